This design comes from an exercise in tuning for small area on the open sky130 flow, not from production work. Function was checked by simulation only, so behaviour that the tests miss may differ from the original. Order is by start time. A run may have started before the one above it ended, and the first run may already hold edits. Not every run is shown, and edits may drop behaviour that the tests do not exercise. Power and IR drop assume default switching activity.

==> flow/design.v <==
package wb_register_file_pkg;
  localparam int WB_DATA_W    = 32;
  localparam int WB_SEL_W     = 5;
  localparam int WB_REG_COUNT = 32;
  localparam int WB_ZERO_IDX  = 0;
endpackage
module wb_read_port
#(
  parameter int DATA_W = wb_register_file_pkg::WB_DATA_W,
  parameter int SEL_W  = wb_register_file_pkg::WB_SEL_W
) (
  input  logic              clk,
  input  logic              rst,
  input  logic [SEL_W-1:0]  rd_sel_i,
  input  logic [DATA_W-1:0] rd_stored_i,
  input  logic              wr_en_i,
  input  logic [SEL_W-1:0]  wr_sel_i,
  input  logic [DATA_W-1:0] wr_data_i,
  output logic [DATA_W-1:0] rd_data_o
);
  logic [DATA_W-1:0] rd_data_d;
  logic [DATA_W-1:0] rd_data_q;
  logic              sel_is_zero;
  logic              bypass_hit;
  assign sel_is_zero = (rd_sel_i == SEL_W'(wb_register_file_pkg::WB_ZERO_IDX));
  assign bypass_hit  = wr_en_i && !sel_is_zero && (wr_sel_i == rd_sel_i);
  always_comb begin
    rd_data_d = rd_stored_i;
    if (sel_is_zero) begin
      rd_data_d = '0;
    end else if (bypass_hit) begin
      rd_data_d = wr_data_i;
    end
  end
  always_ff @(posedge clk) begin
    if (rst) begin
      rd_data_q <= '0;
    end else begin
      rd_data_q <= rd_data_d;
    end
  end
  assign rd_data_o = rd_data_q;
endmodule
module wb_register_file
#(
  parameter int DATA_W    = wb_register_file_pkg::WB_DATA_W,
  parameter int SEL_W     = wb_register_file_pkg::WB_SEL_W,
  parameter int REG_COUNT = wb_register_file_pkg::WB_REG_COUNT
) (
  input  logic              clk,
  input  logic              rst,
  input  logic [DATA_W-1:0] S3_WriteData,
  input  logic [SEL_W-1:0]  S3_WriteSelect,
  input  logic              S3_WriteEnable,
  input  logic [SEL_W-1:0]  ReadSelect1,
  input  logic [SEL_W-1:0]  ReadSelect2,
  output logic [DATA_W-1:0] ReadData1,
  output logic [DATA_W-1:0] ReadData2
);
  logic [DATA_W-1:0] regs_q [REG_COUNT];
  logic              wr_fire;
  assign wr_fire = S3_WriteEnable && (S3_WriteSelect != SEL_W'(wb_register_file_pkg::WB_ZERO_IDX));
  always_ff @(posedge clk) begin
    if (rst) begin
      for (int i = 0; i < REG_COUNT; i++) begin
        regs_q[i] <= '0;
      end
    end else if (wr_fire) begin
      regs_q[S3_WriteSelect] <= S3_WriteData;
    end
  end
  wb_read_port #(
    .DATA_W (DATA_W),
    .SEL_W  (SEL_W)
  ) u_read_port1 (
    .clk         (clk),
    .rst         (rst),
    .rd_sel_i    (ReadSelect1),
    .rd_stored_i (regs_q[ReadSelect1]),
    .wr_en_i     (S3_WriteEnable),
    .wr_sel_i    (S3_WriteSelect),
    .wr_data_i   (S3_WriteData),
    .rd_data_o   (ReadData1)
  );
  wb_read_port #(
    .DATA_W (DATA_W),
    .SEL_W  (SEL_W)
  ) u_read_port2 (
    .clk         (clk),
    .rst         (rst),
    .rd_sel_i    (ReadSelect2),
    .rd_stored_i (regs_q[ReadSelect2]),
    .wr_en_i     (S3_WriteEnable),
    .wr_sel_i    (S3_WriteSelect),
    .wr_data_i   (S3_WriteData),
    .rd_data_o   (ReadData2)
  );
endmodule
==> flow/run.sh <==
#!/bin/bash
# synth_recipe.tcl (not shown) runs the flow's synth.tcl, then flattens the netlist and writes it again
# the make line also repeats each setting of config.mk as NAME=value (left out here)
make -C /OpenROAD-flow-scripts/flow DESIGN_CONFIG=/design/flow/config.mk WORK_HOME=/design/flow/orfs CLKGATE_MAP_FILE= SYNTH_SCRIPT=/design/flow/synth_recipe.tcl finish
==> flow/config.mk <==
export PLATFORM = sky130hd
export DESIGN_NAME = wb_register_file
export DESIGN_NICKNAME = wb_register_file
export VERILOG_FILES = /design/flow/design.v
export SDC_FILE = /design/flow/constraint.sdc
export NUM_CORES = 4
export LEC_CHECK = 0
export CAP_MARGIN = 20
export CORE_MARGIN = 2
export CORE_UTILIZATION = 40
export SLEW_MARGIN = 20
==> flow/constraint.sdc <==
create_clock -name core_clock -period 5.0 [get_ports {clk}]
set_input_delay 1.0000 -clock core_clock [delete_from_list [all_inputs] [get_ports {clk}]]
set_output_delay 1.0000 -clock core_clock [all_outputs]
set_load 0.01 [all_outputs]
==> tab_implementation.tex, run 1 <==
\begin{tabular}{lr}
\hline
Metric & Value \\
\hline
\multicolumn{2}{l}{\textbf{Outcome}} \\
\quad Run status & no timing/DRC/antenna violations \\
\multicolumn{2}{l}{\textbf{Yosys}} \\
\quad Combined area of all synthesized cells & 56600 µm² \\
\quad Synth top area share & 0.543 \\
\quad FFs w/ async S/R, synth & 0 \\
\quad Post-synthesis register bit count & 1088 \\
\quad Post-synth cell types & 43 \\
\quad Top cells by count, synth & 1024 x sky130\_fd\_sc\_hd\_\_edfxtp\_1, 992 x sky130\_fd\_sc\_hd\_\_and2\_1, 448 x sky130\_fd\_sc\_hd\_\_mux2i\_1 \\
\quad Number of synthesized flops with an enable pin & 1024 \\
\quad Synthesis warning total & 2 \\
\quad Mean instance size in the synthesized netlist & 14.0 µm² \\
\quad Biggest area contributors in the synthesized netlist & sky130\_fd\_sc\_hd\_\_edfxtp\_1 54\%, sky130\_fd\_sc\_hd\_\_mux4\_2 11\%, sky130\_fd\_sc\_hd\_\_and2\_1 11\% \\
\quad Cell type with the largest total area after synthesis & sky130\_fd\_sc\_hd\_\_edfxtp\_1 \\
\quad Leading cell type by number of instances after synthesis & sky130\_fd\_sc\_hd\_\_edfxtp\_1 \\
\quad Post-synth top flop & sky130\_fd\_sc\_hd\_\_edfxtp\_1 \\
\quad Sequential share of the synthesized area & 0.566 \\
\quad Synthesized instance count & 4037 \\
\multicolumn{2}{l}{\textbf{Clocking}} \\
\quad Clk pin slew, worst setup/hold paths & 0.06 ns \\
\quad Number of buffers on the longest clock path & 3 \\
\quad Number of buffers added to fix hold violations after cts & 0 \\
\quad TritonCTS Buffers & 116 \\
\quad Count of buffers added by post-CTS timing repair for setup & 0 \\
\quad Clock latency on the worst-skew pair & 0.73 ns \\
\quad Num Clock Sinks & 1088 \\
\quad TritonCTS clock tree & done \\
\quad Quantity of gates resized following cts & 0 \\
\quad Root Driver & sky130\_fd\_sc\_hd\_\_clkbuf\_16 \\
\quad Depth of the CTS H-tree & 3 \\
\multicolumn{2}{l}{\textbf{Placement}} \\
\quad Cells after DPL & 5828 \\
\quad Routability congestion estimate & 0.864 \\
\quad Buffers on Ports & 113 \\
\quad Post-detailed-placement half-perimeter wirelength & 117000 µm \\
\quad Area of placed instances & 60800 µm² \\
\quad Pre-CTS setup slack & 0.730 ns \\
\multicolumn{2}{l}{\textbf{Floorplanning}} \\
\quad Overall die height & 380 µm \\
\quad Starting Density & 0.401 \\
\quad Total Die Area & 145000 µm² \\
\quad Total core area & 141000 µm² \\
\quad Number of placement rows & 138 \\
\quad Num ports & 114 \\
\quad Die width & 380 µm \\
\multicolumn{2}{l}{\textbf{Setup path}} \\
\quad Cell breakdown of the critical path & clkdlybuf4s50\_1 > or3\_1 > o311ai\_4 > o21ai\_4 > buf\_4 > nor3\_1 > a211o\_1 \\
\quad Crit Path Max Fanout & 20 \\
\quad Worst endpoint data arrival time & 4.24 ns \\
\quad Worst EP required & 5.62 ns \\
\quad Kind of start point of the critical path & input port \\
\quad Biggest cell delay along the critical path & 0.74 ns \\
\quad Worst setup EP type & flip-flop \\
\quad Type of the worst setup path & input port to flip-flop \\
\quad Cell with the largest stage delay on the worst path & sky130\_fd\_sc\_hd\_\_clkdlybuf4s50\_1 \\
\quad Number of cells on the critical path & 7 \\
\quad Bufs and invs on worst path & 2 \\
\quad CP delay by family, top & buffers and inverters \\
\quad Number of cells on the worst reg-to-reg path & 5 \\
\multicolumn{2}{l}{\textbf{STA}} \\
\quad Post-route clock period utilization & 0.725 \\
\quad Setup WS post-layout & 1.38 ns \\
\quad Worst-margin pin slew & 1.16 ns \\
\quad Worst Clk Skew & 0.0203 ns \\
\quad Final Hold Slack & 0.901 ns \\
\quad Shortest clock period the worst path allows after layout & 3.62 ns \\
\quad Max frequency & 0.276 GHz \\
\quad RSZ-0062 raised after global routing & false \\
\quad Worst slew slack as a fraction of its limit & 0.226 \\
\quad Final setup vio count & 0 \\
\quad Accumulated negative setup slack & 0 ns \\
\quad Number of hold violations in the final report & 0 \\
\quad Number of max-slew violations in the final report & 0 \\
\multicolumn{2}{l}{\textbf{GRT}} \\
\quad Number of antenna violations at the first check in global routing & 15 \\
\quad Global Route Usage Sum & 0.272 \\
\quad Vias in the first global route & 37200 \\
\quad Wire length of the first global-routing pass & 281000 µm \\
\quad Total congestion overflow after global routing & 0 \\
\quad Largest net degree at the start of global routing & 78 \\
\multicolumn{2}{l}{\textbf{Detailed routing}} \\
\quad Average routed wire per standard cell & 32.9 µm \\
\quad Count of nets left with antenna violations after detail routing & 0 \\
\quad Vias per inst & 6.27 \\
\quad Post-detailed-route DRC marker count & 0 \\
\quad Pre-antenna DRT Iters & 8 \\
\quad Number of vias after detailed routing & 38000 \\
\quad DRT iter0 DRCs & 4954 \\
\quad Post-detailed-routing wire length & 199000 µm \\
\multicolumn{2}{l}{\textbf{Cells and area}} \\
\quad Proportion of layout cells with a drive suffix above 1 & 0.178 \\
\quad Filler Cells Inserted & 12300 \\
\quad Total number of nets in the final design & 4106 \\
\quad Layout Cell Area excl Fill & 64600 µm² \\
\quad Final std cells w/o fill & 6057 \\
\quad Final Util & 0.458 \\
\quad Layout overhead on the synthesized area & 14.1\% \\
\multicolumn{2}{l}{\textbf{Power and ir drop}} \\
\quad NetSw & 5.67 mW \\
\quad Proportion of power drawn by combinational gates & 0.121 \\
\quad Pwr Total & 22.1 mW \\
\quad Ratio of total power to cell area & 343 nW/µm² \\
\quad Cell internal power dissipation & 16.5 mW \\
\quad Static power due to leakage & 23.0 nW \\
\quad Switching part of the total & 0.256 \\
\quad Share of total power in the clock network & 0.391 \\
\quad Maximum VDD drop & 0.271 mV \\
\quad Fraction of power consumed by sequential logic & 0.488 \\
\multicolumn{2}{l}{\textbf{Run}} \\
\quad Max-cap violations & 0 \\
\multicolumn{2}{l}{\textbf{Hold path}} \\
\quad Classification of the worst-slack hold path & flip-flop to flip-flop \\
\quad Hold Path Stages & 4 \\
\hline
\end{tabular}
[kinds of logic (layout without fill, tap and decap cells)]
family | Yosys count | count (layout) | share of synthesized area
AOI/OAI and AO/OA | 678 | 678 | 0.0860
DFF | 1088 | 1088 | 0.566
xor gates and xnor gates | 10 | 10 | 0.00168
other | 1 | 43 | 0.0000663
and+or+nand+nor | 1088 | 1088 | 0.118
muxes | 736 | 736 | 0.194
buffers and inverters | 436 | 524 | 0.0346
[worst min-delay path: stages, from the launching register on]
cell and delay (ns):
sky130_fd_sc_hd__edfxtp_1 0.34, sky130_fd_sc_hd__mux4_2 0.23, sky130_fd_sc_hd__a22oi_1 0.06, sky130_fd_sc_hd__a21oi_1 0.13, sky130_fd_sc_hd__a211o_1 0.11
[layer usage]
layer | share of wire | up-vias | global-route usage
met3 | 0.11 | 365 | 0.0643
li1 | - | 15600 | -
met2 | 0.44 | 2252 | 0.410
met5 | 0.00023 | - | 0
met1 | 0.41 | 19700 | 0.384
met4 | 0.037 | 8 | 0.0952
[worst paths after layout]
check | slack [ns] | start | end
worst max register to register | 2.95 | regs_q[0][9]$_SDFFCE_PN0P_ | u_read_port1.rd_data_q[9]$_SDFF_PP0_
worst min register to register | 0.90 | regs_q[30][5]$_SDFFCE_PN0P_ | u_read_port2.rd_data_q[5]$_SDFF_PP0_
worst max-delay path | 1.38 | S3_WriteSelect[4] | u_read_port2.rd_data_q[16]$_SDFF_PP0_
worst min-delay path | 0.90 | regs_q[30][5]$_SDFFCE_PN0P_ | u_read_port2.rd_data_q[5]$_SDFF_PP0_
[power by group through the flow]
| stage | Combinational, mW | Sequential, mW | Clock [mW] |
|---|---|---|---|
| 2_1_floorplan | 1.52 | 10.9 | 0 |
| 3_3_place_gp | 2.62 | 11.0 | 0 |
| 3_5_place_dp | 2.63 | 11.0 | 0 |
| 4_1_cts | 2.64 | 10.8 | 8.71 |
| 5_1_grt | 2.77 | 10.9 | 9.05 |
| 6_report | 2.67 | 10.8 | 8.65 |
[final cells by class]
| type | count | area (µm²) | share of cell area |
|---|---|---|---|
| tap | 1890 | 2360 | 0.0366 |
| timing repair buffer | 301 | 3070 | 0.0475 |
| antenna | 11 | 27.5 | 0.000426 |
| clock buffer | 162 | 3230 | 0.0500 |
| sequential | 1088 | 32000 | 0.496 |
| multi-input combinational | 2544 | 23300 | 0.361 |
| clock inverter | 56 | 498 | 0.00771 |
| inverter | 5 | 18.8 | 0.000291 |
[state kept, by name (all words and copies together) (netlist names)]
signal                  cells
u_read_port2.rd_data_q     32
regs_q                   1024
u_read_port1.rd_data_q     32
[placed cells by master, fill, tap and decap left out, types with 3 or more instances in the layout]
master                            netlist  routed
sky130_fd_sc_hd__nand3b_1               6       6
sky130_fd_sc_hd__nor2_4                 0      19
sky130_fd_sc_hd__dfxtp_1               64      64
sky130_fd_sc_hd__buf_4                 37     146
sky130_fd_sc_hd__inv_2                  1       4
sky130_fd_sc_hd__clkbuf_16              0     121
sky130_fd_sc_hd__o21ai_0              127      96
sky130_fd_sc_hd__diode_2                0      11
sky130_fd_sc_hd__a22oi_1               96      96
sky130_fd_sc_hd__bufinv_16              0       8
sky130_fd_sc_hd__a21oi_1               96      96
sky130_fd_sc_hd__mux2i_1              448     448
sky130_fd_sc_hd__clkbuf_1             302      36
sky130_fd_sc_hd__nand2_1                3       3
sky130_fd_sc_hd__nor3_1                36      34
sky130_fd_sc_hd__xnor2_1                9       9
sky130_fd_sc_hd__o21ai_4                0      32
sky130_fd_sc_hd__buf_12                 0      44
sky130_fd_sc_hd__clkinv_2               0      16
sky130_fd_sc_hd__and2_1               992     992
sky130_fd_sc_hd__nor2_2                 0      16
sky130_fd_sc_hd__mux4_2               288     288
sky130_fd_sc_hd__clkdlybuf4s50_1        0     100
sky130_fd_sc_hd__a221oi_1             192     192
sky130_fd_sc_hd__clkinv_1               1      18
sky130_fd_sc_hd__edfxtp_1            1024    1024
sky130_fd_sc_hd__clkbuf_8               0       6
sky130_fd_sc_hd__buf_2                 75       7
sky130_fd_sc_hd__nand3_1                5       4
sky130_fd_sc_hd__clkinvlp_4             0      10
sky130_fd_sc_hd__o22ai_1               32      32
sky130_fd_sc_hd__a211oi_1              64      64
sky130_fd_sc_hd__a211o_1               64      64
sky130_fd_sc_hd__conb_1                 1      32
==> run 2, diff against run 1 <==
==> flow/design.v (replaced) <==
package wb_register_file_pkg;
  localparam int WB_DATA_W    = 32;
  localparam int WB_SEL_W     = 5;
  localparam int WB_REG_COUNT = 32;
  localparam int WB_ZERO_IDX  = 0;
endpackage
module wb_hold_bit (
  input  logic q_i,
  input  logic hold_i,
  input  logic wr_i,
  input  logic d_i,
  output logic d_o
);
  assign d_o = (q_i & hold_i) | (wr_i & d_i);
endmodule
module wb_aoi222 (
  input  logic a0, b0, a1, b1, a2, b2,
  output logic y_n
);
  assign y_n = ~((a0 & b0) | (a1 & b1) | (a2 & b2));
endmodule
module wb_nand
#(
  parameter int N = 4
) (
  input  logic [N-1:0] a,
  output logic         y
);
  assign y = ~&a;
endmodule
module wb_or
#(
  parameter int N = 3
) (
  input  logic [N-1:0] a,
  output logic         y
);
  assign y = |a;
endmodule
module wb_read_bit (
  input  logic [30:0] sel_i,
  input  logic [30:0] data_i,
  output logic        bit_o
);
  logic [9:0] g_n;
  logic       t_n;
  logic [2:0] p;
  for (genvar g = 0; g < 10; g++) begin : g_aoi
    wb_aoi222 u_aoi (
      .a0 (sel_i[3*g]),   .b0 (data_i[3*g]),
      .a1 (sel_i[3*g+1]), .b1 (data_i[3*g+1]),
      .a2 (sel_i[3*g+2]), .b2 (data_i[3*g+2]),
      .y_n(g_n[g])
    );
  end
  wb_nand #(.N(2)) u_t   (.a ({sel_i[30], data_i[30]}), .y (t_n));
  wb_nand #(.N(4)) u_p0  (.a (g_n[3:0]),                .y (p[0]));
  wb_nand #(.N(4)) u_p1  (.a (g_n[7:4]),                .y (p[1]));
  wb_nand #(.N(3)) u_p2  (.a ({t_n, g_n[9:8]}),         .y (p[2]));
  wb_or   #(.N(3)) u_out (.a (p),                       .y (bit_o));
endmodule
module wb_read_port
#(
  parameter int DATA_W    = wb_register_file_pkg::WB_DATA_W,
  parameter int SEL_W     = wb_register_file_pkg::WB_SEL_W,
  parameter int REG_COUNT = wb_register_file_pkg::WB_REG_COUNT
) (
  input  logic                            clk,
  input  logic [SEL_W-1:0]                rd_sel_i,
  input  logic [(REG_COUNT-1)*DATA_W-1:0] regs_i,
  output logic [DATA_W-1:0]               rd_data_o
);
  logic [SEL_W-1:0]     rd_sel_q;
  logic [REG_COUNT-1:1] onehot;
  always_ff @(posedge clk) begin
    rd_sel_q <= rd_sel_i;
  end
  always_comb begin
    for (int i = 1; i < REG_COUNT; i++) begin
      onehot[i] = (rd_sel_q == SEL_W'(i));
    end
  end
  for (genvar b = 0; b < DATA_W; b++) begin : g_bit
    logic [REG_COUNT-2:0] col;
    for (genvar i = 1; i < REG_COUNT; i++) begin : g_col
      assign col[i-1] = regs_i[(i-1)*DATA_W + b];
    end
    wb_read_bit u_bit (
      .sel_i  (onehot),
      .data_i (col),
      .bit_o  (rd_data_o[b])
    );
  end
endmodule
module wb_register_file
#(
  parameter int DATA_W    = wb_register_file_pkg::WB_DATA_W,
  parameter int SEL_W     = wb_register_file_pkg::WB_SEL_W,
  parameter int REG_COUNT = wb_register_file_pkg::WB_REG_COUNT
) (
  input  logic              clk,
  input  logic              rst,
  input  logic [DATA_W-1:0] S3_WriteData,
  input  logic [SEL_W-1:0]  S3_WriteSelect,
  input  logic              S3_WriteEnable,
  input  logic [SEL_W-1:0]  ReadSelect1,
  input  logic [SEL_W-1:0]  ReadSelect2,
  output logic [DATA_W-1:0] ReadData1,
  output logic [DATA_W-1:0] ReadData2
);
  logic [(REG_COUNT-1)*DATA_W-1:0] regs_q;
  logic [(REG_COUNT-1)*DATA_W-1:0] regs_d;
  logic [DATA_W-1:0]               wr_data;
  logic [REG_COUNT-1:1]            row_wr;
  logic [REG_COUNT-1:1]            row_hold;
  assign wr_data = rst ? '0 : S3_WriteData;
  always_comb begin
    for (int i = 1; i < REG_COUNT; i++) begin
      row_wr[i]   = rst || (S3_WriteEnable && (S3_WriteSelect == SEL_W'(i)));
      row_hold[i] = !row_wr[i];
    end
  end
  for (genvar i = 1; i < REG_COUNT; i++) begin : g_row
    for (genvar b = 0; b < DATA_W; b++) begin : g_bit
      wb_hold_bit u_hold (
        .q_i    (regs_q[(i-1)*DATA_W + b]),
        .hold_i (row_hold[i]),
        .wr_i   (row_wr[i]),
        .d_i    (wr_data[b]),
        .d_o    (regs_d[(i-1)*DATA_W + b])
      );
    end
  end
  always_ff @(posedge clk) begin
    regs_q <= regs_d;
  end
  wb_read_port #(
    .DATA_W    (DATA_W),
    .SEL_W     (SEL_W),
    .REG_COUNT (REG_COUNT)
  ) u_read_port1 (
    .clk       (clk),
    .rd_sel_i  (ReadSelect1),
    .regs_i    (regs_q),
    .rd_data_o (ReadData1)
  );
  wb_read_port #(
    .DATA_W    (DATA_W),
    .SEL_W     (SEL_W),
    .REG_COUNT (REG_COUNT)
  ) u_read_port2 (
    .clk       (clk),
    .rd_sel_i  (ReadSelect2),
    .regs_i    (regs_q),
    .rd_data_o (ReadData2)
  );
endmodule
--- a/flow/config.mk
+++ b/flow/config.mk
@@ -9,3 +9,4 @@
 export CORE_MARGIN = 2
 export CORE_UTILIZATION = 40
 export SLEW_MARGIN = 20
+export SYNTH_HIERARCHICAL = 1
==> tab_implementation.tex, run 2 <==
\begin{tabular}{lr}
\hline
Metric & Value \\
\hline
\multicolumn{2}{l}{\textbf{Floorplanning}} \\
\quad Starting Density & 0.403 (+0.00155) \\
\quad Overall die height & 313 µm (-18\%) \\
\quad Total core area & 94900 µm² (-33\%) \\
\quad Die width & 313 µm (-18\%) \\
\quad Number of placement rows & 113 (-18\%) \\
\quad Total Die Area & 98000 µm² (-32\%) \\
\quad Num ports & 114 (unchanged) \\
\multicolumn{2}{l}{\textbf{Yosys}} \\
\quad Leading cell type by number of instances after synthesis & sky130\_fd\_sc\_hd\_\_dfxtp\_1 \\
\quad Simple-gate share of the synthesized area & 0.0654 (-0.0525) \\
\quad Compound-gate portion of the synthesized area & 0.406 (+0.320) \\
\quad Cell type with the largest total area after synthesis & sky130\_fd\_sc\_hd\_\_dfxtp\_1 \\
\quad FFs w/ async S/R, synth & 0 (unchanged) \\
\quad Mux contribution to synthesized area & 0 (-0.194) \\
\quad Biggest area contributors in the synthesized netlist & sky130\_fd\_sc\_hd\_\_dfxtp\_1 52\%, sky130\_fd\_sc\_hd\_\_a22o\_1 23\%, sky130\_fd\_sc\_hd\_\_a222oi\_1 17\% \\
\quad Number of synthesized flops with an enable pin & 0 (-100\%) \\
\quad Post-synth cell types & 30 (-30\%) \\
\quad Xor/xnor share of the synthesized area & 0 (-0.00168) \\
\quad Post-synth top flop & sky130\_fd\_sc\_hd\_\_dfxtp\_1 \\
\quad Top cells by count, synth & 1002 x sky130\_fd\_sc\_hd\_\_dfxtp\_1, 992 x sky130\_fd\_sc\_hd\_\_a22o\_1, 640 x sky130\_fd\_sc\_hd\_\_a222oi\_1 \\
\quad Synth top area share & 0.525 (-0.0183) \\
\quad Combined area of all synthesized cells & 38200 µm² (-32\%) \\
\quad Synthesis warning total & 8 (+6) \\
\quad Sequential share of the synthesized area & 0.525 (-0.0410) \\
\quad Mean instance size in the synthesized netlist & 12.0 µm² (-14\%) \\
\quad Largest family of logic cells by synthesized area & compound AO/OA/AOI/OAI gates \\
\quad Adder-cell share of the synthesized area & 0 (unchanged) \\
\quad Post-synthesis register bit count & 1002 (-7.9\%) \\
\quad Synthesized instance count & 3179 (-21\%) \\
\multicolumn{2}{l}{\textbf{GRT}} \\
\quad Wire length of the first global-routing pass & 257000 µm (-8.7\%) \\
\quad Largest net degree at the start of global routing & 80 (+2.6\%) \\
\quad Vias in the first global route & 35300 (-5.1\%) \\
\quad Number of antenna violations at the first check in global routing & 4 (-11) \\
\quad Global Route Usage Sum & 0.354 (+0.0823) \\
\quad Total congestion overflow after global routing & 0 (unchanged) \\
\multicolumn{2}{l}{\textbf{Cells and area}} \\
\quad Area taken by flip-flops and latches & 20100 µm² (-37\%) \\
\quad Commonest non-fill, non-tap cell in the layout & sky130\_fd\_sc\_hd\_\_dfxtp\_1 \\
\quad Proportion of layout cells with a drive suffix above 1 & 0.141 (-0.0363) \\
\quad Total number of nets in the final design & 3612 (-12\%) \\
\quad Largest register by flop count & regs\_q \\
\quad Leading cell types in the layout, fill and taps excluded & 1002 x sky130\_fd\_sc\_hd\_\_dfxtp\_1, 992 x sky130\_fd\_sc\_hd\_\_a22o\_1, 640 x sky130\_fd\_sc\_hd\_\_a222oi\_1 \\
\quad Antenna cells & 0 (-11) \\
\quad Filler Cells Inserted & 8466 (-31\%) \\
\quad Layout Cell Area excl Fill & 47100 µm² (-27\%) \\
\quad Layout overhead on the synthesized area & 23.2\% \\
\quad Largest regs & regs\_q: 992 flops, u\_read\_port1.rd\_sel\_q: 5 flops, u\_read\_port2.rd\_sel\_q: 5 flops \\
\quad Area of combinational cells with multiple inputs & 19000 µm² (-19\%) \\
\quad Largest register FFs & 992 (-3.1\%) \\
\multicolumn{2}{l}{\textbf{Detailed routing}} \\
\quad Average routed wire per standard cell & 37.5 µm (+14\%) \\
\quad Post-detailed-routing wire length & 184000 µm (-7.7\%) \\
\quad Vias per inst & 7.83 (+25\%) \\
\quad Pre-antenna DRT Iters & 14 (+6) \\
\quad DRT iter0 DRCs & 9466 (+91\%) \\
\quad Count of nets left with antenna violations after detail routing & 0 (unchanged) \\
\quad Post-detailed-route DRC marker count & 0 (unchanged) \\
\quad Number of vias after detailed routing & 38500 (+1.3\%) \\
\multicolumn{2}{l}{\textbf{Setup path}} \\
\quad Biggest cell delay along the critical path & 0.98 ns (+0.24 ns) \\
\quad Setup slack of the worst register-to-register path & 4.29 ns (+1.34 ns) \\
\quad Worst EP required & 4.00 ns (-1.62 ns) \\
\quad Number of cells on the worst reg-to-reg path & 1 (-4) \\
\quad Type of the worst setup path & flip-flop to output pin \\
\quad Cell with the largest stage delay on the worst path & sky130\_fd\_sc\_hd\_\_nor2\_4 \\
\quad Worst setup EP type & output pin \\
\quad Origin of the critical flop-to-flop path & regs\_q[274]\$\_DFF\_P\_ \\
\quad Worst endpoint data arrival time & 4.13 ns (-0.11 ns) \\
\quad Crit Path Max Fanout & 32 (+60\%) \\
\quad Start point of the critical path & u\_read\_port2.rd\_sel\_q[3]\$\_DFF\_P\_ \\
\quad Cell breakdown of the critical path & or2\_2 > nor2\_4 > a222oi\_1 > nand4\_1 > or3\_1 > clkdlybuf4s50\_1 \\
\quad Capture instance of the worst register-to-register path & regs\_q[274]\$\_DFF\_P\_ \\
\quad Kind of start point of the critical path & flip-flop \\
\multicolumn{2}{l}{\textbf{Power and ir drop}} \\
\quad Proportion of power drawn by combinational gates & 0.115 (-0.006) \\
\quad Ratio of total power to cell area & 418 nW/µm² (+22\%) \\
\quad Fraction of power consumed by sequential logic & 0.469 (-0.019) \\
\quad Switching part of the total & 0.270 (+0.0136) \\
\quad Share of total power in the clock network & 0.417 (+0.026) \\
\quad Static power due to leakage & 18.0 nW (-22\%) \\
\quad Cell internal power dissipation & 14.4 mW (-13\%) \\
\quad NetSw & 5.32 mW (-6.3\%) \\
\quad Maximum VDD drop & 0.339 mV (+25\%) \\
\multicolumn{2}{l}{\textbf{STA}} \\
\quad Post-route clock period utilization & 1.03 (+0.302) \\
\quad Number of max-slew violations in the final report & 0 (unchanged) \\
\quad Setup WS post-layout & -0.134 ns (-1.51 ns) \\
\quad RSZ-0062 raised after global routing & true \\
\quad Worst slew slack as a fraction of its limit & 0.131 (-0.0946) \\
\quad Final setup vio count & 15 (+15) \\
\quad Max frequency & 0.195 GHz (-29\%) \\
\quad Shortest clock period the worst path allows after layout & 5.13 ns (+1.51 ns) \\
\quad Number of hold violations in the final report & 0 (unchanged) \\
\quad Worst Clk Skew & 0 ns (-0.0203 ns) \\
\quad Worst-margin pin slew & 1.30 ns (+0.143 ns) \\
\multicolumn{2}{l}{\textbf{Clocking}} \\
\quad Depth of the CTS H-tree & 3 (unchanged) \\
\quad Clk pin slew, worst setup/hold paths & 0.07 ns (about the same) \\
\quad TritonCTS Buffers & 103 (-11\%) \\
\quad Root Driver & sky130\_fd\_sc\_hd\_\_clkbuf\_16 \\
\quad Num Clock Sinks & 1002 (-7.9\%) \\
\quad TritonCTS clock tree & done \\
\quad Number of buffers on the longest clock path & 3 (unchanged) \\
\quad Clock latency on the worst-skew pair & 0.68 ns (-0.05 ns) \\
\multicolumn{2}{l}{\textbf{Placement}} \\
\quad Post-detailed-placement half-perimeter wirelength & 107000 µm (-7.8\%) \\
\quad Routability congestion estimate & 0.903 (+4.5\%) \\
\quad Area of placed instances & 43300 µm² (-29\%) \\
\quad Buffers on Ports & 113 (unchanged) \\
\quad Pre-CTS setup slack & 0.835 ns (+0.105 ns) \\
\multicolumn{2}{l}{\textbf{Hold path}} \\
\quad Worst min-delay path startpoint & regs\_q[827]\$\_DFF\_P\_ \\
\quad Classification of the worst-slack hold path & flip-flop to flip-flop \\
\quad Hold Path Stages & 1 (-3) \\
\quad Hold Path Sink & regs\_q[827]\$\_DFF\_P\_ \\
\multicolumn{2}{l}{\textbf{Outcome}} \\
\quad Run status & complete, but fails checks \\
\quad Violated layout checks & setup timing \\
\multicolumn{2}{l}{\textbf{Run}} \\
\quad Max-cap violations & 0 (unchanged) \\
\hline
\end{tabular}
[run 2: worst max-delay path by stage]
stage,cells past startpoint,endpoint
2_1_floorplan,5,ReadData1[0]
3_3_place_gp,6,ReadData1[23]
3_5_place_dp,6,ReadData1[15]
4_1_cts,6,ReadData1[5]
5_1_grt,6,ReadData1[15]
6_report,6,ReadData2[1]
[run 2: per-module statistics from Yosys (local to each module, per instance), excerpt]
module,cells,cell area (µm²),flops+latches
wb_register_file,1125,20700,992
wb_aoi222,1,10.0,0
wb_hold_bit,1,8.76,0
[run 2: timing repair]
| item | in CTS | in global routing |
|---|---|---|
| endpoints found under the setup margin | 0 | 10 |
| gates resized for setup | 0 | 1 |
| hold buffers | 0 | 0 |
| endpoints found under the hold margin | 0 | 0 |
| setup buffers | 0 | 7 |
[run 2: power groups by stage]
stage / clock [mW] / combinational, mW / sequential (mW)
6_report: 8.20 / 2.26 / 9.22
5_1_grt: 8.55 / 2.31 / 9.30
4_1_cts: 8.21 / 2.17 / 9.19
3_5_place_dp: 0 / 2.17 / 9.35
3_3_place_gp: 0 / 2.14 / 9.35
2_1_floorplan: 0 / 1.18 / 9.21
[run 2: metrics by stage]
step,instances,hold slack [ns],power (mW),util,setup TNS (ns)
after floorplan,3179,0.475,10.4,-,0
after global placement,4705,0.486,11.5,0.455,0
after detailed placement,4708,0.492,11.5,0.456,0
after CTS,4898,0.508,19.6,0.494,0
after global routing,4912,0.518,20.2,0.496,-0.00555
final,4912,0.508,19.7,0.496,-0.652
[run 2: layout make-up]
cell class              count  share of cell area
clock inverters            41              0.0113
repair buffers            305              0.0606
multi-input cells        2150               0.403
clock buffers             149              0.0657
flip-flops and latches   1002               0.426
well taps                1265              0.0336
[run 2: routing by layer]
layer  up-vias  track usage  routed length, µm
met4         8        0.205              12700
met5         -       0.0102                226
met3       720        0.109              27100
li1      15500            -                  -
met2      3416        0.502              74400
met1     18800        0.473              69700
[run 2: logic make-up after synthesis]
family	Yosys count
AO/OA/AOI/OAI	1694
AND/OR/NAND/NOR	452
buffers and inverters	31
flip-flops	1002
[run 2: critical path, delay by kind of cell, from the launching register on]
kind | cells | cell delay, ns
buffers and inverters | 1 | 0.53
DFF | 1 | 0.34
and+or+nand+nor | 4 | 2.26
AOI/OAI and AO/OA | 1 | 0.29
==> run 3, diff against run 2 <==
--- a/flow/config.mk
+++ b/flow/config.mk
@@ -7,6 +7,9 @@
 export LEC_CHECK = 0
 export CAP_MARGIN = 20
 export CORE_MARGIN = 2
-export CORE_UTILIZATION = 40
+export CORE_UTILIZATION = 70
+export CTS_BUF_LIST = sky130_fd_sc_hd__clkbuf_16
+export CTS_CLUSTER_DIAMETER = 80
+export CTS_CLUSTER_SIZE = 30
 export SLEW_MARGIN = 20
 export SYNTH_HIERARCHICAL = 1
==> tab_implementation.tex, run 3 <==
\begin{tabular}{lr}
\hline
Metric & Value \\
\hline
\multicolumn{2}{l}{\textbf{Outcome}} \\
\quad Run status & complete, but fails checks \\
\quad Violated layout checks & setup timing \\
\multicolumn{2}{l}{\textbf{Cells and area}} \\
\quad Area taken by flip-flops and latches & 20100 µm² (unchanged) \\
\quad Commonest non-fill, non-tap cell in the layout & sky130\_fd\_sc\_hd\_\_dfxtp\_1 \\
\quad Final Util & 0.805 (+0.309) \\
\quad Area of combinational cells with multiple inputs & 18800 µm² (-1.1\%) \\
\quad Largest register by flop count & regs\_q \\
\quad Largest regs & regs\_q: 992 flops, u\_read\_port1.rd\_sel\_q: 5 flops, u\_read\_port2.rd\_sel\_q: 5 flops \\
\quad Layout overhead on the synthesized area & 13.6\% \\
\quad Largest register FFs & 992 (unchanged) \\
\quad Filler Cells Inserted & 3286 (-61\%) \\
\quad Final std cells w/o fill & 4187 (-15\%) \\
\quad Leading cell types in the layout, fill and taps excluded & 1002 x sky130\_fd\_sc\_hd\_\_dfxtp\_1, 992 x sky130\_fd\_sc\_hd\_\_a22o\_1, 640 x sky130\_fd\_sc\_hd\_\_a222oi\_1 \\
\quad Proportion of layout cells with a drive suffix above 1 & 0.105 (-0.0365) \\
\quad Total number of nets in the final design & 3524 (-2.4\%) \\
\multicolumn{2}{l}{\textbf{Floorplanning}} \\
\quad Total Die Area & 56500 µm² (-42\%) \\
\quad Number of placement rows & 85 (-25\%) \\
\quad Num ports & 114 (unchanged) \\
\quad Overall die height & 238 µm (-24\%) \\
\quad Total core area & 53900 µm² (-43\%) \\
\quad Starting Density & 0.709 (+0.306) \\
\quad Die width & 238 µm (-24\%) \\
\multicolumn{2}{l}{\textbf{STA}} \\
\quad RSZ-0062 raised after global routing & false \\
\quad Worst Clk Skew & 0 ns (unchanged) \\
\quad Worst slew slack as a fraction of its limit & 0.209 (+0.0773) \\
\quad Post-route clock period utilization & 1.02 (-0.00448) \\
\quad Setup WS post-layout & -0.111 ns (+0.0224 ns) \\
\quad Shortest clock period the worst path allows after layout & 5.11 ns (-0.0224 ns) \\
\quad Max frequency & 0.196 GHz (+0.44\%) \\
\quad Number of max-slew violations in the final report & 0 (unchanged) \\
\quad Number of hold violations in the final report & 0 (unchanged) \\
\quad Worst-margin pin slew & 1.19 ns (-0.116 ns) \\
\quad Final setup vio count & 11 (-4) \\
\multicolumn{2}{l}{\textbf{Detailed routing}} \\
\quad Pre-antenna DRT Iters & 17 (+3) \\
\quad Count of nets left with antenna violations after detail routing & 0 (unchanged) \\
\quad Number of vias after detailed routing & 40500 (+5.3\%) \\
\quad Post-detailed-routing wire length & 172000 µm (-6.7\%) \\
\quad Post-detailed-route DRC marker count & 0 (unchanged) \\
\quad Vias per inst & 9.67 (+24\%) \\
\quad Average routed wire per standard cell & 41.0 µm (+9.4\%) \\
\quad DRT iter0 DRCs & 11000 (+16\%) \\
\multicolumn{2}{l}{\textbf{Placement}} \\
\quad Routability congestion estimate & 0.958 (+6.1\%) \\
\quad Post-detailed-placement half-perimeter wirelength & 96400 µm (-10\%) \\
\quad Cells after DPL & 4126 (-12\%) \\
\quad Buffers on Ports & 113 (unchanged) \\
\multicolumn{2}{l}{\textbf{Setup path}} \\
\quad Biggest cell delay along the critical path & 0.66 ns (-0.32 ns) \\
\quad Worst setup EP type & output pin \\
\quad Setup slack of the worst register-to-register path & 4.25 ns (-0.04 ns) \\
\quad Type of the worst setup path & flip-flop to output pin \\
\quad Cell with the largest stage delay on the worst path & sky130\_fd\_sc\_hd\_\_nand4\_1 \\
\quad Bufs and invs on worst path & 2 (+1) \\
\quad Worst endpoint data arrival time & 4.11 ns (-0.02 ns) \\
\quad Crit Path Max Fanout & 32 (unchanged) \\
\quad Cell breakdown of the critical path & nand3b\_1 > nor2\_4 > buf\_4 > a222oi\_1 > nand4\_1 > or3\_1 > clkdlybuf4s50\_1 \\
\quad Capture instance of the worst register-to-register path & regs\_q[355]\$\_DFF\_P\_ \\
\quad CP delay by family, top & simple AND/OR/NAND/NOR gates \\
\quad Number of cells on the critical path & 7 (+1) \\
\quad Number of cells on the worst reg-to-reg path & 1 (unchanged) \\
\quad Kind of start point of the critical path & flip-flop \\
\quad Worst EP required & 4.00 ns (about the same) \\
\quad Origin of the critical flop-to-flop path & regs\_q[355]\$\_DFF\_P\_ \\
\multicolumn{2}{l}{\textbf{Clocking}} \\
\quad Clk pin slew, worst setup/hold paths & 0.12 ns (+0.05 ns) \\
\quad Number of buffers on the longest clock path & 3 (unchanged) \\
\quad Count of buffers added by post-CTS timing repair for setup & 0 (unchanged) \\
\quad Quantity of gates resized following cts & 0 (unchanged) \\
\quad Depth of the CTS H-tree & 2 (-1) \\
\quad Number of buffers added to fix hold violations after cts & 0 (unchanged) \\
\quad TritonCTS clock tree & done \\
\quad Root Driver & sky130\_fd\_sc\_hd\_\_clkbuf\_16 \\
\quad TritonCTS Buffers & 41 (-60\%) \\
\quad Num Clock Sinks & 1002 (unchanged) \\
\quad Clock latency on the worst-skew pair & 0.65 ns (-0.03 ns) \\
\multicolumn{2}{l}{\textbf{Yosys}} \\
\quad Synthesis warning total & 8 (unchanged) \\
\quad Post-synth top flop & sky130\_fd\_sc\_hd\_\_dfxtp\_1 \\
\quad Top cells by count, synth & 1002 x sky130\_fd\_sc\_hd\_\_dfxtp\_1, 992 x sky130\_fd\_sc\_hd\_\_a22o\_1, 640 x sky130\_fd\_sc\_hd\_\_a222oi\_1 \\
\quad Post-synthesis register bit count & 1002 (unchanged) \\
\quad Biggest area contributors in the synthesized netlist & sky130\_fd\_sc\_hd\_\_dfxtp\_1 52\%, sky130\_fd\_sc\_hd\_\_a22o\_1 23\%, sky130\_fd\_sc\_hd\_\_a222oi\_1 17\% \\
\quad Synthesized instance count & 3179 (unchanged) \\
\quad Cell type with the largest total area after synthesis & sky130\_fd\_sc\_hd\_\_dfxtp\_1 \\
\quad Sequential share of the synthesized area & 0.525 (unchanged) \\
\quad Mean instance size in the synthesized netlist & 12.0 µm² (unchanged) \\
\quad Post-synth cell types & 30 (unchanged) \\
\quad Leading cell type by number of instances after synthesis & sky130\_fd\_sc\_hd\_\_dfxtp\_1 \\
\quad Synth top area share & 0.525 (unchanged) \\
\quad Combined area of all synthesized cells & 38200 µm² (unchanged) \\
\quad FFs w/ async S/R, synth & 0 (unchanged) \\
\quad Number of synthesized flops with an enable pin & 0 (unchanged) \\
\multicolumn{2}{l}{\textbf{Power and ir drop}} \\
\quad Ratio of total power to cell area & 361 nW/µm² (-14\%) \\
\quad Maximum VDD drop & 0.353 mV (+4.1\%) \\
\quad Static power due to leakage & 16.6 nW (-7.5\%) \\
\quad Pwr Total & 15.7 mW (-20\%) \\
\multicolumn{2}{l}{\textbf{GRT}} \\
\quad Global Route Usage Sum & 0.578 (+0.224) \\
\quad Wire length of the first global-routing pass & 245000 µm (-4.7\%) \\
\quad Vias in the first global route & 38900 (+10\%) \\
\quad Number of antenna violations at the first check in global routing & 11 (+7) \\
\quad Largest net degree at the start of global routing & 72 (-10\%) \\
\quad Total congestion overflow after global routing & 0 (unchanged) \\
\multicolumn{2}{l}{\textbf{Hold path}} \\
\quad Hold Path Sink & regs\_q[76]\$\_DFF\_P\_ \\
\quad Hold Path Stages & 1 (unchanged) \\
\quad Classification of the worst-slack hold path & flip-flop to flip-flop \\
\quad Worst min-delay path startpoint & regs\_q[76]\$\_DFF\_P\_ \\
\multicolumn{2}{l}{\textbf{Run}} \\
\quad Max-cap violations & 0 (unchanged) \\
\hline
\end{tabular}
==> run 3: per-stage QoR <==
step	instance area, µm²	worst slack, ns	TNS [ns]	hold slack [ns]
2_1_floorplan	38200	1.64	0	0.475
3_3_place_gp	42100	0.840	0	0.485
3_5_place_dp	42100	0.720	0	0.493
4_1_cts	43300	0.0301	0	0.521
5_1_grt	43400	0.00481	0	0.533
6_report	43400	-0.111	-0.529	0.523
==> run 3: cells by family after synthesis <==
logic type	count (synthesis)	synth area share
and+or+nand+nor	452	0.0654
AOI/OAI and AO/OA	1694	0.406
buffers and inverters	31	0.00386
DFF	1002	0.525
==> run 3: area by class of cell <==
type | count | share of cell area
tap | 696 | 0.0201
clock buffer | 41 | 0.0236
sequential | 1002 | 0.462
timing repair buffer | 283 | 0.0581
antenna | 5 | 0.000288
clock inverter | 14 | 0.00363
multi-input combinational | 2146 | 0.432
==> run 3: modules after synthesis (local to each module, per instance), excerpt <==
module            cells inside  flops+latches
wb_register_file          1125            992
wb_hold_bit                  1              0
wb_aoi222                    1              0
==> run 3: where the power goes <==
part / total [mW] / internal (mW) / switching, mW
clock: 4.21 / 1.63 / 2.57
sequential: 9.23 / 8.66 / 0.569
combinational: 2.25 / 0.914 / 1.34
total: 15.7 / 11.2 / 4.48
==> run 3: worst max-delay path by stage <==
stage | slack, ns | from | endpoint
floorplan | 1.64 | u_read_port1.rd_sel_q[1]$_DFF_P_ | ReadData1[0]
global placement | 0.84 | u_read_port1.rd_sel_q[4]$_DFF_P_ | ReadData1[1]
detailed placement | 0.72 | u_read_port1.rd_sel_q[0]$_DFF_P_ | ReadData1[20]
CTS | 0.03 | u_read_port1.rd_sel_q[0]$_DFF_P_ | ReadData1[20]
global route | 0.005 | u_read_port2.rd_sel_q[4]$_DFF_P_ | ReadData2[21]
finish | -0.11 | u_read_port1.rd_sel_q[4]$_DFF_P_ | ReadData1[21]
==> run 3: per-layer routing <==
layer | up-vias | track usage | wire length [µm]
met5 | - | 0.0372 | 142
met4 | 10 | 0.487 | 19100
met3 | 1523 | 0.315 | 34200
met2 | 4798 | 0.771 | 65100
met1 | 18900 | 0.669 | 53100
li1 | 15300 | - | -
==> run 4, diff against run 3 <==
--- a/flow/design.v
+++ b/flow/design.v
@@ -37,6 +37,29 @@
 );
   assign y = |a;
 endmodule
+module wb_and2 (
+  input  logic a,
+  input  logic b,
+  output logic y
+);
+  assign y = a & b;
+endmodule
+module wb_a21o (
+  input  logic a,
+  input  logic b,
+  input  logic c,
+  output logic y
+);
+  assign y = (a & b) | c;
+endmodule
+module wb_o21a (
+  input  logic a,
+  input  logic b,
+  input  logic c,
+  output logic y
+);
+  assign y = (a | b) & c;
+endmodule
 module wb_read_bit (
   input  logic [30:0] sel_i,
   input  logic [30:0] data_i,
@@ -71,14 +94,20 @@
   output logic [DATA_W-1:0]               rd_data_o
 );
   logic [SEL_W-1:0]     rd_sel_q;
+  logic [3:0]           sel_lo;
+  logic [7:0]           sel_hi;
   logic [REG_COUNT-1:1] onehot;
   always_ff @(posedge clk) begin
     rd_sel_q <= rd_sel_i;
   end
-  always_comb begin
-    for (int i = 1; i < REG_COUNT; i++) begin
-      onehot[i] = (rd_sel_q == SEL_W'(i));
-    end
+  for (genvar k = 0; k < 4; k++) begin : g_lo
+    assign sel_lo[k] = (rd_sel_q[1:0] == 2'(k));
+  end
+  for (genvar j = 0; j < 8; j++) begin : g_hi
+    assign sel_hi[j] = (rd_sel_q[4:2] == 3'(j));
+  end
+  for (genvar i = 1; i < REG_COUNT; i++) begin : g_sel
+    wb_and2 u_sel (.a (sel_hi[i/4]), .b (sel_lo[i%4]), .y (onehot[i]));
   end
   for (genvar b = 0; b < DATA_W; b++) begin : g_bit
     logic [REG_COUNT-2:0] col;
@@ -113,14 +142,24 @@
   logic [DATA_W-1:0]               wr_data;
   logic [REG_COUNT-1:1]            row_wr;
   logic [REG_COUNT-1:1]            row_hold;
-  assign wr_data = rst ? '0 : S3_WriteData;
-  always_comb begin
-    for (int i = 1; i < REG_COUNT; i++) begin
-      row_wr[i]   = rst || (S3_WriteEnable && (S3_WriteSelect == SEL_W'(i)));
-      row_hold[i] = !row_wr[i];
-    end
+  logic                            rst_n;
+  logic [3:0]                      wr_lo, wr_lo_n;
+  logic [7:0]                      wr_hi, wr_hi_n;
+  assign rst_n = !rst;
+  for (genvar k = 0; k < 4; k++) begin : g_lo
+    assign wr_lo[k]   = S3_WriteEnable && (S3_WriteSelect[1:0] == 2'(k));
+    assign wr_lo_n[k] = !wr_lo[k];
+  end
+  for (genvar j = 0; j < 8; j++) begin : g_hi
+    assign wr_hi[j]   = (S3_WriteSelect[4:2] == 3'(j));
+    assign wr_hi_n[j] = !wr_hi[j];
+  end
+  for (genvar b = 0; b < DATA_W; b++) begin : g_data
+    wb_and2 u_data (.a (S3_WriteData[b]), .b (rst_n), .y (wr_data[b]));
   end
   for (genvar i = 1; i < REG_COUNT; i++) begin : g_row
+    wb_a21o u_wr   (.a (wr_hi[i/4]),   .b (wr_lo[i%4]),   .c (rst),   .y (row_wr[i]));
+    wb_o21a u_hold (.a (wr_hi_n[i/4]), .b (wr_lo_n[i%4]), .c (rst_n), .y (row_hold[i]));
     for (genvar b = 0; b < DATA_W; b++) begin : g_bit
       wb_hold_bit u_hold (
         .q_i    (regs_q[(i-1)*DATA_W + b]),
==> flow/flow/run.sh (new file) <==
#!/bin/bash
# The standard ORFS layout (standard.sh, with the standard synthesis), with
# three changes:
#  - input and output ports get sky130_fd_sc_hd__buf_1 port buffers;
#  - before global placement, flow/presize.tcl upsizes the gates that drive
#    the long row, column and select lines, so that they need no buffer trees;
#  - CTS uses clusters of up to 30 flip-flops on clkbuf_16 leaf buffers,
#    without dummy loads.
# The whole make output goes to flow_make.log; ORFS's per-step logs are under
# orfs/logs/.
set -euo pipefail
cd "$(dirname "${BASH_SOURCE[0]}")/.."
export BUFFER_PORTS_ARGS="-buffer_cell sky130_fd_sc_hd__buf_1"
export PRE_GLOBAL_PLACE_TCL="$PWD/flow/presize.tcl"
export CTS_ARGS="-sink_clustering_enable -repair_clock_nets -buf_list sky130_fd_sc_hd__clkbuf_16 -sink_clustering_size 30 -sink_clustering_max_diameter 80 -dont_use_dummy_load"
bash standard.sh finish > flow_make.log 2>&1
==> flow/flow/presize.tcl (new file) <==
# Upsize the single-strength AND/AO/OA gates that drive the register file's
# long row, column and select lines, instead of buffering those lines.
set nsized 0
foreach net [[ord::get_db_block] getNets] {
  set iterms [$net getITerms]
  if {[llength $iterms] < 17} { continue }
  foreach it $iterms {
    if {![$it isOutputSignal]} { continue }
    set inst [$it getInst]
    set m [[$inst getMaster] getName]
    if {[regexp {^(sky130_fd_sc_hd__(and2|a21o|o21a))_[01]$} $m -> base]} {
      set size [expr {$base eq "sky130_fd_sc_hd__and2" ? 4 : 2}]
      replace_cell [$inst getName] ${base}_$size
      incr nsized
    }
  }
}
puts "presize: upsized $nsized line drivers"
==> flow/standard.sh (new file) <==
#!/bin/bash
# synth_recipe.tcl (not shown) runs the flow's synth.tcl, then flattens the netlist and writes it again
# the make line also repeats each setting of config.mk as NAME=value (left out here)
make -C /OpenROAD-flow-scripts/flow DESIGN_CONFIG=/design/flow/config.mk WORK_HOME=/design/flow/orfs CLKGATE_MAP_FILE= SYNTH_SCRIPT=/design/flow/synth_recipe.tcl "${@:-finish}"
--- a/flow/config.mk
+++ b/flow/config.mk
@@ -7,9 +7,6 @@
 export LEC_CHECK = 0
 export CAP_MARGIN = 20
 export CORE_MARGIN = 2
-export CORE_UTILIZATION = 70
-export CTS_BUF_LIST = sky130_fd_sc_hd__clkbuf_16
-export CTS_CLUSTER_DIAMETER = 80
-export CTS_CLUSTER_SIZE = 30
+export CORE_UTILIZATION = 55
 export SLEW_MARGIN = 20
 export SYNTH_HIERARCHICAL = 1
removed: flow/run.sh
==> tab_implementation.tex, run 4 <==
\begin{tabular}{lr}
\hline
Metric & Value \\
\hline
\multicolumn{2}{l}{\textbf{Power and ir drop}} \\
\quad Maximum VDD drop & 0.316 mV (-11\%) \\
\quad Ratio of total power to cell area & 373 nW/µm² (+3.1\%) \\
\quad Static power due to leakage & 15.7 nW (-5.7\%) \\
\multicolumn{2}{l}{\textbf{Yosys}} \\
\quad Number of synthesized flops with an enable pin & 0 (unchanged) \\
\quad Biggest area contributors in the synthesized netlist & sky130\_fd\_sc\_hd\_\_dfxtp\_1 52\%, sky130\_fd\_sc\_hd\_\_a22o\_1 23\%, sky130\_fd\_sc\_hd\_\_a222oi\_1 17\% \\
\quad Mean instance size in the synthesized netlist & 12.1 µm² (+0.92\%) \\
\quad Cell type with the largest total area after synthesis & sky130\_fd\_sc\_hd\_\_dfxtp\_1 \\
\quad FFs w/ async S/R, synth & 0 (unchanged) \\
\quad Synth top area share & 0.523 (-0.00199) \\
\quad Combined area of all synthesized cells & 38400 µm² (+0.38\%) \\
\quad Sequential share of the synthesized area & 0.523 (-0.00199) \\
\quad Leading cell type by number of instances after synthesis & sky130\_fd\_sc\_hd\_\_dfxtp\_1 \\
\quad Post-synth top flop & sky130\_fd\_sc\_hd\_\_dfxtp\_1 \\
\quad Post-synth cell types & 22 (-27\%) \\
\quad Synthesized instance count & 3162 (-0.53\%) \\
\quad Top cells by count, synth & 1002 x sky130\_fd\_sc\_hd\_\_dfxtp\_1, 992 x sky130\_fd\_sc\_hd\_\_a22o\_1, 640 x sky130\_fd\_sc\_hd\_\_a222oi\_1 \\
\quad Synthesis warning total & 8 (unchanged) \\
\quad Post-synthesis register bit count & 1002 (unchanged) \\
\multicolumn{2}{l}{\textbf{Clocking}} \\
\quad Quantity of gates resized following cts & 0 (unchanged) \\
\quad Count of buffers added by post-CTS timing repair for setup & 0 (unchanged) \\
\quad Clk pin slew, worst setup/hold paths & 0.11 ns (about the same) \\
\quad TritonCTS clock tree & done \\
\quad Clock latency on the worst-skew pair & 0.64 ns (about the same) \\
\quad Number of buffers on the longest clock path & 3 (unchanged) \\
\quad Number of buffers added to fix hold violations after cts & 0 (unchanged) \\
\quad Root Driver & sky130\_fd\_sc\_hd\_\_clkbuf\_16 \\
\quad Depth of the CTS H-tree & 2 (unchanged) \\
\quad Num Clock Sinks & 1002 (unchanged) \\
\quad TritonCTS Buffers & 45 (+9.8\%) \\
\multicolumn{2}{l}{\textbf{Setup path}} \\
\quad Origin of the critical flop-to-flop path & regs\_q[314]\$\_DFF\_P\_ \\
\quad Kind of start point of the critical path & flip-flop \\
\quad Bufs and invs on worst path & 1 (-1) \\
\quad Worst endpoint data arrival time & 3.40 ns (-0.71 ns) \\
\quad Biggest cell delay along the critical path & 0.59 ns (-0.07 ns) \\
\quad Cell breakdown of the critical path & and2\_1 > and2\_4 > a222oi\_1 > nand4\_1 > or3\_1 > buf\_1 \\
\quad Number of cells on the worst reg-to-reg path & 1 (unchanged) \\
\quad Capture instance of the worst register-to-register path & regs\_q[314]\$\_DFF\_P\_ \\
\quad CP delay by family, top & simple AND/OR/NAND/NOR gates \\
\quad Setup slack of the worst register-to-register path & 4.29 ns (+0.04 ns) \\
\quad Worst setup EP type & output pin \\
\quad Worst EP required & 4.00 ns (about the same) \\
\quad Crit Path Max Fanout & 32 (unchanged) \\
\quad Cell with the largest stage delay on the worst path & sky130\_fd\_sc\_hd\_\_or3\_1 \\
\quad Type of the worst setup path & flip-flop to output pin \\
\multicolumn{2}{l}{\textbf{STA}} \\
\quad Accumulated negative setup slack & 0 ns (+0.529 ns) \\
\quad Final setup vio count & 0 (-11) \\
\quad Post-route clock period utilization & 0.881 (-0.142) \\
\quad Number of max-slew violations in the final report & 0 (unchanged) \\
\quad RSZ-0062 raised after global routing & false \\
\quad Worst-margin pin slew & 1.31 ns (+0.125 ns) \\
\quad Number of hold violations in the final report & 0 (unchanged) \\
\quad Shortest clock period the worst path allows after layout & 4.40 ns (-0.708 ns) \\
\quad Final Hold Slack & 0.490 ns (-0.0333 ns) \\
\quad Max frequency & 0.227 GHz (+16\%) \\
\quad Worst Clk Skew & 0 ns (unchanged) \\
\quad Worst slew slack as a fraction of its limit & 0.126 (-0.0822) \\
\multicolumn{2}{l}{\textbf{Floorplanning}} \\
\quad Total core area & 68800 µm² (+28\%) \\
\quad Total Die Area & 71900 µm² (+27\%) \\
\quad Die width & 268 µm (+13\%) \\
\quad Number of placement rows & 96 (+13\%) \\
\quad Num ports & 114 (unchanged) \\
\quad Overall die height & 268 µm (+13\%) \\
\quad Starting Density & 0.557 (-0.151) \\
\multicolumn{2}{l}{\textbf{GRT}} \\
\quad Wire length of the first global-routing pass & 255000 µm (+4.2\%) \\
\quad Total congestion overflow after global routing & 0 (unchanged) \\
\quad Vias in the first global route & 37600 (-3.1\%) \\
\quad Largest net degree at the start of global routing & 45 (-38\%) \\
\quad Global Route Usage Sum & 0.483 (-0.0950) \\
\quad Number of antenna violations at the first check in global routing & 10 (-1) \\
\multicolumn{2}{l}{\textbf{Detailed routing}} \\
\quad Average routed wire per standard cell & 42.7 µm (+4.1\%) \\
\quad Post-detailed-route DRC marker count & 0 (unchanged) \\
\quad Count of nets left with antenna violations after detail routing & 0 (unchanged) \\
\quad Post-detailed-routing wire length & 182000 µm (+5.9\%) \\
\quad Number of vias after detailed routing & 39000 (-3.7\%) \\
\quad Pre-antenna DRT Iters & 14 (-3) \\
\quad Vias per inst & 9.16 (-5.2\%) \\
\quad DRT iter0 DRCs & 9981 (-8.9\%) \\
\multicolumn{2}{l}{\textbf{Placement}} \\
\quad Area of placed instances & 40300 µm² (-4.5\%) \\
\quad Post-detailed-placement half-perimeter wirelength & 94900 µm (-1.6\%) \\
\quad Buffers on Ports & 113 (unchanged) \\
\quad Routability congestion estimate & 0.976 (+1.9\%) \\
\multicolumn{2}{l}{\textbf{Cells and area}} \\
\quad Layout overhead on the synthesized area & 8.11\% \\
\quad Commonest non-fill, non-tap cell in the layout & sky130\_fd\_sc\_hd\_\_dfxtp\_1 \\
\quad Largest register FFs & 992 (unchanged) \\
\quad Largest regs & regs\_q: 992 flops, u\_read\_port1.rd\_sel\_q: 5 flops, u\_read\_port2.rd\_sel\_q: 5 flops \\
\quad Proportion of layout cells with a drive suffix above 1 & 0.0653 (-0.0396) \\
\quad Layout Cell Area excl Fill & 41500 µm² (-4.5\%) \\
\quad Leading cell types in the layout, fill and taps excluded & 1002 x sky130\_fd\_sc\_hd\_\_dfxtp\_1, 992 x sky130\_fd\_sc\_hd\_\_a22o\_1, 640 x sky130\_fd\_sc\_hd\_\_a222oi\_1 \\
\quad Largest register by flop count & regs\_q \\
\quad Total number of nets in the final design & 3373 (-4.3\%) \\
\multicolumn{2}{l}{\textbf{Hold path}} \\
\quad Worst min-delay path startpoint & ReadSelect1[0] \\
\quad Hold Path Stages & 1 (unchanged) \\
\quad Hold Path Sink & u\_read\_port1.rd\_sel\_q[0]\$\_DFF\_P\_ \\
\quad Classification of the worst-slack hold path & input port to flip-flop \\
\multicolumn{2}{l}{\textbf{Run}} \\
\quad Max-cap violations & 0 (unchanged) \\
\multicolumn{2}{l}{\textbf{Outcome}} \\
\quad Run status & no timing/DRC/antenna violations \\
\hline
\end{tabular}
-- run 4: per-stage QoR --
step                total power, mW   util  setup WS, ns  instances
floorplan                      10.4      -          2.07       3162
CTS                            15.3  0.601         0.782       4251
global placement               11.2  0.585          1.53       4206
detailed placement             11.3  0.585          1.45       4206
global route                   15.8  0.602         0.640       4252
finish                         15.5  0.602         0.597       4257
-- run 4: area by class of cell --
type                       instances  area [µm²]
fill                            5581       27400
sequential                      1002       20100
multi-input combinational       2156       18600
tap                              931        1160
clock buffer                      45        1130
timing repair buffer             117         467
antenna                            5        12.5
inverter                           1        3.75
-- run 4: worst max path at each step --
stage                          to                             start  depth (start not counted)  slack (ns)
finish              ReadData2[31]  u_read_port2.rd_sel_q[0]$_DFF_P_                          6        0.60
CTS                  ReadData1[1]  u_read_port1.rd_sel_q[4]$_DFF_P_                          6        0.78
detailed placement   ReadData1[1]  u_read_port1.rd_sel_q[4]$_DFF_P_                          6        1.45
global placement     ReadData1[1]  u_read_port1.rd_sel_q[4]$_DFF_P_                          6        1.53
floorplan            ReadData1[0]  u_read_port1.rd_sel_q[3]$_DFF_P_                          5        2.07
global route        ReadData1[24]  u_read_port1.rd_sel_q[4]$_DFF_P_                          6        0.64
-- run 4: cell families after synthesis --
logic type      share of synthesized area
compound gates                      0.406
simple gates                       0.0706
flops                               0.523
buf+inv                          0.000685
-- run 4: Yosys stat by module, one instance, submodules excluded, excerpt --
| module | cells | times used | cell area, µm² | flops+latches |
|---|---|---|---|---|
| wb_a21o | 1 | 31 | 7.51 | 0 |
| wb_and2 | 1 | 94 | 6.26 | 0 |
| wb_aoi222 | 1 | 640 | 10.0 | 0 |
| wb_hold_bit | 1 | 992 | 8.76 | 0 |
| wb_o21a | 1 | 31 | 7.51 | 0 |
| wb_register_file | 1020 | 1 | 20100 | 992 |
-- run 4: where the power goes --
group | switching, mW | internal, mW
combinational | 1.30 | 0.737
sequential | 0.559 | 8.66
clock | 2.57 | 1.62
-- run 4: per-layer routing --
metal | track usage | wire [µm] | up-vias
li1 | - | - | 14900
met1 | 0.583 | 61000 | 18700
met2 | 0.676 | 72800 | 4195
met3 | 0.194 | 30800 | 1172
met4 | 0.392 | 17000 | 10
met5 | 0.00608 | 240 | -
==> run 5, diff against run 4 <==
--- a/flow/design.v
+++ b/flow/design.v
@@ -44,13 +44,13 @@
 );
   assign y = a & b;
 endmodule
-module wb_a21o (
+module wb_and3 (
   input  logic a,
   input  logic b,
   input  logic c,
   output logic y
 );
-  assign y = (a & b) | c;
+  assign y = a & b & c;
 endmodule
 module wb_o21a (
   input  logic a,
@@ -154,11 +154,9 @@
     assign wr_hi[j]   = (S3_WriteSelect[4:2] == 3'(j));
     assign wr_hi_n[j] = !wr_hi[j];
   end
-  for (genvar b = 0; b < DATA_W; b++) begin : g_data
-    wb_and2 u_data (.a (S3_WriteData[b]), .b (rst_n), .y (wr_data[b]));
-  end
+  assign wr_data = S3_WriteData;
   for (genvar i = 1; i < REG_COUNT; i++) begin : g_row
-    wb_a21o u_wr   (.a (wr_hi[i/4]),   .b (wr_lo[i%4]),   .c (rst),   .y (row_wr[i]));
+    wb_and3 u_wr   (.a (wr_hi[i/4]),   .b (wr_lo[i%4]),   .c (rst_n), .y (row_wr[i]));
     wb_o21a u_hold (.a (wr_hi_n[i/4]), .b (wr_lo_n[i%4]), .c (rst_n), .y (row_hold[i]));
     for (genvar b = 0; b < DATA_W; b++) begin : g_bit
       wb_hold_bit u_hold (
--- a/flow/flow/presize.tcl
+++ b/flow/flow/presize.tcl
@@ -8,7 +8,7 @@
     if {![$it isOutputSignal]} { continue }
     set inst [$it getInst]
     set m [[$inst getMaster] getName]
-    if {[regexp {^(sky130_fd_sc_hd__(and2|a21o|o21a))_[01]$} $m -> base]} {
+    if {[regexp {^(sky130_fd_sc_hd__(and2|and3|o21a))_[01]$} $m -> base]} {
       set size [expr {$base eq "sky130_fd_sc_hd__and2" ? 4 : 2}]
       replace_cell [$inst getName] ${base}_$size
       incr nsized
==> tab_implementation.tex, run 5 <==
\begin{tabular}{lr}
\hline
Metric & Value \\
\hline
\multicolumn{2}{l}{\textbf{STA}} \\
\quad Worst Clk Skew & 0 ns (unchanged) \\
\quad Number of hold violations in the final report & 0 (unchanged) \\
\quad Accumulated negative setup slack & 0 ns (unchanged) \\
\quad Final Hold Slack & 0.516 ns (+0.0260 ns) \\
\quad Worst-margin pin slew & 1.26 ns (-0.0552 ns) \\
\quad Final setup vio count & 0 (unchanged) \\
\quad Post-route clock period utilization & 0.920 (+0.0390) \\
\quad Setup WS post-layout & 0.402 ns (-0.195 ns) \\
\quad RSZ-0062 raised after global routing & false \\
\quad Number of max-slew violations in the final report & 0 (unchanged) \\
\quad Shortest clock period the worst path allows after layout & 4.60 ns (+0.195 ns) \\
\quad Worst slew slack as a fraction of its limit & 0.163 (+0.0368) \\
\quad Max frequency & 0.217 GHz (-4.2\%) \\
\multicolumn{2}{l}{\textbf{Detailed routing}} \\
\quad Met3 wire len & 29300 µm (-4.6\%) \\
\quad Post-detailed-route DRC marker count & 0 (unchanged) \\
\quad Top layer used by detailed routing & met5 \\
\quad Vias per inst & 9.00 (-1.8\%) \\
\quad Number of vias after detailed routing & 38300 (-1.7\%) \\
\quad Average routed wire per standard cell & 42.1 µm (-1.5\%) \\
\quad DRT iter0 DRCs & 10200 (+2.3\%) \\
\quad Post-detailed-routing wire length & 179000 µm (-1.4\%) \\
\quad Total met2 wirelength after detailed routing & 72600 µm (-0.32\%) \\
\quad Count of nets left with antenna violations after detail routing & 0 (unchanged) \\
\quad Pre-antenna DRT Iters & 14 (unchanged) \\
\quad Met1 WL & 60000 µm (-1.7\%) \\
\multicolumn{2}{l}{\textbf{Setup path}} \\
\quad Worst EP required & 4.00 ns (about the same) \\
\quad Worst setup EP type & output pin \\
\quad Capture instance of the worst register-to-register path & regs\_q[304]\$\_DFF\_P\_ \\
\quad Kind of start point of the critical path & flip-flop \\
\quad Worst endpoint data arrival time & 3.60 ns (+0.20 ns) \\
\quad Type of the worst setup path & flip-flop to output pin \\
\quad Setup slack of the worst register-to-register path & 4.27 ns (-0.02 ns) \\
\quad Number of cells on the worst reg-to-reg path & 1 (unchanged) \\
\quad Origin of the critical flop-to-flop path & regs\_q[304]\$\_DFF\_P\_ \\
\quad Crit Path Max Fanout & 32 (unchanged) \\
\multicolumn{2}{l}{\textbf{Clocking}} \\
\quad Quantity of gates resized following cts & 0 (unchanged) \\
\quad Root Driver & sky130\_fd\_sc\_hd\_\_clkbuf\_16 \\
\quad Clk pin slew, worst setup/hold paths & 0.11 ns (about the same) \\
\quad Number of buffers added to fix hold violations after cts & 0 (unchanged) \\
\quad TritonCTS Buffers & 44 (-2.2\%) \\
\quad Num Clock Sinks & 1002 (unchanged) \\
\quad TritonCTS clock tree & done \\
\quad Depth of the CTS H-tree & 2 (unchanged) \\
\quad Number of buffers on the longest clock path & 3 (unchanged) \\
\quad Count of buffers added by post-CTS timing repair for setup & 0 (unchanged) \\
\quad Clock latency on the worst-skew pair & 0.62 ns (-0.02 ns) \\
\multicolumn{2}{l}{\textbf{GRT}} \\
\quad Largest net degree at the start of global routing & 40 (-11\%) \\
\quad Global Route Usage Sum & 0.481 (-0.00269) \\
\quad Total congestion overflow after global routing & 0 (unchanged) \\
\quad Number of antenna violations at the first check in global routing & 13 (+3) \\
\quad Vias in the first global route & 36300 (-3.6\%) \\
\quad Wire length of the first global-routing pass & 251000 µm (-1.5\%) \\
\multicolumn{2}{l}{\textbf{Placement}} \\
\quad Pre-CTS setup slack & 1.49 ns (+0.0496 ns) \\
\quad Post-detailed-placement half-perimeter wirelength & 95800 µm (+0.92\%) \\
\quad Routability congestion estimate & 0.943 (-3.3\%) \\
\quad Buffers on Ports & 113 (unchanged) \\
\quad Area of placed instances & 40200 µm² (-0.24\%) \\
\multicolumn{2}{l}{\textbf{Floorplanning}} \\
\quad Starting Density & 0.556 (-0.00153) \\
\quad Die width & 267 µm (-0.31\%) \\
\quad Num ports & 114 (unchanged) \\
\quad Total Die Area & 71400 µm² (-0.61\%) \\
\quad Number of placement rows & 96 (unchanged) \\
\quad Overall die height & 267 µm (-0.31\%) \\
\quad Total core area & 68600 µm² (-0.35\%) \\
\multicolumn{2}{l}{\textbf{Cells and area}} \\
\quad Layout Cell Area excl Fill & 41300 µm² (-0.29\%) \\
\quad Total number of nets in the final design & 3370 (-0.089\%) \\
\quad Proportion of layout cells with a drive suffix above 1 & 0.0648 (-0.000544) \\
\quad Leading cell types in the layout, fill and taps excluded & 1002 x sky130\_fd\_sc\_hd\_\_dfxtp\_1, 992 x sky130\_fd\_sc\_hd\_\_a22o\_1, 640 x sky130\_fd\_sc\_hd\_\_a222oi\_1 \\
\quad Largest register FFs & 992 (unchanged) \\
\quad Largest regs & regs\_q: 992 flops, u\_read\_port1.rd\_sel\_q: 5 flops, u\_read\_port2.rd\_sel\_q: 5 flops \\
\quad Filler Cells Inserted & 5589 (+0.14\%) \\
\quad Largest register by flop count & regs\_q \\
\quad Layout overhead on the synthesized area & 8.48\% \\
\quad Commonest non-fill, non-tap cell in the layout & sky130\_fd\_sc\_hd\_\_dfxtp\_1 \\
\quad Final Util & 0.603 (about the same) \\
\multicolumn{2}{l}{\textbf{Hold path}} \\
\quad Classification of the worst-slack hold path & flip-flop to flip-flop \\
\quad Hold Path Stages & 1 (unchanged) \\
\quad Hold Path Sink & regs\_q[926]\$\_DFF\_P\_ \\
\quad Worst min-delay path startpoint & regs\_q[926]\$\_DFF\_P\_ \\
\multicolumn{2}{l}{\textbf{Yosys}} \\
\quad Synthesis warning total & 8 (unchanged) \\
\quad Synthesized instance count & 3130 (-1.0\%) \\
\quad Number of synthesized flops with an enable pin & 0 (unchanged) \\
\quad Synth top area share & 0.526 (+0.00328) \\
\quad Cell type with the largest total area after synthesis & sky130\_fd\_sc\_hd\_\_dfxtp\_1 \\
\quad Top cells by count, synth & 1002 x sky130\_fd\_sc\_hd\_\_dfxtp\_1, 992 x sky130\_fd\_sc\_hd\_\_a22o\_1, 640 x sky130\_fd\_sc\_hd\_\_a222oi\_1 \\
\quad Post-synthesis register bit count & 1002 (unchanged) \\
\quad Leading cell type by number of instances after synthesis & sky130\_fd\_sc\_hd\_\_dfxtp\_1 \\
\quad Post-synth cell types & 21 (-4.5\%) \\
\quad FFs w/ async S/R, synth & 0 (unchanged) \\
\quad Biggest area contributors in the synthesized netlist & sky130\_fd\_sc\_hd\_\_dfxtp\_1 53\%, sky130\_fd\_sc\_hd\_\_a22o\_1 23\%, sky130\_fd\_sc\_hd\_\_a222oi\_1 17\% \\
\quad Sequential share of the synthesized area & 0.526 (+0.00328) \\
\quad Mean instance size in the synthesized netlist & 12.2 µm² (+0.39\%) \\
\quad Combined area of all synthesized cells & 38100 µm² (-0.62\%) \\
\quad Post-synth top flop & sky130\_fd\_sc\_hd\_\_dfxtp\_1 \\
\multicolumn{2}{l}{\textbf{Outcome}} \\
\quad Run status & no timing/DRC/antenna violations \\
\multicolumn{2}{l}{\textbf{Power and ir drop}} \\
\quad Maximum VDD drop & 0.291 mV (-7.8\%) \\
\quad Static power due to leakage & 14.7 nW (-6.1\%) \\
\quad Ratio of total power to cell area & 315 nW/µm² (-16\%) \\
\multicolumn{2}{l}{\textbf{Run}} \\
\quad Max-cap violations & 0 (unchanged) \\
\hline
\end{tabular}
run 5: cell types whose count changed after synthesis, sizes merged:
cell	change
and3	+31
and2	-32
a21o	-31
run 5: cells by family after synthesis:
logic type             Yosys count  synth area share
buffers and inverters            4          0.000689
and+or+nand+nor                461            0.0709
AOI/OAI and AO/OA             1663             0.402
DFF                           1002             0.526
run 5: final cells by class:
cell class | instances | area (µm²) | area share
Antenna cell | 12 | 30.0 | 0.000726
Clock buffer | 44 | 1100 | 0.0266
Inverter | 1 | 3.75 | 0.0000908
Multi-Input combinational cell | 2124 | 18300 | 0.442
Sequential cell | 1002 | 20100 | 0.485
Tap cell | 931 | 1160 | 0.0282
Timing Repair Buffer | 147 | 702 | 0.0170
run 5: power breakdown:
group	switching [mW]	internal (mW)
Sequential	0.0537	8.04
Clock	2.54	1.59
Combinational	0.660	0.138
run 5: per-module statistics from Yosys (local to each module, per instance), a selection:
| module | copies in the design | flops+latches | cells |
|---|---|---|---|
| wb_hold_bit | 992 | 0 | 1 |
| wb_aoi222 | 640 | 0 | 1 |
| wb_register_file | 1 | 992 | 1020 |
| wb_o21a | 31 | 0 | 1 |
| wb_and2 | 62 | 0 | 1 |
| wb_and3 | 31 | 0 | 1 |
run 5: worst max path at each step:
stage                                           from            end  slack [ns]  cells past startpoint
finish              u_read_port2.rd_sel_q[4]$_DFF_P_   ReadData2[8]        0.40                      6
global route        u_read_port2.rd_sel_q[4]$_DFF_P_   ReadData2[8]        0.45                      6
CTS                 u_read_port2.rd_sel_q[0]$_DFF_P_  ReadData2[31]        0.84                      6
detailed placement  u_read_port1.rd_sel_q[3]$_DFF_P_  ReadData1[12]        1.49                      6
global placement    u_read_port2.rd_sel_q[4]$_DFF_P_   ReadData2[8]        1.54                      6
floorplan           u_read_port1.rd_sel_q[3]$_DFF_P_   ReadData1[0]        2.07                      5
run 5: metal layers:
metal,vias up,GRT usage
met5,-,0.00901
met4,10,0.392
met2,3917,0.684
met1,18500,0.574
met3,1047,0.184
li1,14900,-
run 5: critical path: stages (launching register included):
cell and delay (ns):
sky130_fd_sc_hd__dfxtp_1 0.43, sky130_fd_sc_hd__and3b_2 0.26, sky130_fd_sc_hd__and2_4 0.35, sky130_fd_sc_hd__a222oi_1 0.39, sky130_fd_sc_hd__nand4_1 0.74, sky130_fd_sc_hd__or3_1 0.63, sky130_fd_sc_hd__buf_1 0.14
run 5: metrics by stage:
| stage | total power, mW | instances |
|---|---|---|
| after global routing | 13.3 | 4253 |
| after detailed placement | 9.00 | 4204 |
| after CTS | 12.9 | 4248 |
| after global placement | 8.98 | 4204 |
| after floorplan | 8.53 | 3130 |
| final | 13.0 | 4261 |
==> run 6, diff against run 5 <==
==> flow/design.v (replaced) <==
package wb_register_file_pkg;
  localparam int WB_DATA_W    = 32;
  localparam int WB_SEL_W     = 5;
  localparam int WB_REG_COUNT = 32;
  localparam int WB_ZERO_IDX  = 0;
endpackage
module wb_hold_col
#(
  parameter int N = 31
) (
  input  logic [N-1:0] q_i,
  input  logic [N-1:0] hold_i,
  input  logic [N-1:0] wr_i,
  input  logic [N-1:0] d_i,
  output logic [N-1:0] d_o
);
  assign d_o = (q_i & hold_i) | (wr_i & d_i);
endmodule
module wb_aoi222_x10 (
  input  logic [29:0] s_i,
  input  logic [29:0] d_i,
  output logic [9:0]  y_n
);
  for (genvar g = 0; g < 10; g++) begin : g_aoi
    assign y_n[g] = ~((s_i[3*g] & d_i[3*g]) | (s_i[3*g+1] & d_i[3*g+1]) |
                      (s_i[3*g+2] & d_i[3*g+2]));
  end
endmodule
module wb_nand
#(
  parameter int N = 4
) (
  input  logic [N-1:0] a,
  output logic         y
);
  assign y = ~&a;
endmodule
module wb_or
#(
  parameter int N = 3
) (
  input  logic [N-1:0] a,
  output logic         y
);
  assign y = |a;
endmodule
module wb_and2 (
  input  logic a,
  input  logic b,
  output logic y
);
  assign y = a & b;
endmodule
module wb_and3 (
  input  logic a,
  input  logic b,
  input  logic c,
  output logic y
);
  assign y = a & b & c;
endmodule
module wb_o21a (
  input  logic a,
  input  logic b,
  input  logic c,
  output logic y
);
  assign y = (a | b) & c;
endmodule
module wb_read_bit (
  input  logic [30:0] sel_i,
  input  logic [30:0] data_i,
  output logic        bit_o
);
  logic [9:0] g_n;
  logic       t_n;
  logic [2:0] p;
  wb_aoi222_x10 u_aoi (.s_i (sel_i[29:0]), .d_i (data_i[29:0]), .y_n (g_n));
  wb_nand #(.N(2)) u_t   (.a ({sel_i[30], data_i[30]}), .y (t_n));
  wb_nand #(.N(4)) u_p0  (.a (g_n[3:0]),                .y (p[0]));
  wb_nand #(.N(4)) u_p1  (.a (g_n[7:4]),                .y (p[1]));
  wb_nand #(.N(3)) u_p2  (.a ({t_n, g_n[9:8]}),         .y (p[2]));
  wb_or   #(.N(3)) u_out (.a (p),                       .y (bit_o));
endmodule
module wb_read_port
#(
  parameter int SEL_W     = wb_register_file_pkg::WB_SEL_W,
  parameter int REG_COUNT = wb_register_file_pkg::WB_REG_COUNT
) (
  input  logic                 clk,
  input  logic [SEL_W-1:0]     rd_sel_i,
  output logic [REG_COUNT-2:0] onehot_o
);
  logic [SEL_W-1:0] rd_sel_q;
  logic [3:0]       sel_lo;
  logic [7:0]       sel_hi;
  always_ff @(posedge clk) begin
    rd_sel_q <= rd_sel_i;
  end
  for (genvar k = 0; k < 4; k++) begin : g_lo
    assign sel_lo[k] = (rd_sel_q[1:0] == 2'(k));
  end
  for (genvar j = 0; j < 8; j++) begin : g_hi
    assign sel_hi[j] = (rd_sel_q[4:2] == 3'(j));
  end
  for (genvar i = 1; i < REG_COUNT; i++) begin : g_sel
    wb_and2 u_sel (.a (sel_hi[i/4]), .b (sel_lo[i%4]), .y (onehot_o[i-1]));
  end
endmodule
module wb_register_file
#(
  parameter int DATA_W    = wb_register_file_pkg::WB_DATA_W,
  parameter int SEL_W     = wb_register_file_pkg::WB_SEL_W,
  parameter int REG_COUNT = wb_register_file_pkg::WB_REG_COUNT
) (
  input  logic              clk,
  input  logic              rst,
  input  logic [DATA_W-1:0] S3_WriteData,
  input  logic [SEL_W-1:0]  S3_WriteSelect,
  input  logic              S3_WriteEnable,
  input  logic [SEL_W-1:0]  ReadSelect1,
  input  logic [SEL_W-1:0]  ReadSelect2,
  output logic [DATA_W-1:0] ReadData1,
  output logic [DATA_W-1:0] ReadData2
);
  logic [REG_COUNT-1:1]  row_wr;
  logic [REG_COUNT-1:1]  row_hold;
  logic                  rst_n;
  logic [3:0]            wr_lo, wr_lo_n;
  logic [7:0]            wr_hi, wr_hi_n;
  logic [REG_COUNT-2:0]  sel1, sel2;
  assign rst_n = !rst;
  for (genvar k = 0; k < 4; k++) begin : g_lo
    assign wr_lo[k]   = S3_WriteEnable && (S3_WriteSelect[1:0] == 2'(k));
    assign wr_lo_n[k] = !wr_lo[k];
  end
  for (genvar j = 0; j < 8; j++) begin : g_hi
    assign wr_hi[j]   = (S3_WriteSelect[4:2] == 3'(j));
    assign wr_hi_n[j] = !wr_hi[j];
  end
  for (genvar i = 1; i < REG_COUNT; i++) begin : g_row
    wb_and3 u_wr   (.a (wr_hi[i/4]),   .b (wr_lo[i%4]),   .c (rst_n), .y (row_wr[i]));
    wb_o21a u_hold (.a (wr_hi_n[i/4]), .b (wr_lo_n[i%4]), .c (rst_n), .y (row_hold[i]));
  end
  wb_read_port #(
    .SEL_W     (SEL_W),
    .REG_COUNT (REG_COUNT)
  ) u_read_port1 (
    .clk      (clk),
    .rd_sel_i (ReadSelect1),
    .onehot_o (sel1)
  );
  wb_read_port #(
    .SEL_W     (SEL_W),
    .REG_COUNT (REG_COUNT)
  ) u_read_port2 (
    .clk      (clk),
    .rd_sel_i (ReadSelect2),
    .onehot_o (sel2)
  );
  for (genvar b = 0; b < DATA_W; b++) begin : g_col
    logic [REG_COUNT-2:0] q;
    logic [REG_COUNT-2:0] d;
    wb_hold_col #(.N(REG_COUNT-1)) u_hold (
      .q_i    (q),
      .hold_i (row_hold),
      .wr_i   (row_wr),
      .d_i    ({(REG_COUNT-1){S3_WriteData[b]}}),
      .d_o    (d)
    );
    always_ff @(posedge clk) begin
      q <= d;
    end
    wb_read_bit u_rd1 (.sel_i (sel1), .data_i (q), .bit_o (ReadData1[b]));
    wb_read_bit u_rd2 (.sel_i (sel2), .data_i (q), .bit_o (ReadData2[b]));
  end
endmodule
==> tab_implementation.tex, run 6 <==
\begin{tabular}{lr}
\hline
Metric & Value \\
\hline
\multicolumn{2}{l}{\textbf{Clocking}} \\
\quad Clk pin slew, worst setup/hold paths & 0.09 ns (-0.02 ns) \\
\quad Clock latency on the worst-skew pair & 0.63 ns (about the same) \\
\quad Num Clock Sinks & 1002 (unchanged) \\
\quad Root Driver & sky130\_fd\_sc\_hd\_\_clkbuf\_16 \\
\quad Number of buffers added to fix hold violations after cts & 0 (unchanged) \\
\quad TritonCTS Buffers & 44 (unchanged) \\
\quad Number of buffers on the longest clock path & 3 (unchanged) \\
\quad Quantity of gates resized following cts & 0 (unchanged) \\
\quad Depth of the CTS H-tree & 2 (unchanged) \\
\quad Count of buffers added by post-CTS timing repair for setup & 0 (unchanged) \\
\quad TritonCTS clock tree & done \\
\multicolumn{2}{l}{\textbf{Yosys}} \\
\quad Synth top area share & 0.526 (unchanged) \\
\quad Number of synthesized flops with an enable pin & 0 (unchanged) \\
\quad Combined area of all synthesized cells & 38100 µm² (unchanged) \\
\quad Top cells by count, synth & 1002 x sky130\_fd\_sc\_hd\_\_dfxtp\_1, 992 x sky130\_fd\_sc\_hd\_\_a22o\_1, 640 x sky130\_fd\_sc\_hd\_\_a222oi\_1 \\
\quad Post-synth cell types & 21 (unchanged) \\
\quad Post-synthesis register bit count & 1002 (unchanged) \\
\quad Mean instance size in the synthesized netlist & 12.2 µm² (unchanged) \\
\quad Cell type with the largest total area after synthesis & sky130\_fd\_sc\_hd\_\_dfxtp\_1 \\
\quad Leading cell type by number of instances after synthesis & sky130\_fd\_sc\_hd\_\_dfxtp\_1 \\
\quad Synthesis warning total & 8 (unchanged) \\
\quad Post-synth top flop & sky130\_fd\_sc\_hd\_\_dfxtp\_1 \\
\quad Synthesized instance count & 3130 (unchanged) \\
\quad FFs w/ async S/R, synth & 0 (unchanged) \\
\quad Biggest area contributors in the synthesized netlist & sky130\_fd\_sc\_hd\_\_dfxtp\_1 53\%, sky130\_fd\_sc\_hd\_\_a22o\_1 23\%, sky130\_fd\_sc\_hd\_\_a222oi\_1 17\% \\
\quad Sequential share of the synthesized area & 0.526 (unchanged) \\
\multicolumn{2}{l}{\textbf{Outcome}} \\
\quad Run status & no timing/DRC/antenna violations \\
\multicolumn{2}{l}{\textbf{Cells and area}} \\
\quad Largest regs & g\_col.q: 992 flops, u\_read\_port1.rd\_sel\_q: 5 flops, u\_read\_port2.rd\_sel\_q: 5 flops \\
\quad Leading cell types in the layout, fill and taps excluded & 1002 x sky130\_fd\_sc\_hd\_\_dfxtp\_1, 992 x sky130\_fd\_sc\_hd\_\_a22o\_1, 640 x sky130\_fd\_sc\_hd\_\_a222oi\_1 \\
\quad Largest register FFs & 992 (unchanged) \\
\quad Total number of nets in the final design & 3372 (+0.059\%) \\
\quad Largest register by flop count & g\_col.q \\
\quad Layout overhead on the synthesized area & 8.49\% (about the same) \\
\quad Commonest non-fill, non-tap cell in the layout & sky130\_fd\_sc\_hd\_\_dfxtp\_1 \\
\quad Proportion of layout cells with a drive suffix above 1 & 0.0651 (+0.000262) \\
\multicolumn{2}{l}{\textbf{Power and ir drop}} \\
\quad Cell internal power dissipation & 9.76 mW (about the same) \\
\quad Ratio of total power to cell area & 315 nW/µm² (about the same) \\
\quad NetSw & 3.25 mW (-0.14\%) \\
\quad Static power due to leakage & 14.7 nW (about the same) \\
\quad Proportion of power drawn by combinational gates & 0.061 (about the same) \\
\quad Switching part of the total & 0.249 (-0.000250) \\
\quad Pwr Total & 13.0 mW (about the same) \\
\quad Maximum VDD drop & 0.327 mV (+12\%) \\
\quad Fraction of power consumed by sequential logic & 0.622 (about the same) \\
\quad Share of total power in the clock network & 0.317 (about the same) \\
\multicolumn{2}{l}{\textbf{Setup path}} \\
\quad Worst setup EP type & output pin \\
\quad Bufs and invs on worst path & 1 (unchanged) \\
\quad Biggest cell delay along the critical path & 0.66 ns (-0.08 ns) \\
\quad Setup slack of the worst register-to-register path & 4.29 ns (+0.02 ns) \\
\quad Crit Path Max Fanout & 32 (unchanged) \\
\quad Origin of the critical flop-to-flop path & g\_col[21].q[17]\$\_DFF\_P\_ \\
\quad Cell with the largest stage delay on the worst path & sky130\_fd\_sc\_hd\_\_nand4\_1 \\
\quad Type of the worst setup path & flip-flop to output pin \\
\quad Number of cells on the worst reg-to-reg path & 1 (unchanged) \\
\quad Capture instance of the worst register-to-register path & g\_col[21].q[17]\$\_DFF\_P\_ \\
\quad Worst EP required & 4.00 ns (about the same) \\
\quad Worst endpoint data arrival time & 3.46 ns (-0.14 ns) \\
\quad Kind of start point of the critical path & flip-flop \\
\quad CP delay by family, top & simple AND/OR/NAND/NOR gates \\
\quad Cell breakdown of the critical path & nor3\_1 > and2\_4 > a222oi\_1 > nand4\_1 > or3\_1 > buf\_1 \\
\multicolumn{2}{l}{\textbf{Detailed routing}} \\
\quad Average routed wire per standard cell & 41.2 µm (-2.0\%) \\
\quad Post-detailed-routing wire length & 176000 µm (-2.0\%) \\
\quad Post-detailed-route DRC marker count & 0 (unchanged) \\
\quad Number of vias after detailed routing & 38000 (-0.88\%) \\
\quad Vias per inst & 8.93 (-0.81\%) \\
\quad Pre-antenna DRT Iters & 13 (-1) \\
\quad DRT iter0 DRCs & 9080 (-11\%) \\
\quad Count of nets left with antenna violations after detail routing & 0 (unchanged) \\
\multicolumn{2}{l}{\textbf{STA}} \\
\quad Number of hold violations in the final report & 0 (unchanged) \\
\quad Final setup vio count & 0 (unchanged) \\
\quad Accumulated negative setup slack & 0 ns (unchanged) \\
\quad Worst-margin pin slew & 1.32 ns (+0.0651 ns) \\
\quad Worst slew slack as a fraction of its limit & 0.120 (-0.0434) \\
\quad Worst Clk Skew & 0 ns (unchanged) \\
\quad Number of max-slew violations in the final report & 0 (unchanged) \\
\quad RSZ-0062 raised after global routing & false \\
\quad Max frequency & 0.224 GHz (+3.2\%) \\
\quad Post-route clock period utilization & 0.891 (-0.0283) \\
\quad Shortest clock period the worst path allows after layout & 4.46 ns (-0.142 ns) \\
\multicolumn{2}{l}{\textbf{GRT}} \\
\quad Wire length of the first global-routing pass & 248000 µm (-1.5\%) \\
\quad Total congestion overflow after global routing & 0 (unchanged) \\
\quad Vias in the first global route & 36300 (+0.17\%) \\
\quad Number of antenna violations at the first check in global routing & 15 (+2) \\
\quad Global Route Usage Sum & 0.471 (-0.00943) \\
\quad Largest net degree at the start of global routing & 33 (-18\%) \\
\multicolumn{2}{l}{\textbf{Hold path}} \\
\quad Hold Path Stages & 1 (unchanged) \\
\quad Worst min-delay path startpoint & g\_col[24].q[30]\$\_DFF\_P\_ \\
\quad Hold Path Sink & g\_col[24].q[30]\$\_DFF\_P\_ \\
\quad Classification of the worst-slack hold path & flip-flop to flip-flop \\
\multicolumn{2}{l}{\textbf{Floorplanning}} \\
\quad Num ports & 114 (unchanged) \\
\quad Starting Density & 0.556 (unchanged) \\
\quad Die width & 267 µm (unchanged) \\
\quad Overall die height & 267 µm (unchanged) \\
\quad Number of placement rows & 96 (unchanged) \\
\quad Total core area & 68600 µm² (unchanged) \\
\quad Total Die Area & 71400 µm² (unchanged) \\
\multicolumn{2}{l}{\textbf{Placement}} \\
\quad Routability congestion estimate & 0.933 (-1.1\%) \\
\quad Post-detailed-placement half-perimeter wirelength & 95000 µm (-0.81\%) \\
\quad Buffers on Ports & 113 (unchanged) \\
\multicolumn{2}{l}{\textbf{Run}} \\
\quad Max-cap violations & 0 (unchanged) \\
\hline
\end{tabular}
[run 6: changes by cell type in the layout (fill, tap and decap cells not counted), sizes merged]
cell	previous run	this run
buf	145	148
clkbuf	46	45
diode	12	7
[run 6: routing by layer]
metal  GRT usage  vias up  wire, µm
met1       0.570    18500     59600
met4       0.365       20     15800
met3       0.194      926     29200
met5      0.0159        -       142
met2       0.661     3611     70900
li1            -    14900         -
[run 6: cell families (layout without fill, tap and decap cells)]
| family | after synthesis | after routing | synth area share |
|---|---|---|---|
| DFF | 1002 | 1002 | 0.526 |
| AOI/OAI and AO/OA | 1663 | 1663 | 0.402 |
| and+or+nand+nor | 461 | 461 | 0.0709 |
| buffers and inverters | 4 | 194 | 0.000689 |
| other | 0 | 7 | 0 |
[run 6: cell type report]
class,instances,area (µm²)
tap,931,1160
clock buffer,44,1100
inverter,1,3.75
antenna,7,17.5
timing repair buffer,149,716
multi-input combinational,2124,18300
sequential,1002,20100
fill,5660,27200
[run 6: Yosys stat by module (local to each module, per instance), excerpt]
module / cells inside / flip-flops and latches / copies in the design / area (µm²)
wb_register_file: 1020 / 992 / 1 / 20100
wb_aoi222_x10: 10 / 0 / 64 / 100
wb_o21a: 1 / 0 / 31 / 7.51
wb_and2: 1 / 0 / 62 / 6.26
wb_and3: 1 / 0 / 31 / 6.26
[run 6: stage by stage]
step                      hold WS [ns]   util  worst slack (ns)  cells  cell area, µm²
after floorplan                  0.475      -              2.07   3130           38100
after global routing             0.524  0.603             0.599   4254           41300
final                            0.513  0.603             0.543   4258           41400
after CTS                        0.515  0.602             0.843   4251           41300
after detailed placement         0.492  0.586              1.50   4207           40200
after global placement           0.486  0.586              1.55   4206           40200
[run 6: power groups by stage]
| stage | clock (mW) | sequential [mW] | combinational (mW) |
|---|---|---|---|
| 2_1_floorplan | 0 | 8.26 | 0.269 |
| 3_3_place_gp | 0 | 8.27 | 0.708 |
| 3_5_place_dp | 0 | 8.27 | 0.727 |
| 4_1_cts | 4.11 | 8.09 | 0.727 |
| 5_1_grt | 4.39 | 8.10 | 0.775 |
| 6_report | 4.12 | 8.09 | 0.793 |
[run 6: how the worst max path moves through the flow]
| stage | to | depth (start not counted) | startpoint |
|---|---|---|---|
| after floorplan | ReadData1[0] | 5 | u_read_port1.rd_sel_q[3]$_DFF_P_ |
| after global placement | ReadData1[21] | 6 | u_read_port1.rd_sel_q[4]$_DFF_P_ |
| after detailed placement | ReadData2[5] | 6 | u_read_port2.rd_sel_q[4]$_DFF_P_ |
| after CTS | ReadData2[5] | 6 | u_read_port2.rd_sel_q[4]$_DFF_P_ |
| after global routing | ReadData2[20] | 6 | u_read_port2.rd_sel_q[2]$_DFF_P_ |
| final | ReadData2[20] | 6 | u_read_port2.rd_sel_q[3]$_DFF_P_ |
==> run 7, diff against run 6 <==
--- a/flow/design.v
+++ b/flow/design.v
@@ -14,7 +14,24 @@
   input  logic [N-1:0] d_i,
   output logic [N-1:0] d_o
 );
-  assign d_o = (q_i & hold_i) | (wr_i & d_i);
+  assign d_o = ~((q_i | wr_i) & (hold_i | d_i));
+endmodule
+module wb_xor2 (
+  input  logic a,
+  input  logic b,
+  output logic y
+);
+  assign y = a ^ b;
+endmodule
+module wb_or_xor
+#(
+  parameter int N = 3
+) (
+  input  logic [N-1:0] a,
+  input  logic         k,
+  output logic         y
+);
+  assign y = (|a) ^ k;
 endmodule
 module wb_aoi222_x10 (
   input  logic [29:0] s_i,
@@ -51,25 +68,26 @@
 );
   assign y = a & b;
 endmodule
-module wb_and3 (
+module wb_a21o (
   input  logic a,
   input  logic b,
   input  logic c,
   output logic y
 );
-  assign y = a & b & c;
-endmodule
-module wb_o21a (
+  assign y = (a & b) | c;
+endmodule
+module wb_or3 (
   input  logic a,
   input  logic b,
   input  logic c,
   output logic y
 );
-  assign y = (a | b) & c;
+  assign y = a | b | c;
 endmodule
 module wb_read_bit (
   input  logic [30:0] sel_i,
   input  logic [30:0] data_i,
+  input  logic        flip_i,
   output logic        bit_o
 );
   logic [9:0] g_n;
@@ -80,7 +98,7 @@
   wb_nand #(.N(4)) u_p0  (.a (g_n[3:0]),                .y (p[0]));
   wb_nand #(.N(4)) u_p1  (.a (g_n[7:4]),                .y (p[1]));
   wb_nand #(.N(3)) u_p2  (.a ({t_n, g_n[9:8]}),         .y (p[2]));
-  wb_or   #(.N(3)) u_out (.a (p),                       .y (bit_o));
+  wb_or_xor #(.N(3)) u_out (.a (p), .k (flip_i), .y (bit_o));
 endmodule
 module wb_read_port
 #(
@@ -89,7 +107,9 @@
 ) (
   input  logic                 clk,
   input  logic [SEL_W-1:0]     rd_sel_i,
-  output logic [REG_COUNT-2:0] onehot_o
+  input  logic                 phase_i,
+  output logic [REG_COUNT-2:0] onehot_o,
+  output logic                 flip_o
 );
   logic [SEL_W-1:0] rd_sel_q;
   logic [3:0]       sel_lo;
@@ -103,6 +123,7 @@
   for (genvar j = 0; j < 8; j++) begin : g_hi
     assign sel_hi[j] = (rd_sel_q[4:2] == 3'(j));
   end
+  assign flip_o = phase_i && (rd_sel_q != SEL_W'(wb_register_file_pkg::WB_ZERO_IDX));
   for (genvar i = 1; i < REG_COUNT; i++) begin : g_sel
     wb_and2 u_sel (.a (sel_hi[i/4]), .b (sel_lo[i%4]), .y (onehot_o[i-1]));
   end
@@ -125,11 +146,11 @@
 );
   logic [REG_COUNT-1:1]  row_wr;
   logic [REG_COUNT-1:1]  row_hold;
-  logic                  rst_n;
   logic [3:0]            wr_lo, wr_lo_n;
   logic [7:0]            wr_hi, wr_hi_n;
   logic [REG_COUNT-2:0]  sel1, sel2;
-  assign rst_n = !rst;
+  logic                  flip1, flip2;
+  logic                  phase_q;
   for (genvar k = 0; k < 4; k++) begin : g_lo
     assign wr_lo[k]   = S3_WriteEnable && (S3_WriteSelect[1:0] == 2'(k));
     assign wr_lo_n[k] = !wr_lo[k];
@@ -138,9 +159,12 @@
     assign wr_hi[j]   = (S3_WriteSelect[4:2] == 3'(j));
     assign wr_hi_n[j] = !wr_hi[j];
   end
+  always_ff @(posedge clk) begin
+    phase_q <= !(rst || phase_q);
+  end
   for (genvar i = 1; i < REG_COUNT; i++) begin : g_row
-    wb_and3 u_wr   (.a (wr_hi[i/4]),   .b (wr_lo[i%4]),   .c (rst_n), .y (row_wr[i]));
-    wb_o21a u_hold (.a (wr_hi_n[i/4]), .b (wr_lo_n[i%4]), .c (rst_n), .y (row_hold[i]));
+    wb_a21o u_wr   (.a (wr_hi[i/4]),   .b (wr_lo[i%4]),   .c (rst), .y (row_wr[i]));
+    wb_or3  u_hold (.a (wr_hi_n[i/4]), .b (wr_lo_n[i%4]), .c (rst), .y (row_hold[i]));
   end
   wb_read_port #(
     .SEL_W     (SEL_W),
@@ -148,7 +172,9 @@
   ) u_read_port1 (
     .clk      (clk),
     .rd_sel_i (ReadSelect1),
-    .onehot_o (sel1)
+    .phase_i  (phase_q),
+    .onehot_o (sel1),
+    .flip_o   (flip1)
   );
   wb_read_port #(
     .SEL_W     (SEL_W),
@@ -156,22 +182,26 @@
   ) u_read_port2 (
     .clk      (clk),
     .rd_sel_i (ReadSelect2),
-    .onehot_o (sel2)
+    .phase_i  (phase_q),
+    .onehot_o (sel2),
+    .flip_o   (flip2)
   );
   for (genvar b = 0; b < DATA_W; b++) begin : g_col
     logic [REG_COUNT-2:0] q;
     logic [REG_COUNT-2:0] d;
+    logic                 wr_bit;
+    wb_xor2 u_wr_bit (.a (S3_WriteData[b]), .b (phase_q), .y (wr_bit));
     wb_hold_col #(.N(REG_COUNT-1)) u_hold (
       .q_i    (q),
       .hold_i (row_hold),
       .wr_i   (row_wr),
-      .d_i    ({(REG_COUNT-1){S3_WriteData[b]}}),
+      .d_i    ({(REG_COUNT-1){wr_bit}}),
       .d_o    (d)
     );
     always_ff @(posedge clk) begin
       q <= d;
     end
-    wb_read_bit u_rd1 (.sel_i (sel1), .data_i (q), .bit_o (ReadData1[b]));
-    wb_read_bit u_rd2 (.sel_i (sel2), .data_i (q), .bit_o (ReadData2[b]));
-  end
-endmodule
+    wb_read_bit u_rd1 (.sel_i (sel1), .data_i (q), .flip_i (flip1), .bit_o (ReadData1[b]));
+    wb_read_bit u_rd2 (.sel_i (sel2), .data_i (q), .flip_i (flip2), .bit_o (ReadData2[b]));
+  end
+endmodule
==> flow/flow/run.sh (replaced) <==
#!/bin/bash
# The standard ORFS layout (standard.sh, with the standard synthesis), with
# three changes:
#  - input and output ports get sky130_fd_sc_hd__buf_1 port buffers;
#  - before global placement, flow/presize.tcl upsizes the gates that drive
#    the long row and select lines, so that they need no buffer trees, gives
#    the column and phase lines one buffer each, and uses single-strength
#    gates where synthesis chose double strength for a single load
#    (flow/postplace.tcl lets later repair touch those buffers);
#  - CTS uses clusters of up to 30 flip-flops on clkbuf_16 leaf buffers,
#    without dummy loads.
# The whole make output goes to flow_make.log; ORFS's per-step logs are under
# orfs/logs/.
set -euo pipefail
cd "$(dirname "${BASH_SOURCE[0]}")/.."
export BUFFER_PORTS_ARGS="-buffer_cell sky130_fd_sc_hd__buf_1"
export PRE_GLOBAL_PLACE_TCL="$PWD/flow/presize.tcl"
export POST_GLOBAL_PLACE_TCL="$PWD/flow/postplace.tcl"
export CTS_ARGS="-sink_clustering_enable -repair_clock_nets -buf_list sky130_fd_sc_hd__clkbuf_16 -sink_clustering_size 30 -sink_clustering_max_diameter 80 -dont_use_dummy_load"
bash standard.sh finish > flow_make.log 2>&1
==> flow/flow/postplace.tcl (new file) <==
# Clear the dont_touch that flow/presize.tcl set on its line buffers.
foreach inst [[ord::get_db_block] getInsts] {
  if {[string match presize_buf_* [$inst getName]]} {
    unset_dont_touch [get_cells [$inst getName]]
  }
}
==> flow/flow/presize.tcl (replaced) <==
# Upsize the single-strength AND/OA gates that drive the register file's
# long row and select lines, instead of buffering those lines; give the
# XOR gates that drive the columns, and the phase flip-flop, one buffer.
set nsized 0
set nbuf 0
foreach net [[ord::get_db_block] getNets] {
  set iterms [$net getITerms]
  if {[llength $iterms] < 17} { continue }
  foreach it $iterms {
    if {![$it isOutputSignal]} { continue }
    set inst [$it getInst]
    set m [[$inst getMaster] getName]
    if {[regexp {^(sky130_fd_sc_hd__(and2|a21o|or3))_[01]$} $m -> base]} {
      set size [expr {$base eq "sky130_fd_sc_hd__and2" ? 4 : 2}]
      replace_cell [$inst getName] ${base}_$size
      incr nsized
    } elseif {[regexp {^sky130_fd_sc_hd__(xor2|xnor2|dfxtp)_1$} $m]} {
      # Weak drivers of a column or of the phase: buffer the whole line.
      # (dont_touch keeps global placement's remove_buffers off it; the
      # post-placement hook clears it.)
      set bname "presize_buf_$nbuf"
      set buf [insert_buffer -buffer_cell sky130_fd_sc_hd__buf_4 -net [$net getName] -buffer_name $bname]
      set_dont_touch $buf
      incr nbuf
    }
  }
}
puts "presize: upsized $nsized line drivers, buffered $nbuf lines"

# Synthesis maps some gates that drive a single flip-flop input or a single
# gate input at double strength; use single strength (repair upsizes what
# needs it).
set ndown 0
foreach inst [[ord::get_db_block] getInsts] {
  set m [[$inst getMaster] getName]
  if {[regexp {^(sky130_fd_sc_hd__(o22ai|a22oi|nor3))_2$} $m -> base]} {
    replace_cell [$inst getName] ${base}_1
    incr ndown
  }
}
puts "presize: downsized $ndown gates"
--- a/flow/config.mk
+++ b/flow/config.mk
@@ -8,5 +8,6 @@
 export CAP_MARGIN = 20
 export CORE_MARGIN = 2
 export CORE_UTILIZATION = 55
+export PLACE_DENSITY = 0.75
 export SLEW_MARGIN = 20
 export SYNTH_HIERARCHICAL = 1
==> tab_implementation.tex, run 7 <==
\begin{tabular}{lr}
\hline
Metric & Value \\
\hline
\multicolumn{2}{l}{\textbf{Clocking}} \\
\quad Depth of the CTS H-tree & 2 (unchanged) \\
\quad TritonCTS clock tree & done \\
\quad Number of buffers added to fix hold violations after cts & 0 (unchanged) \\
\quad Num Clock Sinks & 1003 (+0.10\%) \\
\quad Count of buffers added by post-CTS timing repair for setup & 0 (unchanged) \\
\quad Clk pin slew, worst setup/hold paths & 0.11 ns (+0.02 ns) \\
\quad Number of buffers on the longest clock path & 3 (unchanged) \\
\quad TritonCTS Buffers & 42 (-4.5\%) \\
\quad Root Driver & sky130\_fd\_sc\_hd\_\_clkbuf\_16 \\
\quad Clock latency on the worst-skew pair & 0.64 ns (about the same) \\
\quad Quantity of gates resized following cts & 0 (unchanged) \\
\multicolumn{2}{l}{\textbf{STA}} \\
\quad Number of hold violations in the final report & 0 (unchanged) \\
\quad Post-route clock period utilization & 0.929 (+0.0375) \\
\quad Worst slew slack as a fraction of its limit & 0.114 (-0.00559) \\
\quad Worst Clk Skew & 0.0395 ns (+0.0395 ns) \\
\quad RSZ-0062 raised after global routing & false \\
\quad Max frequency & 0.215 GHz (-4.0\%) \\
\quad Shortest clock period the worst path allows after layout & 4.64 ns (+0.187 ns) \\
\quad Worst-margin pin slew & 1.33 ns (+0.00839 ns) \\
\quad Final setup vio count & 0 (unchanged) \\
\quad Number of max-slew violations in the final report & 0 (unchanged) \\
\quad Accumulated negative setup slack & 0 ns (unchanged) \\
\multicolumn{2}{l}{\textbf{Setup path}} \\
\quad Worst setup EP type & output pin \\
\quad Type of the worst setup path & flip-flop to output pin \\
\quad Worst EP required & 4.00 ns (about the same) \\
\quad Kind of start point of the critical path & flip-flop \\
\quad Worst endpoint data arrival time & 3.64 ns (+0.18 ns) \\
\quad Crit Path Max Fanout & 32 (unchanged) \\
\multicolumn{2}{l}{\textbf{Yosys}} \\
\quad Post-synth cell types & 24 (+14\%) \\
\quad Synthesized instance count & 3231 (+3.2\%) \\
\quad Number of synthesized flops with an enable pin & 0 (unchanged) \\
\quad Mean instance size in the synthesized netlist & 11.4 µm² (-6.6\%) \\
\quad Post-synth top flop & sky130\_fd\_sc\_hd\_\_dfxtp\_1 \\
\quad FFs w/ async S/R, synth & 0 (unchanged) \\
\quad Leading cell type by number of instances after synthesis & sky130\_fd\_sc\_hd\_\_dfxtp\_1 \\
\quad Synthesis warning total & 8 (unchanged) \\
\quad Post-synthesis register bit count & 1003 (+0.10\%) \\
\quad Combined area of all synthesized cells & 36700 µm² (-3.6\%) \\
\quad Synth top area share & 0.546 (+0.0201) \\
\quad Top cells by count, synth & 1003 x sky130\_fd\_sc\_hd\_\_dfxtp\_1, 992 x sky130\_fd\_sc\_hd\_\_o22ai\_1, 640 x sky130\_fd\_sc\_hd\_\_a222oi\_1 \\
\quad Cell type with the largest total area after synthesis & sky130\_fd\_sc\_hd\_\_dfxtp\_1 \\
\quad Sequential share of the synthesized area & 0.546 (+0.0201) \\
\quad Biggest area contributors in the synthesized netlist & sky130\_fd\_sc\_hd\_\_dfxtp\_1 55\%, sky130\_fd\_sc\_hd\_\_a222oi\_1 17\%, sky130\_fd\_sc\_hd\_\_o22ai\_1 17\% \\
\multicolumn{2}{l}{\textbf{Floorplanning}} \\
\quad Die width & 262 µm (-1.8\%) \\
\quad Total Die Area & 68900 µm² (-3.5\%) \\
\quad Overall die height & 262 µm (-1.8\%) \\
\quad Number of placement rows & 94 (-2.1\%) \\
\quad Num ports & 114 (unchanged) \\
\quad Total core area & 66000 µm² (-3.8\%) \\
\quad Starting Density & 0.557 (+0.00120) \\
\multicolumn{2}{l}{\textbf{Detailed routing}} \\
\quad Count of nets left with antenna violations after detail routing & 0 (unchanged) \\
\quad Pre-antenna DRT Iters & 22 (+9) \\
\quad Number of vias after detailed routing & 40100 (+5.6\%) \\
\quad Post-detailed-route DRC marker count & 0 (unchanged) \\
\quad Post-detailed-routing wire length & 179000 µm (+1.9\%) \\
\quad DRT iter0 DRCs & 12100 (+33\%) \\
\quad Vias per inst & 9.34 (+4.6\%) \\
\quad Average routed wire per standard cell & 41.7 µm (+1.0\%) \\
\multicolumn{2}{l}{\textbf{Power and ir drop}} \\
\quad Proportion of power drawn by combinational gates & 0.147 (+0.086) \\
\quad Cell internal power dissipation & 10.9 mW (+12\%) \\
\quad Switching part of the total & 0.296 (+0.0465) \\
\quad Fraction of power consumed by sequential logic & 0.594 (-0.028) \\
\quad Maximum VDD drop & 0.421 mV (+29\%) \\
\quad Pwr Total & 15.5 mW (+19\%) \\
\quad Ratio of total power to cell area & 391 nW/µm² (+24\%) \\
\quad Share of total power in the clock network & 0.259 (-0.058) \\
\quad NetSw & 4.58 mW (+41\%) \\
\quad Static power due to leakage & 13.4 nW (-9.0\%) \\
\multicolumn{2}{l}{\textbf{GRT}} \\
\quad Global Route Usage Sum & 0.490 (+0.0189) \\
\quad Total congestion overflow after global routing & 0 (unchanged) \\
\quad Vias in the first global route & 37500 (+3.2\%) \\
\quad Largest net degree at the start of global routing & 64 (+94\%) \\
\quad Wire length of the first global-routing pass & 253000 µm (+2.4\%) \\
\quad Number of antenna violations at the first check in global routing & 15 (unchanged) \\
\multicolumn{2}{l}{\textbf{Cells and area}} \\
\quad Largest register FFs & 992 (unchanged) \\
\quad Largest regs & g\_col.q: 992 flops, u\_read\_port1.rd\_sel\_q: 5 flops, u\_read\_port2.rd\_sel\_q: 5 flops \\
\quad Total number of nets in the final design & 3475 (+3.1\%) \\
\quad Largest register by flop count & g\_col.q \\
\quad Leading cell types in the layout, fill and taps excluded & 1003 x sky130\_fd\_sc\_hd\_\_dfxtp\_1, 992 x sky130\_fd\_sc\_hd\_\_o22ai\_1, 640 x sky130\_fd\_sc\_hd\_\_a222oi\_1 \\
\quad Layout overhead on the synthesized area & 7.75\% \\
\quad Proportion of layout cells with a drive suffix above 1 & 0.0625 (-0.00254) \\
\quad Final std cells w/o fill & 4295 (+0.87\%) \\
\quad Commonest non-fill, non-tap cell in the layout & sky130\_fd\_sc\_hd\_\_dfxtp\_1 \\
\multicolumn{2}{l}{\textbf{Run}} \\
\quad Max-cap violations & 0 (unchanged) \\
\multicolumn{2}{l}{\textbf{Placement}} \\
\quad Post-detailed-placement half-perimeter wirelength & 99400 µm (+4.7\%) \\
\quad Cells after DPL & 4243 (+0.86\%) \\
\quad Buffers on Ports & 113 (unchanged) \\
\multicolumn{2}{l}{\textbf{Hold path}} \\
\quad Classification of the worst-slack hold path & flip-flop to flip-flop \\
\multicolumn{2}{l}{\textbf{Outcome}} \\
\quad Run status & no timing/DRC/antenna violations \\
\hline
\end{tabular}
==> run 7: worst paths after layout <==
check	slack [ns]	end	cells after the start	start
worst max-delay path	0.36	ReadData2[12]	7	u_read_port2.rd_sel_q[4]$_DFF_P_
worst min register to register	0.47	g_col[0].q[29]$_DFF_P_	1	g_col[0].q[29]$_DFF_P_
worst max register to register	2.41	g_col[9].q[17]$_DFF_P_	4	phase_q$_DFF_P_
worst min-delay path	0.47	g_col[0].q[29]$_DFF_P_	1	g_col[0].q[29]$_DFF_P_
==> run 7: layout make-up <==
cell class	count	area [µm²]
Antenna cell	8	20.0
Tap cell	864	1080
Sequential cell	1003	20100
Fill cell	5339	26400
Timing Repair Buffer	153	766
Clock buffer	42	1050
Multi-Input combinational cell	2225	16600
==> run 7: through the flow <==
| stage | setup slack [ns] | utilization | hold WS, ns | instance area (µm²) |
|---|---|---|---|---|
| 6_report | 0.356 | 0.600 | 0.474 | 39600 |
| 4_1_cts | 0.636 | 0.599 | 0.473 | 39500 |
| 5_1_grt | 0.372 | 0.600 | 0.484 | 39600 |
| 3_5_place_dp | 1.31 | 0.583 | 0.459 | 38400 |
| 2_1_floorplan | 0.0936 | - | 0.442 | 36700 |
| 3_3_place_gp | 1.34 | 0.583 | 0.449 | 38400 |
==> run 7: cell families (layout without fill, tap and decap cells) <==
kind of cell           Yosys count  count (layout)  synth area share
other                            0               8                 0
XOR/XNOR                        96              96            0.0229
flip-flops                    1003            1003             0.546
buffers and inverters            3             195          0.000613
AND/OR/NAND/NOR                464             464            0.0801
AO/OA/AOI/OAI                 1665            1665             0.350
==> run 7: modules after synthesis (local to each module, per instance), excerpt <==
module / flops+latches / times used / cells inside
wb_aoi222_x10: 0 / 64 / 10
wb_xor2: 0 / 32 / 1
wb_register_file: 993 / 1 / 1021
wb_a21o: 0 / 31 / 1
wb_and2: 0 / 62 / 1
wb_or3: 0 / 31 / 1
==> run 7: metal layers <==
metal / GRT usage / vias to the layer above / share of wire
met3: 0.260 / 1539 / 0.19
met1: 0.570 / 18800 / 0.31
li1: - / 15300 / -
met2: 0.678 / 4523 / 0.38
met4: 0.358 / 24 / 0.10
met5: 0.0423 / - / 0.0036
==> run 7: critical path, stage by stage, from the launching register on <==
cell,delay (ns)
sky130_fd_sc_hd__dfxtp_1,0.45
sky130_fd_sc_hd__nor3_1,0.19
sky130_fd_sc_hd__and2_4,0.34
sky130_fd_sc_hd__a222oi_1,0.45
sky130_fd_sc_hd__nand4_1,0.57
sky130_fd_sc_hd__nor3_1,0.60
sky130_fd_sc_hd__xnor2_1,0.19
sky130_fd_sc_hd__buf_1,0.17
==> run 7: power groups by stage <==
stage                     Sequential [mW]  Combinational [mW]  Clock (mW)
after global placement               9.28                2.04           0
after detailed placement             9.34                2.10           0
after CTS                            9.16                2.11        3.95
after floorplan                      9.19                1.29           0
after global routing                 9.26                2.30        4.22
final                                9.20                2.27        4.01
==> run 8, diff against run 7 <==
--- a/flow/config.mk
+++ b/flow/config.mk
@@ -8,6 +8,5 @@
 export CAP_MARGIN = 20
 export CORE_MARGIN = 2
 export CORE_UTILIZATION = 55
-export PLACE_DENSITY = 0.75
 export SLEW_MARGIN = 20
 export SYNTH_HIERARCHICAL = 1
==> tab_implementation.tex, run 8 <==
\begin{tabular}{lr}
\hline
Metric & Value \\
\hline
\multicolumn{2}{l}{\textbf{Yosys}} \\
\quad Mean instance size in the synthesized netlist & 11.4 µm² (unchanged) \\
\quad Compound-gate portion of the synthesized area & 0.350 (unchanged) \\
\quad Post-synth cell types & 24 (unchanged) \\
\quad Combined area of all synthesized cells & 36700 µm² (unchanged) \\
\quad Synth top area share & 0.546 (unchanged) \\
\quad Largest family of logic cells by synthesized area & compound AO/OA/AOI/OAI gates \\
\quad Biggest area contributors in the synthesized netlist & sky130\_fd\_sc\_hd\_\_dfxtp\_1 55\%, sky130\_fd\_sc\_hd\_\_a222oi\_1 17\%, sky130\_fd\_sc\_hd\_\_o22ai\_1 17\% \\
\quad Post-synthesis register bit count & 1003 (unchanged) \\
\quad Sequential share of the synthesized area & 0.546 (unchanged) \\
\quad Xor/xnor share of the synthesized area & 0.0229 (unchanged) \\
\quad Post-synth top flop & sky130\_fd\_sc\_hd\_\_dfxtp\_1 \\
\quad Cell type with the largest total area after synthesis & sky130\_fd\_sc\_hd\_\_dfxtp\_1 \\
\quad Simple-gate share of the synthesized area & 0.0801 (unchanged) \\
\quad FFs w/ async S/R, synth & 0 (unchanged) \\
\quad Synthesized instance count & 3231 (unchanged) \\
\quad Mux contribution to synthesized area & 0 (unchanged) \\
\quad Top cells by count, synth & 1003 x sky130\_fd\_sc\_hd\_\_dfxtp\_1, 992 x sky130\_fd\_sc\_hd\_\_o22ai\_1, 640 x sky130\_fd\_sc\_hd\_\_a222oi\_1 \\
\quad Synthesis warning total & 8 (unchanged) \\
\quad Adder-cell share of the synthesized area & 0 (unchanged) \\
\quad Number of synthesized flops with an enable pin & 0 (unchanged) \\
\quad Leading cell type by number of instances after synthesis & sky130\_fd\_sc\_hd\_\_dfxtp\_1 \\
\multicolumn{2}{l}{\textbf{Clocking}} \\
\quad Depth of the CTS H-tree & 2 (unchanged) \\
\quad Number of buffers added to fix hold violations after cts & 0 (unchanged) \\
\quad Clock latency on the worst-skew pair & 0.67 ns (+0.03 ns) \\
\quad Number of buffers on the longest clock path & 3 (unchanged) \\
\quad Quantity of gates resized following cts & 0 (unchanged) \\
\quad Root Driver & sky130\_fd\_sc\_hd\_\_clkbuf\_16 \\
\quad Num Clock Sinks & 1003 (unchanged) \\
\quad Clk pin slew, worst setup/hold paths & 0.12 ns (about the same) \\
\quad TritonCTS clock tree & done \\
\quad Count of buffers added by post-CTS timing repair for setup & 0 (unchanged) \\
\quad TritonCTS Buffers & 42 (unchanged) \\
\multicolumn{2}{l}{\textbf{Cells and area}} \\
\quad Largest regs & g\_col.q: 992 flops, u\_read\_port1.rd\_sel\_q: 5 flops, u\_read\_port2.rd\_sel\_q: 5 flops \\
\quad Largest register FFs & 992 (unchanged) \\
\quad Leading cell types in the layout, fill and taps excluded & 1003 x sky130\_fd\_sc\_hd\_\_dfxtp\_1, 992 x sky130\_fd\_sc\_hd\_\_o22ai\_1, 640 x sky130\_fd\_sc\_hd\_\_a222oi\_1 \\
\quad Layout overhead on the synthesized area & 7.58\% \\
\quad Commonest non-fill, non-tap cell in the layout & sky130\_fd\_sc\_hd\_\_dfxtp\_1 \\
\quad Total number of nets in the final design & 3471 (-0.12\%) \\
\quad Largest register by flop count & g\_col.q \\
\quad Proportion of layout cells with a drive suffix above 1 & 0.0608 (-0.00168) \\
\multicolumn{2}{l}{\textbf{Placement}} \\
\quad Buffers on Ports & 113 (unchanged) \\
\quad Post-detailed-placement half-perimeter wirelength & 104000 µm (+4.4\%) \\
\quad Pre-CTS setup slack & 1.10 ns (-0.216 ns) \\
\multicolumn{2}{l}{\textbf{STA}} \\
\quad Final Hold Slack & 0.474 ns (-0.000447 ns) \\
\quad Worst-margin pin slew & 1.31 ns (-0.0160 ns) \\
\quad RSZ-0062 raised after global routing & false \\
\quad Setup WS post-layout & -0.0134 ns (-0.369 ns) \\
\quad Number of hold violations in the final report & 0 (unchanged) \\
\quad Post-route clock period utilization & 1.00 (+0.0739) \\
\quad Final setup vio count & 1 (+1) \\
\quad Number of max-slew violations in the final report & 0 (unchanged) \\
\quad Worst Clk Skew & 0.0298 ns (-0.00962 ns) \\
\quad Worst slew slack as a fraction of its limit & 0.125 (+0.0107) \\
\quad Shortest clock period the worst path allows after layout & 5.01 ns (+0.369 ns) \\
\quad Max frequency & 0.199 GHz (-7.4\%) \\
\multicolumn{2}{l}{\textbf{Run}} \\
\quad Max-cap violations & 0 (unchanged) \\
\multicolumn{2}{l}{\textbf{Setup path}} \\
\quad Worst endpoint data arrival time & 4.01 ns (+0.37 ns) \\
\quad Kind of start point of the critical path & flip-flop \\
\quad Crit Path Max Fanout & 32 (unchanged) \\
\quad Worst setup EP type & output pin \\
\quad Type of the worst setup path & flip-flop to output pin \\
\quad Worst EP required & 4.00 ns (about the same) \\
\quad Number of cells on the worst reg-to-reg path & 4 (unchanged) \\
\multicolumn{2}{l}{\textbf{Floorplanning}} \\
\quad Starting Density & 0.557 (unchanged) \\
\quad Total core area & 66000 µm² (unchanged) \\
\quad Num ports & 114 (unchanged) \\
\quad Number of placement rows & 94 (unchanged) \\
\quad Total Die Area & 68900 µm² (unchanged) \\
\quad Overall die height & 262 µm (unchanged) \\
\quad Die width & 262 µm (unchanged) \\
\multicolumn{2}{l}{\textbf{Detailed routing}} \\
\quad Number of vias after detailed routing & 40000 (-0.38\%) \\
\quad Vias per inst & 9.32 (-0.24\%) \\
\quad Post-detailed-routing wire length & 189000 µm (+5.7\%) \\
\quad DRT iter0 DRCs & 10100 (-16\%) \\
\quad Count of nets left with antenna violations after detail routing & 0 (unchanged) \\
\quad Average routed wire per standard cell & 44.1 µm (+5.8\%) \\
\quad Pre-antenna DRT Iters & 15 (-32\%) \\
\quad Post-detailed-route DRC marker count & 0 (unchanged) \\
\multicolumn{2}{l}{\textbf{GRT}} \\
\quad Total congestion overflow after global routing & 0 (unchanged) \\
\quad Vias in the first global route & 37300 (-0.52\%) \\
\quad Wire length of the first global-routing pass & 263000 µm (+3.6\%) \\
\quad Number of antenna violations at the first check in global routing & 8 (-7) \\
\quad Global Route Usage Sum & 0.519 (+0.0288) \\
\quad Largest net degree at the start of global routing & 64 (unchanged) \\
\multicolumn{2}{l}{\textbf{Hold path}} \\
\quad Hold Path Stages & 1 (unchanged) \\
\quad Classification of the worst-slack hold path & flip-flop to flip-flop \\
\multicolumn{2}{l}{\textbf{Power and ir drop}} \\
\quad Ratio of total power to cell area & 394 nW/µm² (+0.75\%) \\
\quad Static power due to leakage & 13.4 nW (-0.23\%) \\
\quad Maximum VDD drop & 0.318 mV (-24\%) \\
\multicolumn{2}{l}{\textbf{Outcome}} \\
\quad Run status & complete, but fails checks \\
\quad Violated layout checks & setup timing \\
\hline
\end{tabular}
## run 8: worst max-delay path, stage by stage (launching register included)
cell	delay, ns
sky130_fd_sc_hd__dfxtp_1	0.40
sky130_fd_sc_hd__nor3b_1	0.21
sky130_fd_sc_hd__and2_4	0.37
sky130_fd_sc_hd__a222oi_1	0.48
sky130_fd_sc_hd__nand4_1	0.47
sky130_fd_sc_hd__nor3_1	1.02
sky130_fd_sc_hd__xnor2_1	0.20
sky130_fd_sc_hd__buf_1	0.18
## run 8: logic make-up (layout without fill, tap and decap cells)
| kind of cell | Yosys count | count (layout) |
|---|---|---|
| AOI/OAI and AO/OA | 1665 | 1665 |
| DFF | 1003 | 1003 |
| and+or+nand+nor | 464 | 464 |
| xor gates and xnor gates | 96 | 96 |
| buffers and inverters | 3 | 191 |
| other | 0 | 6 |
## run 8: routing by layer
metal | track usage | wire length, µm | part of all wire
met1 | 0.605 | 61300 | 0.32
met2 | 0.715 | 73300 | 0.39
met3 | 0.259 | 35200 | 0.19
met4 | 0.415 | 19200 | 0.10
met5 | 0.0215 | 156 | 0.00082
## run 8: stage by stage
stage	setup TNS (ns)	util	cells	area (µm²)	power, mW
finish	-0.0134	0.599	4289	39500	15.6
global route	0	0.599	4284	39500	15.9
CTS	0	0.598	4282	39500	15.3
detailed placement	0	0.582	4240	38400	11.5
global placement	0	0.582	4240	38400	11.4
floorplan	0	-	3231	36700	10.5
## run 8: Yosys stat by module, one instance, submodules excluded, a selection
| module | flip-flops and latches | cells | copies in the design |
|---|---|---|---|
| wb_register_file | 993 | 1021 | 1 |
| wb_aoi222_x10 | 0 | 10 | 64 |
| wb_or3 | 0 | 1 | 31 |
| wb_xor2 | 0 | 1 | 32 |
| wb_and2 | 0 | 1 | 62 |
| wb_a21o | 0 | 1 | 31 |
## run 8: layout make-up
type / instances / area, µm²
multi-input cells: 2225 / 16600
fillers: 5472 / 26500
diodes: 6 / 15.0
well taps: 864 / 1080
clock buffers: 42 / 1050
repair buffers: 149 / 708
flip-flops and latches: 1003 / 20100
## run 8: final timing paths
check,endpoint,startpoint,slack [ns]
worst max-delay path,ReadData2[10],u_read_port2.rd_sel_q[2]$_DFF_P_,-0.01
worst min-delay path,g_col[0].q[5]$_DFF_P_,g_col[0].q[5]$_DFF_P_,0.47
worst max register to register,g_col[30].q[14]$_DFF_P_,phase_q$_DFF_P_,2.53
worst min register to register,g_col[0].q[5]$_DFF_P_,g_col[0].q[5]$_DFF_P_,0.47
## run 8: power breakdown
part           total, mW  leakage, nW  switching (mW)  internal [mW]
Sequential          9.19         8.41           0.544           8.65
Clock               4.05        0.518            2.53           1.52
Combinational       2.33         4.44            1.60          0.733
Total               15.6         13.4            4.68           10.9

-- what the ideal ports hide --
In the flow no input, the clock included, has a driving cell. The finished layouts below were timed again as built, in two steps. Step 1, drivers: a clkbuf_16 drives clk and a buf_2 each remaining input, both assumed. Step 2 times the ports against the registers' clock, not the clock port: input delays grow and output delays shrink by t, the midpoint of the rising clock arrivals with the driver on. Slacks: no drivers / after step 1 / after step 2; pairs: no drivers / after step 1.
run | t, ns | slack for setup (ns) | pins driven straight from the clock port
run 1 | 0.796 | 1.376 / 1.384 / 0.588 | 1
run 2 | 0.752 | -0.134 / -0.207 / 0.545 | 1
run 3 | 0.712 | -0.111 / -0.176 / 0.535 | 1
run 4 | 0.703 | 0.597 / 0.523 / 1.226 | 1
run 5 | 0.701 | 0.402 / 0.332 / 1.032 | 1
run 6 | 0.704 | 0.543 / 0.472 / 1.175 | 1
run 7 | 0.692 | 0.356 / 0.292 / 0.984 | 1
run 8 | 0.708 | -0.013 / -0.082 / 0.625 | 1
The setup slack of run 1, which loses most, moves by +0.008 ns with the drivers and by -0.788 ns with both steps.
